This is an optimization exercise on Yosys and OpenROAD, whose aim is small area and a short achievable clock period, not a production implementation. At most, simulation tests tie the RTL to the original design; equivalence was not proved. Runs are listed by start time; runs that overlapped did not see each other's results, and the first one shown may already differ from the original design. The series may have gaps, and a smaller design here may also do less where the tests do not look. Function not checked in runs 2 and 3: the RTL went through the layout flow alone. No activity file was given, so power comes from the tool's default toggle rates.

## flow/config.mk

```make
export PLATFORM = sky130hd
export DESIGN_NAME = cache_tag_check
export DESIGN_NICKNAME = cache_tag_check
export VERILOG_FILES = /design/flow/design.v
export SDC_FILE = /design/flow/constraint.sdc
export NUM_CORES = 4
export LEC_CHECK = 0
export ABC_CLOCK_PERIOD_IN_PS = 4500
export CAP_MARGIN = 20
export CORE_MARGIN = 2
export CORE_UTILIZATION = 35
export SETUP_SLACK_MARGIN = 0.2
export SLEW_MARGIN = 20
```

## flow/design.v

```verilog
module cache_tag_check #(
    parameter int  WAYS  = 4,
    parameter int  SETS  = 16,
    parameter int  TAG_W = 20,
    localparam int WAY_W = (WAYS > 1) ? $clog2(WAYS) : 1,
    localparam int IDX_W = $clog2(SETS)
) (
    input  logic             clk,
    input  logic             rst,
    input  logic             lkp_valid,
    input  logic [IDX_W-1:0] lkp_index,
    input  logic [TAG_W-1:0] lkp_tag,
    output logic             lkp_ready,
    output logic             rsp_valid,
    output logic             rsp_hit,
    output logic [WAY_W-1:0] rsp_way,
    input  logic             fill_valid,
    input  logic [IDX_W-1:0] fill_index,
    input  logic [TAG_W-1:0] fill_tag,
    output logic             fill_done,
    output logic [WAY_W-1:0] fill_way,
    input  logic             flush,
    output logic             busy,
    output logic             err
);
    typedef enum logic [0:0] {
        S_IDLE  = 1'b0,
        S_FLUSH = 1'b1
    } state_t;
    state_t                       state_q, state_d;
    logic [IDX_W-1:0]             fcnt_q;
    logic [SETS-1:0][WAYS-1:0]    vld_q;
    logic [SETS-1:0][WAY_W-1:0]   ptr_q;
    logic [TAG_W-1:0]             tag_mem [SETS][WAYS];
    logic                         lkp_acc, fill_acc;
    logic [WAYS-1:0]              lkp_tmatch, lkp_perr, lkp_hitv;
    logic [WAYS-1:0]              fill_match, fill_inv;
    logic                         hit_any;
    logic [WAY_W-1:0]             hit_way;
    logic [WAY_W-1:0]             victim;
    logic                         ptr_adv;
    logic [WAY_W-1:0]             ptr_cur, ptr_next;
    assign lkp_ready = (state_q == S_IDLE);
    assign busy      = (state_q == S_FLUSH);
    assign lkp_acc   = lkp_valid  & lkp_ready & ~flush;
    assign fill_acc  = fill_valid & lkp_ready & ~flush;
    for (genvar w = 0; w < WAYS; w++) begin : g_way
        assign lkp_tmatch[w] = vld_q[lkp_index][w] && (tag_mem[lkp_index][w] == lkp_tag);
        assign lkp_perr[w]   = 1'b0;
        assign lkp_hitv[w]   = lkp_tmatch[w] & ~lkp_perr[w];
        assign fill_match[w] = vld_q[fill_index][w] && (tag_mem[fill_index][w] == fill_tag);
        assign fill_inv[w]   = ~vld_q[fill_index][w];
    end
    always_comb begin
        hit_any = |lkp_hitv;
        hit_way = '0;
        for (int w = WAYS - 1; w >= 0; w--) begin
            if (lkp_hitv[w]) hit_way = WAY_W'(w);
        end
    end
    assign ptr_cur  = ptr_q[fill_index];
    assign ptr_next = (ptr_cur == WAY_W'(WAYS - 1)) ? '0 : ptr_cur + WAY_W'(1);
    always_comb begin
        victim  = ptr_cur;
        ptr_adv = 1'b0;
        if (|fill_match) begin
            for (int w = WAYS - 1; w >= 0; w--) begin
                if (fill_match[w]) victim = WAY_W'(w);
            end
        end else if (|fill_inv) begin
            for (int w = WAYS - 1; w >= 0; w--) begin
                if (fill_inv[w]) victim = WAY_W'(w);
            end
        end else begin
            ptr_adv = 1'b1;
        end
    end
    always_comb begin
        state_d = state_q;
        case (state_q)
            S_IDLE:  if (flush) state_d = S_FLUSH;
            S_FLUSH: if (fcnt_q == IDX_W'(SETS - 1)) state_d = S_IDLE;
            default: state_d = S_IDLE;
        endcase
    end
    always_ff @(posedge clk) begin
        if (rst) begin
            state_q <= S_IDLE;
            fcnt_q  <= '0;
        end else begin
            state_q <= state_d;
            fcnt_q  <= (state_q == S_FLUSH) ? fcnt_q + IDX_W'(1) : '0;
        end
    end
    always_ff @(posedge clk) begin
        if (rst) begin
            vld_q <= '0;
            ptr_q <= '0;
        end else begin
            if (state_q == S_FLUSH) vld_q[fcnt_q] <= '0;
            if (fill_acc) begin
                vld_q[fill_index][victim] <= 1'b1;
                if (ptr_adv) ptr_q[fill_index] <= ptr_next;
            end
        end
    end
    always_ff @(posedge clk) begin
        if (fill_acc) begin
            tag_mem[fill_index][victim] <= fill_tag;
        end
    end
    always_ff @(posedge clk) begin
        if (rst) begin
            rsp_valid <= 1'b0;
            rsp_hit   <= 1'b0;
            rsp_way   <= '0;
            fill_done <= 1'b0;
            fill_way  <= '0;
        end else begin
            rsp_valid <= lkp_acc;
            rsp_hit   <= lkp_acc & hit_any;
            rsp_way   <= lkp_acc ? hit_way : '0;
            fill_done <= fill_acc;
            if (fill_acc) fill_way <= victim;
        end
    end
    assign err = 1'b0;
endmodule
```

## flow/constraint.sdc

```tcl
create_clock -name core_clock -period 5.5 [get_ports {clk}]
set_input_delay 1.1000 -clock core_clock [delete_from_list [all_inputs] [get_ports {clk}]]
set_output_delay 1.1000 -clock core_clock [all_outputs]
set_load 0.01 [all_outputs]
```

## flow/run.sh

```bash
#!/bin/bash
# synth_recipe.tcl (not shown) runs the flow's synth.tcl, then flattens the netlist and writes it again
# the make line also repeats each setting of config.mk as NAME=value (left out here)
make -C /OpenROAD-flow-scripts/flow DESIGN_CONFIG=/design/flow/config.mk WORK_HOME=/design/flow/orfs CLKGATE_MAP_FILE= SYNTH_SCRIPT=/design/flow/synth_recipe.tcl finish
```

==> impl_metrics.yaml, run 1 <==
status:
  status: "complete, no violations"
layout:
  num-fill-cells: 16700
  layout_common_cells: "edfxtp_1 (1,280), mux4_2 (660), buf_4 (467)"
  fin_area_mm2: 0.0816
  layout_commonest_cell: "edfxtp_1"
  nets: 4376
  final-seq-area_mm2: 0.0406
  area_growth_pct: 21.2
  multi_input_area_mm2: 0.0254
  drive_gt1_share_pct: 38.7
sta:
  final.period_utilization_pct: 93.0
  hold_viol_final: 0
  fin_worst_skew_ps: 44.3
  setup_viol: 0
  fin_setup_tns_ps: 0
  period_needed_ps: 5120
  rsz0062_at_grt: "false"
  slew_violations: 0
  max_freq_ghz: 0.195
  slew_headroom_pct: 21.3
  tightest_slew_ps: 1180
clock_tree:
  cts_tree: "done"
  cts_hold_buf: 0
  cts.clk_slew.worst_paths_ps: 70
  clockBufferDepth: 3
  root_buffer: "clkbuf_16"
  h-tree-depth: 4
  cts_buffers: 153
  clk_latency_ps: 810
  cts.sinks: 1388
worst_setup_path:
  worstSetupPathType: "input port to flop"
  r2r-end: "tag_mem[18][11]"
  rr_startpoint: "tag_mem[2][6]"
  rr_worst_depth: 17
  crit_path_end_kind: "flop"
  rrSetupSlack_ps: 800
  critPathLaunchType: "input port"
  cp-endpoint: "vld_q[32]"
  cp.required_ps: 6160
  worst-path-max-fanout: 8
  crit_path_start: "fill_index[0]"
  cp.arrival_ps: 5770
synth:
  ys_types: 102
  yosys_warnings: 1
  synth_edf_count: 1280
  synth-seq-cells: 1388
  syn_area_mm2: 0.0673
  postSynth.asyncResetShare_pct: 0
  syn_avg_cell_area_um2: 18.0
  synth-main-ff-cell: "edfxtp_1"
  syn-num-nets: 3809
  synth_seq_area_share_pct: 60.3
  synthCells: 3745
pwr:
  peakVddDrop_v: 0.000277
  p_leak_nw: 26.8
  p_per_area_mw_per_mm2: 297
die:
  die_h_um: 442
  ios: 63
  die-area_mm2: 0.196
  dieWidth_um: 442
  core-area_mm2: 0.191
  start_util_pct: 35.3
  num_rows: 160
drt:
  wl_per_cell_um: 34.0
  totalWireLength_um: 237000
  vias_per_cell: 6.16
  drt_iter0_markers: 6150
  drtAntennaViolNets: 0
  drc: 0
  dr.pass1.iters: 5
  vias: 42800
placed_design:
  portBuffers: 61
  dpl_cell_area_mm2: 0.0759
  hpwl_um: 160000
  routabilityCongestion: 0.917
global_routing:
  grt-ovfl-total: 0
  grt_max_degree: 70
  grt_pass1_wl_um: 326000
  antenna_found_initial: 8
  grt_pass1_vias: 41800
  grt_usage_pct: 23.6
min_path:
  hp-class: "flop to flop"
run:
  timing.max_cap.violations: 0
synth_stat cells, types with 12 or more instances:
cell type	n	area, um^2
inv_1	40	150
mux4_2	659	14800
xnor2_1	123	1080
nor2_1	113	424
a22oi_1	25	188
nand3_1	40	200
a221oi_1	12	105
o32ai_1	20	175
buf_1	60	225
o22ai_1	63	394
o31ai_1	21	158
nor3_1	40	200
a22o_1	23	201
buf_4	28	210
buf_6	35	394
and3_1	18	113
dfxtp_1	108	2160
mux2i_1	258	2580
nor4_1	24	150
a21oi_1	49	245
clkbuf_1	94	353
nor2b_1	15	93.8
a211oi_1	14	105
nand2_1	140	526
mux2_2	41	462
buf_2	49	245
nand4_1	30	188
o21ai_0	57	285
and2_1	14	87.6
edfxtp_1	1280	38400
o211ai_1	16	120
xor2_1	34	298
timing repair:
action,CTS,global route
pin swaps,2,13
setup endpoints to repair,999,203
setup buffers,2,27
resized for setup,12,44
gates cloned,0,6
critical path, stage by stage:
cell and delay [ps]:
buf_12 140, buf_4 230, buf_4 190, mux4_2 520, mux4_2 630, o311ai_1 270
a2111oi_2 110, nand4_1 190, nor4b_4 60, buf_4 190, buf_4 160, nor3b_2 390
o21ai_4 100, nor4_1 190, ha_1 250, a31oi_2 50, buf_4 160, nor2b_4 120
buf_4 140, a41oi_2 400, o21ai_0 150
how the worst min path moves through the flow:
| stage | start | to | slack (ps) | cells past startpoint |
|---|---|---|---|---|
| floorplan | ptr_q[24] | ptr_q[24] | 430 | 2 |
| global placement | ptr_q[25] | ptr_q[25] | 450 | 2 |
| detailed placement | vld_q[35] | vld_q[35] | 460 | 2 |
| CTS | vld_q[35] | vld_q[35] | 460 | 2 |
| global route | vld_q[62] | vld_q[62] | 490 | 2 |
| finish | vld_q[49] | vld_q[49] | 460 | 2 |
report_power, final:
| part | switching (mW) | total (mW) | internal, mW |
|---|---|---|---|
| clock network | 4.30 | 10.2 | 5.94 |
| logic | 1.40 | 2.47 | 1.07 |
| registers | 0.00860 | 11.5 | 11.5 |
kinds of logic after synthesis:
logic type / Yosys count / synth area share [%]
xor+xnor: 158 / 2.07
fa+ha+maj: 11 / 0.205
buf+inv: 328 / 2.71
other cells: 1 / 0.00557
compound gates: 392 / 4.14
mux: 961 / 26.7
simple gates: 506 / 3.88
flops: 1388 / 60.3
per-stage QoR:
step / hold slack (ps) / worst slack, ps / total power [mW] / std cells / utilization (%)
3_3_place_gp: 451 / -1420 / 14.1 / 6633 / 39.8
2_1_floorplan: 432 / -306 / 13.1 / 3745 / -
3_5_place_dp: 455 / -1090 / 14.1 / 6633 / 39.8
6_report: 460 / 384 / 24.2 / 6949 / 42.8
5_1_grt: 487 / 145 / 24.8 / 6947 / 42.8
4_1_cts: 463 / 212 / 24.3 / 6909 / 42.5
per-layer routing:
layer | vias up | track usage [%] | routed length [um]
met1 | 22800 | 31.9 | 91900
li1 | 16900 | - | -
met5 | - | 0 | 13
met3 | 444 | 4.55 | 23300
met2 | 2630 | 37.1 | 110000
met4 | 2 | 10.2 | 11200
final cells by class:
cell class | count | area share, %
Sequential cell | 1388 | 49.8
Antenna cell | 7 | 0.0215
Inverter | 50 | 0.236
Tap cell | 2511 | 3.85
Clock buffer | 189 | 4.95
Clock inverter | 85 | 1.12
Timing Repair Buffer | 690 | 8.98
Multi-Input combinational cell | 2029 | 31.1
state kept, by name, indices dropped and copies added (netlist names):
signal / flops
rsp_way: 2
fill_way: 2
vld_q: 64
fill_done: 1
tag_mem: 1280
state_q: 1
fcnt_q: 4
rsp_valid: 1
rsp_hit: 1
ptr_q: 32
==> inputs of run 2 (changes only) <==
==> flow/design.v (replaced) <==
module cache_tag_check #(
    parameter int  WAYS  = 4,
    parameter int  SETS  = 16,
    parameter int  TAG_W = 20,
    localparam int WAY_W = (WAYS > 1) ? $clog2(WAYS) : 1,
    localparam int IDX_W = $clog2(SETS)
) (
    input  logic             clk,
    input  logic             rst,
    input  logic             lkp_valid,
    input  logic [IDX_W-1:0] lkp_index,
    input  logic [TAG_W-1:0] lkp_tag,
    output logic             lkp_ready,
    output logic             rsp_valid,
    output logic             rsp_hit,
    output logic [WAY_W-1:0] rsp_way,
    input  logic             fill_valid,
    input  logic [IDX_W-1:0] fill_index,
    input  logic [TAG_W-1:0] fill_tag,
    output logic             fill_done,
    output logic [WAY_W-1:0] fill_way,
    input  logic             flush,
    output logic             busy,
    output logic             err
);
    logic                         busy_q;
    logic [IDX_W-1:0]             fcnt_q;
    logic [SETS-1:0][WAYS-1:0]    vld_q;
    logic [SETS-1:0][WAY_W-1:0]   ptr_q;
    logic [TAG_W-1:0]             tag_mem [SETS][WAYS];
    logic                         pw_vld;
    logic [IDX_W-1:0]             pw_idx;
    logic [WAY_W-1:0]             pw_way;
    logic [TAG_W-1:0]             pw_tag;
    logic                         pw_adv;
    logic                         lkp_acc, fill_acc;
    logic                         l_byp, f_byp;
    logic                         l_ptag_eq, f_ptag_eq;
    logic [WAYS-1:0]              lkp_hitv, fill_match, fill_inv;
    logic                         hit_any;
    logic [WAY_W-1:0]             hit_way;
    logic [WAY_W-1:0]             victim;
    logic                         ptr_adv;
    logic [WAY_W-1:0]             ptr_cur;
    assign lkp_ready = ~busy_q;
    assign busy      = busy_q;
    assign err       = 1'b0;
    assign lkp_acc   = lkp_valid  & ~busy_q & ~flush;
    assign fill_acc  = fill_valid & ~busy_q & ~flush;
    assign l_byp     = pw_vld && (pw_idx == lkp_index);
    assign f_byp     = pw_vld && (pw_idx == fill_index);
    assign l_ptag_eq = (pw_tag == lkp_tag);
    assign f_ptag_eq = (pw_tag == fill_tag);
    for (genvar w = 0; w < WAYS; w++) begin : g_way
        logic l_pw, f_pw;
        assign l_pw = l_byp && (pw_way == WAY_W'(w));
        assign f_pw = f_byp && (pw_way == WAY_W'(w));
        assign lkp_hitv[w]   = l_pw ? l_ptag_eq
                             : (vld_q[lkp_index][w] && (tag_mem[lkp_index][w] == lkp_tag));
        assign fill_match[w] = f_pw ? f_ptag_eq
                             : (vld_q[fill_index][w] && (tag_mem[fill_index][w] == fill_tag));
        assign fill_inv[w]   = ~f_pw & ~vld_q[fill_index][w];
    end
    always_comb begin
        hit_any = |lkp_hitv;
        hit_way = '0;
        for (int w = WAYS - 1; w >= 0; w--) begin
            if (lkp_hitv[w]) hit_way = WAY_W'(w);
        end
    end
    assign ptr_cur = ptr_q[fill_index] + WAY_W'(f_byp & pw_adv);
    always_comb begin
        victim  = ptr_cur;
        ptr_adv = 1'b0;
        if (|fill_match) begin
            for (int w = WAYS - 1; w >= 0; w--) begin
                if (fill_match[w]) victim = WAY_W'(w);
            end
        end else if (|fill_inv) begin
            for (int w = WAYS - 1; w >= 0; w--) begin
                if (fill_inv[w]) victim = WAY_W'(w);
            end
        end else begin
            ptr_adv = 1'b1;
        end
    end
    always_ff @(posedge clk) begin
        if (rst) begin
            busy_q <= 1'b0;
            fcnt_q <= '0;
        end else if (busy_q) begin
            fcnt_q <= fcnt_q + IDX_W'(1);
            if (fcnt_q == IDX_W'(SETS - 1)) busy_q <= 1'b0;
        end else if (flush) begin
            busy_q <= 1'b1;
        end
    end
    always_ff @(posedge clk) begin
        if (rst) pw_vld <= 1'b0;
        else     pw_vld <= fill_acc;
        if (fill_acc) begin
            pw_idx <= fill_index;
            pw_way <= victim;
            pw_tag <= fill_tag;
            pw_adv <= ptr_adv;
        end
    end
    always_ff @(posedge clk) begin
        if (rst) begin
            vld_q <= '0;
            ptr_q <= '0;
        end else begin
            if (pw_vld) begin
                vld_q[pw_idx][pw_way] <= 1'b1;
                if (pw_adv) ptr_q[pw_idx] <= ptr_q[pw_idx] + WAY_W'(1);
            end
            if (~busy_q & flush) vld_q <= '0;
        end
    end
    always_ff @(posedge clk) begin
        if (pw_vld) tag_mem[pw_idx][pw_way] <= pw_tag;
    end
    always_ff @(posedge clk) begin
        if (rst) begin
            rsp_valid <= 1'b0;
            rsp_hit   <= 1'b0;
            rsp_way   <= '0;
            fill_done <= 1'b0;
            fill_way  <= '0;
        end else begin
            rsp_valid <= lkp_acc;
            rsp_hit   <= lkp_acc & hit_any;
            rsp_way   <= lkp_acc ? hit_way : '0;
            fill_done <= fill_acc;
            if (fill_acc) fill_way <= victim;
        end
    end
endmodule
==> run 2 against run 1 <==
Still clean; first-iteration DRC count about the same; critical path depth down 9; power up 0.52%; non-clock buffer count down 337; fmax up 9.5%; synthesized area up 1.9%; synthesized cell count up 1.8%; final cell count down 2.4%; via count down 1.9%; core utilization down 2.4 points.
==> impl_metrics.yaml, run 2 <==
status:
  status: "complete, no violations"
drt:
  totalWireLength_um: 236000
  vias_per_cell: 6.19
  drc: 0
  drtAntennaViolNets: 0
  wl_per_cell_um: 34.8
  vias: 42000
  drt_iter0_markers: 6156
  dr.pass1.iters: 5
placed_design:
  hpwl_um: 146000
  portBuffers: 61
  dpl.cell_count: 6497
  dpl_worst_slack_ps: 80.4
  dpl_cell_area_mm2: 0.0735
  routabilityCongestion: 0.890
synth:
  postSynth.asyncResetShare_pct: 0
  syn_avg_cell_area_um2: 18.0
  synth.area.mux_share_pct: 26.3
  synthCells: 3812
  syn-num-nets: 3877
  syn_area_mm2: 0.0686
  synth_top_area_share_pct: 57.2
  synth-main-ff-cell: "edfxtp_1"
  synth_seq_area_share_pct: 60.4
  yosys_warnings: 1
  synth_xor_area_share_pct: 2.98
  ys_types: 88
  synth-seq-cells: 1415
  synth_compound_area_share_pct: 3.35
  synth_most_common_cell: "edfxtp_1"
  synth_edf_count: 1307
  synth_comb_area_leader: "multiplexers"
  synth_area_leader_cell: "edfxtp_1"
  yosys-top-cells-count: "edfxtp_1 (1,307), mux4_2 (700), nor2_1 (235), mux2i_1 (172), xnor2_1 (131)"
  synthTopCellsByArea: "edfxtp_1 (57%), mux4_2 (23%), dfxtp_1 (3.2%)"
  synthSimpleGateAreaFrac_pct: 4.22
  synthAdderAreaFrac_pct: 0.219
layout:
  fin_area_mm2: 0.0787
  layout_common_cells: "edfxtp_1 (1,307), mux4_2 (700), buf_4 (261)"
  largest_register: "tag_mem"
  finish.utilization_pct: 40.4
  area_growth_pct: 14.7
  nets: 4096
  drive_gt1_share_pct: 32.0
  layout_commonest_cell: "edfxtp_1"
  fin_cells: 6779
  reg_top3: "tag_mem: 1280 flops, vld_q: 64 flops, ptr_q: 32 flops"
  largest_reg_flops: 1280
die:
  start_util_pct: 35.2
  dieWidth_um: 447
  num_rows: 162
  die_h_um: 447
  die-area_mm2: 0.199
  ios: 63
  core-area_mm2: 0.195
clock_tree:
  h-tree-depth: 4
  cts.sinks: 1415
  cts_resized: 0
  clk_latency_ps: 820
  root_buffer: "clkbuf_16"
  cts_hold_buf: 0
  cts.clk_slew.worst_paths_ps: 60
  clockBufferDepth: 3
  cts_tree: "done"
  post_cts_buffers: 0
  cts_buffers: 155
worst_setup_path:
  cp.arrival_ps: 5240
  crit_path_end_kind: "flop"
  r2r-end: "pw_way[0]"
  cp.required_ps: 6070
  worst-path-max-fanout: 39
  rr_startpoint: "pw_way[0]"
  rr_worst_depth: 10
  worstSetupPathType: "input port to flop"
  rrSetupSlack_ps: 1530
  critPathLaunchType: "input port"
sta:
  slew_headroom_pct: 19.4
  fin_worst_skew_ps: 45.7
  tightest_slew_ps: 1200
  hold_viol_final: 0
  final.period_utilization_pct: 84.9
  period_needed_ps: 4670
  rsz0062_at_grt: "false"
  slew_violations: 0
  fin_setup_tns_ps: 0
  setup_slack_ps: 828
  setup_viol: 0
  max_freq_ghz: 0.214
  fin_hold_ws_ps: 481
global_routing:
  grt_pass1_vias: 41400
  grt_pass1_wl_um: 326000
  grt_max_degree: 67
  grt-ovfl-total: 0
  antenna_found_initial: 9
  grt_usage_pct: 23.4
pwr:
  p_leak_nw: 24.9
  peakVddDrop_v: 0.000255
  cellInternalPower_mw: 18.6
  finalPower_mw: 24.4
  p_sw_mw: 5.73
  netSwitchingFraction_pct: 23.5
  seqPwrFrac_pct: 48.1
  p_per_area_mw_per_mm2: 310
  power_frac_clock_pct: 42.9
  pwr-share-comb_pct: 9.0
run:
  timing.max_cap.violations: 0
min_path:
  holdCritStartpoint: "ptr_q[17]"
  holdPathStages: 2
  hp-class: "flop to flop"
  hold_end: "ptr_q[17]"
## run 2: cell count changes in the layout (fill, tap and decap cells not counted), sizes merged, moves of 42 or more
cell / delta
a21oi: +42
buf: -349
mux2i: -86
mux4: +49
nor2: +120
o21ai: -42
xor2: +68
## run 2: per-layer routing
metal / track usage [%] / vias up / share of wire (%)
met4: 12.6 / 6 / 6.0
met5: 0 / - / 0.016
met3: 5.67 / 578 / 11
li1: - / 16300 / -
met1: 30.4 / 22200 / 37
met2: 36.4 / 2823 / 46
## run 2: worst max path at each step
stage,end,cells after the start,from,slack (ps)
global route,pw_way[0],12,fill_index[0],820
detailed placement,pw_way[0],12,fill_index[0],80
CTS,pw_way[0],12,fill_index[0],950
global placement,pw_way[0],12,fill_index[0],140
finish,pw_way[0],12,fill_index[0],830
floorplan,pw_way[0],14,fill_index[0],1230
## run 2: power groups by stage
stage | clock [mW] | combinational (mW) | sequential, mW
after floorplan | 0 | 1.32 | 12.0
after global placement | 0 | 2.15 | 12.0
after detailed placement | 0 | 2.16 | 12.0
after CTS | 10.6 | 2.17 | 11.7
after global routing | 11.0 | 2.27 | 11.7
final | 10.5 | 2.19 | 11.7
## run 2: critical path, cell delays in order
cell and delay (ps):
buf_8 440, buf_4 540, mux4_2 570, xor2_1 160
a32oi_1 410, nand4_1 190, nor4b_1 340, nand4_1 150
o31ai_1 690, buf_4 290, a211oi_1 90, o21a_1 140
## run 2: cell families after synthesis
family,count (synthesis)
other,1
muxes,910
DFF,1415
buffers and inverters,307
adders and majority gates,12
AOI/OAI and AO/OA,334
and+or+nand+nor,600
xor gates and xnor gates,233
## run 2: area by class of cell
class | count | area, um^2
fill | 17300 | 116000
sequential | 1415 | 41400
multi-input combinational | 2090 | 25600
clock buffer | 189 | 4030
tap | 2624 | 3280
timing repair buffer | 353 | 3180
clock inverter | 88 | 1060
inverter | 16 | 61.3
antenna | 4 | 10.0
==> inputs of run 3 (changes only) <==
--- a/flow/design.v
+++ b/flow/design.v
@@ -52,4 +52,36 @@
     assign l_ptag_eq = (pw_tag == lkp_tag);
     assign f_ptag_eq = (pw_tag == fill_tag);
+    logic [SETS-1:0]              l_seln, f_seln;
+    logic [TAG_W-1:0]             l_mm [WAYS];
+    logic [TAG_W-1:0]             f_mm [WAYS];
+    logic [WAYS-1:0]              l_vrd, f_vrd;
+    always_comb begin
+        for (int s = 0; s < SETS; s++) begin
+            l_seln[s] = (lkp_index != IDX_W'(s));
+            f_seln[s] = (fill_index != IDX_W'(s));
+        end
+        l_vrd = '0;
+        f_vrd = '0;
+        for (int s = 0; s < SETS; s++) begin
+            l_vrd = l_vrd | ({WAYS{~l_seln[s]}} & vld_q[s]);
+            f_vrd = f_vrd | ({WAYS{~f_seln[s]}} & vld_q[s]);
+        end
+    end
+    for (genvar w = 0; w < WAYS; w++) begin : g_rd
+        for (genvar b = 0; b < TAG_W; b++) begin : g_bit
+            ctc_cmp_bit #(.SETS(SETS)) u_l (
+                .seln(l_seln), .t(lkp_tag[b]), .mm(l_mm[w][b]),
+                .d({tag_mem[15][w][b], tag_mem[14][w][b], tag_mem[13][w][b], tag_mem[12][w][b],
+                    tag_mem[11][w][b], tag_mem[10][w][b], tag_mem[9][w][b],  tag_mem[8][w][b],
+                    tag_mem[7][w][b],  tag_mem[6][w][b],  tag_mem[5][w][b],  tag_mem[4][w][b],
+                    tag_mem[3][w][b],  tag_mem[2][w][b],  tag_mem[1][w][b],  tag_mem[0][w][b]}));
+            ctc_cmp_bit #(.SETS(SETS)) u_f (
+                .seln(f_seln), .t(fill_tag[b]), .mm(f_mm[w][b]),
+                .d({tag_mem[15][w][b], tag_mem[14][w][b], tag_mem[13][w][b], tag_mem[12][w][b],
+                    tag_mem[11][w][b], tag_mem[10][w][b], tag_mem[9][w][b],  tag_mem[8][w][b],
+                    tag_mem[7][w][b],  tag_mem[6][w][b],  tag_mem[5][w][b],  tag_mem[4][w][b],
+                    tag_mem[3][w][b],  tag_mem[2][w][b],  tag_mem[1][w][b],  tag_mem[0][w][b]}));
+        end
+    end
     for (genvar w = 0; w < WAYS; w++) begin : g_way
         logic l_pw, f_pw;
@@ -57,8 +89,8 @@
         assign f_pw = f_byp && (pw_way == WAY_W'(w));
         assign lkp_hitv[w]   = l_pw ? l_ptag_eq
-                             : (vld_q[lkp_index][w] && (tag_mem[lkp_index][w] == lkp_tag));
+                             : (l_vrd[w] && ~|l_mm[w]);
         assign fill_match[w] = f_pw ? f_ptag_eq
-                             : (vld_q[fill_index][w] && (tag_mem[fill_index][w] == fill_tag));
-        assign fill_inv[w]   = ~f_pw & ~vld_q[fill_index][w];
+                             : (f_vrd[w] && ~|f_mm[w]);
+        assign fill_inv[w]   = ~f_pw & ~f_vrd[w];
     end
     always_comb begin
@@ -99,10 +131,8 @@
         if (rst) pw_vld <= 1'b0;
         else     pw_vld <= fill_acc;
-        if (fill_acc) begin
-            pw_idx <= fill_index;
-            pw_way <= victim;
-            pw_tag <= fill_tag;
-            pw_adv <= ptr_adv;
-        end
+        pw_idx <= fill_index;
+        pw_way <= victim;
+        pw_tag <= fill_tag;
+        pw_adv <= ptr_adv;
     end
     always_ff @(posedge clk) begin
@@ -137,2 +167,28 @@
     end
 endmodule
+module ctc_cmp_bit #(
+    parameter int SETS = 16
+) (
+    input  logic [SETS-1:0] seln,
+    input  logic [SETS-1:0] d,
+    input  logic            t,
+    output logic            mm
+);
+    logic [SETS/2-1:0] o;
+    for (genvar k = 0; k < SETS / 2; k++) begin : g_pair
+        ctc_o22ai u_o (.a1(d[2*k]), .a2(seln[2*k]), .b1(d[2*k+1]), .b2(seln[2*k+1]), .y(o[k]));
+    end
+    ctc_mmx #(.N(SETS / 2)) u_m (.o(o), .t(t), .mm(mm));
+endmodule
+module ctc_o22ai (input logic a1, a2, b1, b2, output logic y);
+    assign y = ~((a1 | a2) & (b1 | b2));
+endmodule
+module ctc_mmx #(
+    parameter int N = 8
+) (
+    input  logic [N-1:0] o,
+    input  logic         t,
+    output logic         mm
+);
+    assign mm = (~|o) ^ t;
+endmodule
--- a/flow/config.mk
+++ b/flow/config.mk
@@ -12,2 +12,3 @@
 export SETUP_SLACK_MARGIN = 0.2
 export SLEW_MARGIN = 20
+export SYNTH_HIERARCHICAL = 1
==> run 3 against run 2 <==
Core utilization rose by 2.1 points; via count rose by 13%; global-route usage grew 3.4 points; wire length shrank 0.13%; die area shrank 15%; setup slack lost 550 ps; still clean on timing, DRC and antenna.
==> impl_metrics.yaml, run 3 <==
global_routing:
  antenna_found_initial: 5
  grt_usage_pct: 26.8
  grt-ovfl-total: 0
  grt_pass1_vias: 45400
  grt_max_degree: 67
  grt_pass1_wl_um: 326000
placed_design:
  dpl_worst_slack_ps: -344
  hpwl_um: 147000
  dpl_cell_area_mm2: 0.0660
  dpl.cell_count: 6824
  routabilityCongestion: 0.965
  portBuffers: 61
synth:
  syn_area_mm2: 0.0585
  syn-num-nets: 4272
  ys_types: 73
  synthTopCellsByArea: "edfxtp_1 (66%), o22ai_1 (14%), dfxtp_1 (4.6%)"
  yosys_warnings: 9
  synth_top_area_share_pct: 65.7
  synth-seq-cells: 1415
  synthCells: 4210
  synth_edf_count: 1280
  synth_seq_area_share_pct: 70.3
  syn_avg_cell_area_um2: 13.9
  synth-main-ff-cell: "edfxtp_1"
  synth_most_common_cell: "o22ai_1"
  synth_area_leader_cell: "edfxtp_1"
  postSynth.asyncResetShare_pct: 0
  yosys-top-cells-count: "o22ai_1 (1,281), edfxtp_1 (1,280), nor4_1 (368), nand2_1 (260), nor2_1 (199)"
die:
  core-area_mm2: 0.167
  ios: 63
  num_rows: 150
  die_h_um: 413
  dieWidth_um: 413
  die-area_mm2: 0.170
  start_util_pct: 35.1
clock_tree:
  clk_latency_ps: 820
  cts_hold_buf: 0
  cts_tree: "done"
  cts_resized: 0
  h-tree-depth: 4
  cts_buffers: 147
  post_cts_buffers: 0
  clockBufferDepth: 3
  cts.sinks: 1415
  cts.clk_slew.worst_paths_ps: 60
  root_buffer: "clkbuf_16"
min_path:
  hp-class: "flop to flop"
  holdCritStartpoint: "ptr_q[31]"
  hold_end: "ptr_q[31]"
  holdPathStages: 2
drt:
  drc: 0
  drtAntennaViolNets: 0
  vias: 47200
  wl_per_cell_um: 33.2
  drt_iter0_markers: 7435
  totalWireLength_um: 235000
  dr.pass1.iters: 6
  vias_per_cell: 6.66
layout:
  multi_input_area_mm2: 0.0174
  fin_area_mm2: 0.0708
  nets: 4831
  layout_commonest_cell: "o22ai_1"
  layout_common_cells: "o22ai_1 (1,281), edfxtp_1 (1,280), nor4_1 (368)"
  final-seq-area_mm2: 0.0412
  num-fill-cells: 15100
  drive_gt1_share_pct: 15.9
  largest_register: "tag_mem"
  largest_reg_flops: 1280
  finish.utilization_pct: 42.5
  area_growth_pct: 21.1
  fin_cells: 7089
  reg_top3: "tag_mem: 1280 flops, vld_q: 64 flops, ptr_q: 32 flops"
  antenna_cells: 0
worst_setup_path:
  worst_path_dominant_cell_family: "simple AND/OR/NAND/NOR gates"
  cp.required_ps: 6160
  worst-path-buf-inv: 4
  crit_chain: "clkdlybuf4s50_1, and2_1, buf_12, nand2_4, buf_12, buf_4, o22ai_1, nor4_1, nand2_1, xnor2_1, nor4_1, nand3_1, or4b_1, o21ai_0, or4_1, a31oi_1"
  worst-path-max-fanout: 12
  max_stage_delay_ps: 760
  rrSetupSlack_ps: 1900
  crit_path_end_kind: "flop"
  rr_startpoint: "pw_idx[0]"
  critPathLaunchType: "input port"
  worstSetupPathType: "input port to flop"
  cp.arrival_ps: 5870
  slowest_stage: "nor4_1"
  rr_worst_depth: 10
  r2r-end: "vld_q[1]"
pwr:
  p_per_area_mw_per_mm2: 333
  p_leak_nw: 23.1
  peakVddDrop_v: 0.000295
sta:
  period_needed_ps: 5220
  hold_viol_final: 0
  setup_viol: 0
  slew_headroom_pct: 15.9
  fin_worst_skew_ps: 50.4
  slew_violations: 0
  fin_setup_tns_ps: 0
  max_freq_ghz: 0.192
  setup_slack_ps: 283
  rsz0062_at_grt: "false"
  tightest_slew_ps: 1260
  final.period_utilization_pct: 94.9
status:
  status: "complete, no violations"
run:
  timing.max_cap.violations: 0
run 3: cell types whose count changed after synthesis, sizes merged, moves of 75 or more:
| cell | change |
|---|---|
| o22ai | +1251 |
| mux4 | -688 |
| nor4 | +342 |
| buf | -168 |
| nand2 | +148 |
| mux2i | -136 |
| xor2 | -75 |
run 3: worst max path at each step:
stage,slack [ps],depth (start not counted),to,from
floorplan,510,15,fill_way[0],fill_index[0]
global placement,-360,15,fill_way[0],fill_index[3]
detailed placement,-340,15,fill_way[0],fill_index[3]
CTS,450,15,fill_way[0],fill_index[3]
global route,300,16,fill_way[0],fill_index[2]
finish,280,16,fill_way[0],fill_index[2]
run 3: logic make-up after synthesis:
kind of cell	share of synthesized area, %
AO/OA/AOI/OAI	15.6
flip-flops	70.3
AND/OR/NAND/NOR	8.37
XOR/XNOR	3.31
buffers and inverters	0.612
multiplexers	1.56
adder cells (fa/ha/maj)	0.193
other	0.00641
run 3: layout make-up:
type,instances,area share (%)
tap,2204,3.89
clock inverter,75,1.16
timing repair buffer,473,6.52
inverter,15,0.0830
multi-input combinational,2717,24.6
sequential,1415,58.1
clock buffer,190,5.58
run 3: modules after synthesis, one instance, submodules excluded, a selection:
| module | cells | flops+latches | copies in the design | cell area [um^2] |
|---|---|---|---|---|
| ctc_o22ai | 1 | 0 | 1280 | 6.26 |
| cache_tag_check | 2290 | 1415 | 1 | 46500 |
run 3: power breakdown:
| group | internal [mW] | switching (mW) |
|---|---|---|
| logic | 0.615 | 1.18 |
| clock network | 5.68 | 4.35 |
| registers | 11.7 | 0.0385 |
| total | 18.0 | 5.57 |
run 3: through the flow:
step	total power, mW	hold WS [ps]
floorplan	12.8	443
global placement	13.7	450
detailed placement	13.7	464
CTS	23.6	472
global route	24.1	507
finish	23.6	468
run 3: layer usage:
layer | track usage (%) | share of wire, % | up-vias
met2 | 40.1 | 43 | 3932
li1 | - | - | 19100
met5 | 0 | 0.022 | -
met4 | 15.7 | 6.8 | 2
met3 | 7.56 | 14 | 916
met1 | 34.7 | 37 | 23300
run 3: worst reg2reg max path: cells and delay by family (launching register included):
family	cells	cell delay (ps)
fa+ha+maj	1	470
simple gates	5	1260
buf+inv	2	600
flops	1	930
compound gates	2	270
==> inputs of run 4 (changes only) <==
--- a/flow/design.v
+++ b/flow/design.v
@@ -29,18 +29,12 @@
     logic [SETS-1:0][WAY_W-1:0]   ptr_q;
     logic [TAG_W-1:0]             tag_mem [SETS][WAYS];
-    logic                         pw_vld;
-    logic [IDX_W-1:0]             pw_idx;
-    logic [WAY_W-1:0]             pw_way;
-    logic [TAG_W-1:0]             pw_tag;
-    logic                         pw_adv;
     logic                         lkp_acc, fill_acc;
-    logic                         l_byp, f_byp;
-    logic                         l_ptag_eq, f_ptag_eq;
-    logic [WAYS-1:0]              lkp_hitv, fill_match, fill_inv;
-    logic                         hit_any;
-    logic [WAY_W-1:0]             hit_way;
+    logic                         l_v_q, f_v_q;
+    logic [WAYS-1:0]              l_hitv_q, f_match_q, f_inv_q;
+    logic [WAY_W-1:0]             f_ptr_q;
+    logic [IDX_W-1:0]             f_idx_q;
+    logic [TAG_W-1:0]             f_tag_q;
     logic [WAY_W-1:0]             victim;
     logic                         ptr_adv;
-    logic [WAY_W-1:0]             ptr_cur;
     assign lkp_ready = ~busy_q;
     assign busy      = busy_q;
@@ -48,12 +42,9 @@
     assign lkp_acc   = lkp_valid  & ~busy_q & ~flush;
     assign fill_acc  = fill_valid & ~busy_q & ~flush;
-    assign l_byp     = pw_vld && (pw_idx == lkp_index);
-    assign f_byp     = pw_vld && (pw_idx == fill_index);
-    assign l_ptag_eq = (pw_tag == lkp_tag);
-    assign f_ptag_eq = (pw_tag == fill_tag);
     logic [SETS-1:0]              l_seln, f_seln;
     logic [TAG_W-1:0]             l_mm [WAYS];
     logic [TAG_W-1:0]             f_mm [WAYS];
     logic [WAYS-1:0]              l_vrd, f_vrd;
+    logic [WAY_W-1:0]             f_prd;
     always_comb begin
         for (int s = 0; s < SETS; s++) begin
@@ -63,7 +54,9 @@
         l_vrd = '0;
         f_vrd = '0;
+        f_prd = '0;
         for (int s = 0; s < SETS; s++) begin
             l_vrd = l_vrd | ({WAYS{~l_seln[s]}} & vld_q[s]);
             f_vrd = f_vrd | ({WAYS{~f_seln[s]}} & vld_q[s]);
+            f_prd = f_prd | ({WAY_W{~f_seln[s]}} & ptr_q[s]);
         end
     end
@@ -84,37 +77,51 @@
         end
     end
+    logic                         l_byp, f_byp, l_peq, f_peq;
+    logic [WAYS-1:0]              l_hitv, f_match, f_inv;
+    assign l_byp = f_v_q && (f_idx_q == lkp_index);
+    assign f_byp = f_v_q && (f_idx_q == fill_index);
+    assign l_peq = (f_tag_q == lkp_tag);
+    assign f_peq = (f_tag_q == fill_tag);
     for (genvar w = 0; w < WAYS; w++) begin : g_way
         logic l_pw, f_pw;
-        assign l_pw = l_byp && (pw_way == WAY_W'(w));
-        assign f_pw = f_byp && (pw_way == WAY_W'(w));
-        assign lkp_hitv[w]   = l_pw ? l_ptag_eq
-                             : (l_vrd[w] && ~|l_mm[w]);
-        assign fill_match[w] = f_pw ? f_ptag_eq
-                             : (f_vrd[w] && ~|f_mm[w]);
-        assign fill_inv[w]   = ~f_pw & ~f_vrd[w];
+        assign l_pw       = l_byp && (victim == WAY_W'(w));
+        assign f_pw       = f_byp && (victim == WAY_W'(w));
+        assign l_hitv[w]  = l_pw ? l_peq : (l_vrd[w] & ~|l_mm[w]);
+        assign f_match[w] = f_pw ? f_peq : (f_vrd[w] & ~|f_mm[w]);
+        assign f_inv[w]   = ~f_pw & ~f_vrd[w];
     end
+    always_ff @(posedge clk) begin
+        if (rst) begin
+            l_v_q <= 1'b0;
+            f_v_q <= 1'b0;
+        end else begin
+            l_v_q <= lkp_acc;
+            f_v_q <= fill_acc;
+        end
+        l_hitv_q  <= l_hitv;
+        f_match_q <= f_match;
+        f_inv_q   <= f_inv;
+        f_ptr_q   <= f_prd + WAY_W'(f_byp & ptr_adv);
+        f_idx_q   <= fill_index;
+        f_tag_q   <= fill_tag;
+    end
+    logic [WAY_W-1:0]             hit_way;
+    assign hit_way[1] = ~l_hitv_q[0] & ~l_hitv_q[1] & (l_hitv_q[2] | l_hitv_q[3]);
+    assign hit_way[0] = ~l_hitv_q[0] & (l_hitv_q[1] | (~l_hitv_q[2] & l_hitv_q[3]));
+    assign rsp_valid = l_v_q;
+    assign rsp_hit   = l_v_q & |l_hitv_q;
+    assign rsp_way   = l_v_q ? hit_way : '0;
     always_comb begin
-        hit_any = |lkp_hitv;
-        hit_way = '0;
+        victim = f_ptr_q;
         for (int w = WAYS - 1; w >= 0; w--) begin
-            if (lkp_hitv[w]) hit_way = WAY_W'(w);
+            if (f_inv_q[w]) victim = WAY_W'(w);
+        end
+        for (int w = WAYS - 1; w >= 0; w--) begin
+            if (f_match_q[w]) victim = WAY_W'(w);
         end
     end
-    assign ptr_cur = ptr_q[fill_index] + WAY_W'(f_byp & pw_adv);
-    always_comb begin
-        victim  = ptr_cur;
-        ptr_adv = 1'b0;
-        if (|fill_match) begin
-            for (int w = WAYS - 1; w >= 0; w--) begin
-                if (fill_match[w]) victim = WAY_W'(w);
-            end
-        end else if (|fill_inv) begin
-            for (int w = WAYS - 1; w >= 0; w--) begin
-                if (fill_inv[w]) victim = WAY_W'(w);
-            end
-        end else begin
-            ptr_adv = 1'b1;
-        end
-    end
+    assign ptr_adv = ~|f_inv_q & ~|f_match_q;
+    assign fill_done = f_v_q;
+    assign fill_way  = victim;
     always_ff @(posedge clk) begin
         if (rst) begin
@@ -129,19 +136,11 @@
     end
     always_ff @(posedge clk) begin
-        if (rst) pw_vld <= 1'b0;
-        else     pw_vld <= fill_acc;
-        pw_idx <= fill_index;
-        pw_way <= victim;
-        pw_tag <= fill_tag;
-        pw_adv <= ptr_adv;
-    end
-    always_ff @(posedge clk) begin
         if (rst) begin
             vld_q <= '0;
             ptr_q <= '0;
         end else begin
-            if (pw_vld) begin
-                vld_q[pw_idx][pw_way] <= 1'b1;
-                if (pw_adv) ptr_q[pw_idx] <= ptr_q[pw_idx] + WAY_W'(1);
+            if (f_v_q) begin
+                vld_q[f_idx_q][victim] <= 1'b1;
+                if (ptr_adv) ptr_q[f_idx_q] <= f_ptr_q + WAY_W'(1);
             end
             if (~busy_q & flush) vld_q <= '0;
@@ -149,20 +148,5 @@
     end
     always_ff @(posedge clk) begin
-        if (pw_vld) tag_mem[pw_idx][pw_way] <= pw_tag;
-    end
-    always_ff @(posedge clk) begin
-        if (rst) begin
-            rsp_valid <= 1'b0;
-            rsp_hit   <= 1'b0;
-            rsp_way   <= '0;
-            fill_done <= 1'b0;
-            fill_way  <= '0;
-        end else begin
-            rsp_valid <= lkp_acc;
-            rsp_hit   <= lkp_acc & hit_any;
-            rsp_way   <= lkp_acc ? hit_way : '0;
-            fill_done <= fill_acc;
-            if (fill_acc) fill_way <= victim;
-        end
+        if (f_v_q) tag_mem[f_idx_q][victim] <= f_tag_q;
     end
 endmodule
--- a/flow/config.mk
+++ b/flow/config.mk
@@ -10,5 +10,5 @@
 export CORE_MARGIN = 2
 export CORE_UTILIZATION = 35
-export SETUP_SLACK_MARGIN = 0.2
+export SETUP_SLACK_MARGIN = 2.5
 export SLEW_MARGIN = 20
 export SYNTH_HIERARCHICAL = 1
==> run 4 against run 3 <==
Combinational power is 37% higher; non-clock buffer count is 337 higher; first-iteration DRC count is 39% higher; hold slack better by 6.6 ps; cell area is 12% higher; synthesized area is 0.24% higher; power is 3.2% higher; core utilization is 5.1 points higher; largest cell class unchanged.
==> impl_metrics.yaml, run 4 <==
synth:
  synthSimpleGateAreaFrac_pct: 8.10
  postSynth.asyncResetShare_pct: 0
  synth.area.mux_share_pct: 0.757
  syn_area_mm2: 0.0586
  synth_top_area_share_pct: 65.5
  syn-num-nets: 4258
  synth_most_common_cell: "o22ai_1"
  synthTopCellsByArea: "edfxtp_1 (66%), o22ai_1 (14%), dfxtp_1 (4.8%)"
  synth_seq_area_share_pct: 70.4
  yosys_warnings: 9
  syn_avg_cell_area_um2: 14.0
  synth_xor_area_share_pct: 3.20
  synth_edf_count: 1280
  synthAdderAreaFrac_pct: 0.192
  synth_area_leader_cell: "edfxtp_1"
  yosys-top-cells-count: "o22ai_1 (1,291), edfxtp_1 (1,280), nor4_1 (373), nand2_1 (244), xnor2_1 (189)"
  synthCells: 4196
  synth_compound_area_share_pct: 16.7
  synth-seq-cells: 1421
  ys_types: 65
  synth_comb_area_leader: "compound AO/OA/AOI/OAI gates"
  synth-main-ff-cell: "edfxtp_1"
worst_setup_path:
  crit_path_start: "fill_index[3]"
  rrSetupSlack_ps: 2450
  cp-endpoint: "f_match_q[1]"
  rr_worst_depth: 9
  worst-path-max-fanout: 14
  worstSetupPathType: "input port to flop"
  crit_path_end_kind: "flop"
  rr_startpoint: "f_inv_q[3]"
  cp.required_ps: 6230
  r2r-end: "tag_mem[37][14]"
  cp.arrival_ps: 4110
  critPathLaunchType: "input port"
global_routing:
  grt_pass1_wl_um: 375000
  grt-ovfl-total: 0
  grt_pass1_vias: 47900
  grt_usage_pct: 31.4
  grt_max_degree: 66
  antenna_found_initial: 13
drt:
  totalWireLength_um: 282000
  drtAntennaViolNets: 0
  dr.pass1.iters: 7
  wl_per_cell_um: 37.9
  vias_per_cell: 7.06
  vias: 52600
  drc: 0
  drt_iter0_markers: 10300
min_path:
  hp-class: "flop to flop"
status:
  status: "complete, no violations"
die:
  core-area_mm2: 0.167
  num_rows: 150
  die-area_mm2: 0.171
  ios: 63
  start_util_pct: 35.1
  dieWidth_um: 413
  die_h_um: 413
layout:
  area_growth_pct: 35.5
  drive_gt1_share_pct: 29.7
  reg_top3: "tag_mem: 1280 flops, vld_q: 64 flops, ptr_q: 32 flops"
  fin_cells: 7444
  layout_common_cells: "edfxtp_1 (1,280), o22ai_1 (1,211), buf_4 (475)"
  largest_reg_flops: 1280
  finish.utilization_pct: 47.6
  layout_commonest_cell: "edfxtp_1"
  nets: 5179
  largest_register: "tag_mem"
clock_tree:
  cts.clk_slew.worst_paths_ps: 60
  cts_hold_buf: 0
  cts_buffers: 147
  cts_tree: "done"
  root_buffer: "clkbuf_16"
  clockBufferDepth: 3
  clk_latency_ps: 820
  h-tree-depth: 4
  cts.sinks: 1421
sta:
  rsz0062_at_grt: "true"
  setup_viol: 0
  fin_worst_skew_ps: 55.6
  slew_violations: 0
  hold_viol_final: 0
  slew_headroom_pct: 7.22
  final.period_utilization_pct: 61.4
  period_needed_ps: 3380
  tightest_slew_ps: 1390
  max_freq_ghz: 0.296
placed_design:
  routabilityCongestion: 0.943
  portBuffers: 61
  hpwl_um: 147000
  dpl.cell_count: 6689
run:
  timing.max_cap.violations: 0
pwr:
  p_per_area_mw_per_mm2: 306
  finalPower_mw: 24.4
  p_leak_nw: 26.0
  peakVddDrop_v: 0.000288
[run 4: metal layers]
layer | track usage [%] | vias up | wire length (um)
li1 | - | 20000 | -
met4 | 20.5 | 24 | 23800
met1 | 39.3 | 25600 | 93500
met2 | 42.8 | 5510 | 112000
met3 | 14.9 | 1371 | 52800
met5 | 0.396 | - | 569
[run 4: through the flow]
| step | hold WS, ps | setup TNS, ps | setup slack, ps | instance area, um^2 |
|---|---|---|---|---|
| 3_3_place_gp | 464 | -190 | -190 | 65300 |
| 5_1_grt | 469 | 0 | 2110 | 79500 |
| 2_1_floorplan | 445 | 0 | 2010 | 59600 |
| 4_1_cts | 475 | 0 | 2320 | 76700 |
| 6_report | 475 | 0 | 2120 | 79500 |
| 3_5_place_dp | 469 | -213 | -213 | 65300 |
[run 4: worst min path at each step]
stage	start	end	slack (ps)	cells past startpoint
CTS	ptr_q[28]	ptr_q[28]	480	2
global placement	ptr_q[28]	ptr_q[28]	460	2
floorplan	ptr_q[20]	ptr_q[20]	440	2
detailed placement	ptr_q[28]	ptr_q[28]	470	2
finish	ptr_q[28]	ptr_q[28]	480	2
global route	fill_index[1]	f_idx_q[1]	470	1
[run 4: cells by family (layout without fill, tap and decap cells)]
family,Yosys count,count (layout)
adders and majority gates,9,9
muxes,35,35
DFF,1421,1421
xor gates and xnor gates,214,214
other,1,10
AOI/OAI and AO/OA,1519,1519
buffers and inverters,94,1086
and+or+nand+nor,903,946
[run 4: critical path, cell delays in order]
cell and delay, ps:
buf_12 110, nor2b_4 150, buf_12 170, nand2_8 160, buf_12 150, buf_6 230, o22ai_1 200, nor4_4 520
nand2_1 190, xnor2_2 200, nor4_4 370, and3_4 270, nand4_1 80, o22ai_1 140
[run 4: layout make-up]
type                    instances  area, um^2
well taps                    2204        2760
flip-flops and latches       1421       41300
diodes                          9        22.5
clock inverters                72         736
multi-input cells            2724       21300
inverters                      13        61.3
repair buffers                810        9290
fillers                     14000       87400
clock buffers                 191        4010
[run 4: power breakdown]
group | total, mW | switching (mW) | leakage, nW | internal (mW)
registers | 11.9 | 0.0780 | 12.7 | 11.8
clock network | 10.0 | 4.37 | 2.32 | 5.68
logic | 2.45 | 1.55 | 11.1 | 0.905
total | 24.4 | 6.00 | 26.0 | 18.4
[run 4: what timing repair did]
action / CTS / global route
pin swaps: 201 / 157
gates resized for setup: 535 / 218
setup buffers: 288 / 131
setup endpoints to repair: 590 / 323
gates cloned: 54 / 9
hold endpoints to repair: 0 / 0
[run 4: Yosys stat by module (local to each module, per instance), a selection]
| module | times used | cells inside | flip-flops and latches | area, um^2 |
|---|---|---|---|---|
| cache_tag_check | 1 | 2276 | 1421 | 46600 |
| ctc_o22ai | 1280 | 1 | 0 | 6.26 |
==> inputs of run 5 (changes only) <==
--- a/flow/design.v
+++ b/flow/design.v
@@ -32,5 +32,5 @@
     logic                         l_v_q, f_v_q;
     logic [WAYS-1:0]              l_hitv_q, f_match_q, f_inv_q;
-    logic [WAY_W-1:0]             f_ptr_q;
+    logic [WAY_W-1:0]             f_ptr_q, f_alt_q;
     logic [IDX_W-1:0]             f_idx_q;
     logic [TAG_W-1:0]             f_tag_q;
@@ -79,4 +79,5 @@
     logic                         l_byp, f_byp, l_peq, f_peq;
     logic [WAYS-1:0]              l_hitv, f_match, f_inv;
+    logic [WAY_W-1:0]             f_ptr, f_alt;
     assign l_byp = f_v_q && (f_idx_q == lkp_index);
     assign f_byp = f_v_q && (f_idx_q == fill_index);
@@ -87,7 +88,23 @@
         assign l_pw       = l_byp && (victim == WAY_W'(w));
         assign f_pw       = f_byp && (victim == WAY_W'(w));
-        assign l_hitv[w]  = l_pw ? l_peq : (l_vrd[w] & ~|l_mm[w]);
-        assign f_match[w] = f_pw ? f_peq : (f_vrd[w] & ~|f_mm[w]);
+        logic [TAG_W/4-1:0] l_g, f_g;
+        for (genvar k = 0; k < TAG_W / 4; k++) begin : g_grp
+            ctc_nor4 u_lg (.a(l_mm[w][4*k]), .b(l_mm[w][4*k+1]), .c(l_mm[w][4*k+2]),
+                           .d(l_mm[w][4*k+3]), .y(l_g[k]));
+            ctc_nor4 u_fg (.a(f_mm[w][4*k]), .b(f_mm[w][4*k+1]), .c(f_mm[w][4*k+2]),
+                           .d(f_mm[w][4*k+3]), .y(f_g[k]));
+        end
+        ctc_hit #(.N(TAG_W / 4)) u_lh (.g(l_g), .c(l_vrd[w] & ~l_pw), .h(l_pw & l_peq),
+                                       .y(l_hitv[w]));
+        ctc_hit #(.N(TAG_W / 4)) u_fh (.g(f_g), .c(f_vrd[w] & ~f_pw), .h(f_pw & f_peq),
+                                       .y(f_match[w]));
         assign f_inv[w]   = ~f_pw & ~f_vrd[w];
+    end
+    assign f_ptr = f_prd + WAY_W'(f_byp & ptr_adv);
+    always_comb begin
+        f_alt = f_ptr;
+        for (int w = WAYS - 1; w >= 0; w--) begin
+            if (f_inv[w]) f_alt = WAY_W'(w);
+        end
     end
     always_ff @(posedge clk) begin
@@ -102,5 +119,6 @@
         f_match_q <= f_match;
         f_inv_q   <= f_inv;
-        f_ptr_q   <= f_prd + WAY_W'(f_byp & ptr_adv);
+        f_ptr_q   <= f_ptr;
+        f_alt_q   <= f_alt;
         f_idx_q   <= fill_index;
         f_tag_q   <= fill_tag;
@@ -113,8 +131,5 @@
     assign rsp_way   = l_v_q ? hit_way : '0;
     always_comb begin
-        victim = f_ptr_q;
-        for (int w = WAYS - 1; w >= 0; w--) begin
-            if (f_inv_q[w]) victim = WAY_W'(w);
-        end
+        victim = f_alt_q;
         for (int w = WAYS - 1; w >= 0; w--) begin
             if (f_match_q[w]) victim = WAY_W'(w);
@@ -177,2 +192,15 @@
     assign mm = (~|o) ^ t;
 endmodule
+module ctc_nor4 (input logic a, b, c, d, output logic y);
+    assign y = ~(a | b | c | d);
+endmodule
+module ctc_hit #(
+    parameter int N = 5
+) (
+    input  logic [N-1:0] g,
+    input  logic         c,
+    input  logic         h,
+    output logic         y
+);
+    assign y = (&g & c) | h;
+endmodule
==> run 5 against run 4 <==
Critical endpoint is now tag_mem[62][2]; largest power group unchanged; sequential share of layout area grew 2.0 points; synthesized area is 0.36% higher; fmax is 8.0% higher; count of clock-buffer cells in the layout up 8; critical path depth decreased by 11.
==> impl_metrics.yaml, run 5 <==
status:
  status: "complete, no violations"
synth:
  synth_top_area_share_pct: 65.3
  synth_seq_area_share_pct: 70.2
  synth_edf_count: 1280
  syn_avg_cell_area_um2: 14.0
  syn-num-nets: 4274
  synthTopCellsByArea: "edfxtp_1 (65%), o22ai_1 (14%), dfxtp_1 (4.9%)"
  synth_most_common_cell: "o22ai_1"
  postSynth.asyncResetShare_pct: 0
  syn_area_mm2: 0.0588
  synthCells: 4212
  synth.area.mux_share_pct: 0.663
  synth-seq-cells: 1423
  synthAdderAreaFrac_pct: 0.191
  synth_area_leader_cell: "edfxtp_1"
  synth_xor_area_share_pct: 3.21
  synthSimpleGateAreaFrac_pct: 8.64
  synth-main-ff-cell: "edfxtp_1"
  yosys_warnings: 9
  yosys-top-cells-count: "o22ai_1 (1,282), edfxtp_1 (1,280), nor4_1 (334), nand2_1 (247), xnor2_1 (185)"
  synth_compound_area_share_pct: 16.5
  synth_comb_area_leader: "compound AO/OA/AOI/OAI gates"
  ys_types: 79
worst_setup_path:
  rr_startpoint: "f_idx_q[1]"
  crit_path_end_kind: "flop"
  critPathLaunchType: "flop"
  cp.required_ps: 5980
  worst-path-max-fanout: 17
  crit_path_start: "f_idx_q[1]"
  rr_worst_depth: 3
  worstSetupPathType: "flop to flop"
  cp.arrival_ps: 3610
layout:
  layout_common_cells: "edfxtp_1 (1,280), o22ai_1 (1,225), buf_4 (382)"
  fin_cells: 7286
  multi_input_area_mm2: 0.0204
  largest_register: "tag_mem"
  num-fill-cells: 14400
  largest_reg_flops: 1280
  layout_commonest_cell: "edfxtp_1"
  reg_top3: "tag_mem: 1280 flops, vld_q: 64 flops, ptr_q: 32 flops"
  drive_gt1_share_pct: 25.6
  nets: 5008
  final-seq-area_mm2: 0.0414
  area_growth_pct: 30.2
drt:
  drt_iter0_markers: 9355
  drtAntennaViolNets: 0
  vias_per_cell: 6.98
  vias: 50900
  dr.pass1.iters: 7
  totalWireLength_um: 273000
  wl_per_cell_um: 37.4
  drc: 0
global_routing:
  grt_usage_pct: 30.1
  grt_max_degree: 67
  grt-ovfl-total: 0
  grt_pass1_vias: 46800
  antenna_found_initial: 23
  grt_pass1_wl_um: 365000
pwr:
  pwr-share-comb_pct: 9.3
  netSwitchingFraction_pct: 24.9
  peakVddDrop_v: 0.000333
  p_sw_mw: 6.11
  power_frac_clock_pct: 42.4
  seqPwrFrac_pct: 48.3
  cellInternalPower_mw: 18.5
  p_leak_nw: 25.0
  p_per_area_mw_per_mm2: 321
sta:
  setup_viol: 0
  slew_headroom_pct: 29.3
  rsz0062_at_grt: "true"
  max_freq_ghz: 0.320
  final.period_utilization_pct: 56.9
  slew_violations: 0
  fin_setup_tns_ps: 0
  period_needed_ps: 3130
  hold_viol_final: 0
  fin_worst_skew_ps: 75.8
  tightest_slew_ps: 1060
die:
  start_util_pct: 35.2
  ios: 63
  core-area_mm2: 0.167
  die_h_um: 414
  die-area_mm2: 0.171
  num_rows: 150
  dieWidth_um: 414
placed_design:
  portBuffers: 61
  routabilityCongestion: 0.968
  dpl.cell_count: 6710
  hpwl_um: 146000
clock_tree:
  root_buffer: "clkbuf_16"
  clockBufferDepth: 3
  cts_hold_buf: 0
  cts_tree: "done"
  h-tree-depth: 4
  clk_latency_ps: 850
  cts.clk_slew.worst_paths_ps: 60
  cts_buffers: 149
  cts.sinks: 1423
min_path:
  hp-class: "flop to flop"
  holdCritStartpoint: "fcnt_q[3]"
  holdPathStages: 1
run:
  timing.max_cap.violations: 0
==> run 5: cell count changes after synthesis, sizes merged, moves of 12 or more <==
cell | before | now
a32o | 67 | 1
a22oi | 7 | 30
a21oi | 49 | 61
or3 | 12 | 0
nor2 | 117 | 167
a22o | 11 | 41
o21ai | 38 | 20
==> run 5: path summary, 6_finish.rpt <==
check	to	slack, ps
worst max-delay path	tag_mem[62][2]	2370
worst min-delay path	busy_q	480
worst max register to register	tag_mem[62][2]	2370
worst min register to register	busy_q	480
==> run 5: per-layer routing <==
| metal | track usage, % | vias to the layer above | share of wire (%) | routed length (um) |
|---|---|---|---|---|
| met5 | 0.583 | - | 0.17 | 452 |
| met4 | 20.0 | 28 | 8.2 | 22500 |
| met3 | 14.0 | 1355 | 17 | 47500 |
| met2 | 41.6 | 5089 | 40 | 110000 |
| met1 | 37.4 | 24800 | 34 | 92500 |
| li1 | - | 19600 | - | - |
==> run 5: per-stage QoR <==
stage	power, mW	worst slack, ps	util [%]	hold slack, ps	cell area (um^2)
2_1_floorplan	13.0	2420	-	446	59900
3_3_place_gp	13.8	652	39.4	468	65800
3_5_place_dp	13.8	569	39.4	472	65800
4_1_cts	24.3	2350	45.0	484	75100
5_1_grt	25.0	2400	45.8	509	76600
6_report	24.6	2370	45.9	481	76600
==> run 5: what timing repair did <==
action | 4_1_cts | 5_1_grt
pin swaps | 78 | 64
setup buffers | 159 | 61
endpoints found under the setup margin | 638 | 203
cloned | 63 | 6
resized for setup | 310 | 151
==> run 5: power groups by stage <==
stage / combinational, mW / sequential, mW / clock (mW)
floorplan: 0.912 / 12.1 / 0
global placement: 1.71 / 12.1 / 0
detailed placement: 1.72 / 12.1 / 0
CTS: 2.05 / 11.9 / 10.4
global route: 2.27 / 11.9 / 10.9
finish: 2.28 / 11.9 / 10.4
==> run 5: critical path, stage by stage (launching register included) <==
cell	delay (ps)
dfxtp_1	750
nand4_1	990
nor2_2	660
buf_4	400
==> run 5: final cells by class <==
cell class / instances / area share (%)
Antenna cell: 12 / 0.0392
Inverter: 12 / 0.0751
Tap cell: 2204 / 3.60
Clock buffer: 199 / 5.36
Timing Repair Buffer: 614 / 9.14
Clock inverter: 76 / 1.17
Sequential cell: 1423 / 54.0
Multi-Input combinational cell: 2746 / 26.6
==> run 5: cells by family (layout without fill, tap and decap cells) <==
| family | count (synthesis) | count (layout) |
|---|---|---|
| other | 1 | 13 |
| DFF | 1423 | 1423 |
| and+or+nand+nor | 939 | 976 |
| AOI/OAI and AO/OA | 1510 | 1510 |
| adders and majority gates | 9 | 9 |
| xor gates and xnor gates | 216 | 216 |
| muxes | 34 | 34 |
| buffers and inverters | 80 | 901 |
==> run 5: modules after synthesis, one instance, submodules excluded, excerpt <==
module,times used,cell area (um^2),cells
ctc_o22ai,1280,6.26,1
ctc_nor4,40,12.5,1
cache_tag_check,1,46200,2228
==> inputs of run 6 (changes only) <==
--- a/flow/design.v
+++ b/flow/design.v
@@ -34,4 +34,5 @@
     logic [WAY_W-1:0]             f_ptr_q, f_alt_q;
     logic [IDX_W-1:0]             f_idx_q;
+    logic [SETS-1:0]              f_sel_q;   
     logic [TAG_W-1:0]             f_tag_q;
     logic [WAY_W-1:0]             victim;
@@ -88,14 +89,12 @@
         assign l_pw       = l_byp && (victim == WAY_W'(w));
         assign f_pw       = f_byp && (victim == WAY_W'(w));
-        logic [TAG_W/4-1:0] l_g, f_g;
-        for (genvar k = 0; k < TAG_W / 4; k++) begin : g_grp
-            ctc_nor4 u_lg (.a(l_mm[w][4*k]), .b(l_mm[w][4*k+1]), .c(l_mm[w][4*k+2]),
-                           .d(l_mm[w][4*k+3]), .y(l_g[k]));
-            ctc_nor4 u_fg (.a(f_mm[w][4*k]), .b(f_mm[w][4*k+1]), .c(f_mm[w][4*k+2]),
-                           .d(f_mm[w][4*k+3]), .y(f_g[k]));
-        end
-        ctc_hit #(.N(TAG_W / 4)) u_lh (.g(l_g), .c(l_vrd[w] & ~l_pw), .h(l_pw & l_peq),
+        logic [TAG_W/2-1:0] l_g, f_g;
+        for (genvar k = 0; k < TAG_W / 2; k++) begin : g_grp
+            ctc_nor2 u_lg (.a(l_mm[w][2*k]), .b(l_mm[w][2*k+1]), .y(l_g[k]));
+            ctc_nor2 u_fg (.a(f_mm[w][2*k]), .b(f_mm[w][2*k+1]), .y(f_g[k]));
+        end
+        ctc_hit #(.N(TAG_W / 2)) u_lh (.g(l_g), .c(l_vrd[w] & ~l_pw), .h(l_pw & l_peq),
                                        .y(l_hitv[w]));
-        ctc_hit #(.N(TAG_W / 4)) u_fh (.g(f_g), .c(f_vrd[w] & ~f_pw), .h(f_pw & f_peq),
+        ctc_hit #(.N(TAG_W / 2)) u_fh (.g(f_g), .c(f_vrd[w] & ~f_pw), .h(f_pw & f_peq),
                                        .y(f_match[w]));
         assign f_inv[w]   = ~f_pw & ~f_vrd[w];
@@ -122,4 +121,5 @@
         f_alt_q   <= f_alt;
         f_idx_q   <= fill_index;
+        f_sel_q   <= ~f_seln;
         f_tag_q   <= fill_tag;
     end
@@ -155,7 +155,9 @@
             ptr_q <= '0;
         end else begin
-            if (f_v_q) begin
-                vld_q[f_idx_q][victim] <= 1'b1;
-                if (ptr_adv) ptr_q[f_idx_q] <= f_ptr_q + WAY_W'(1);
+            for (int s = 0; s < SETS; s++) begin
+                if (f_v_q && f_sel_q[s]) begin
+                    vld_q[s][victim] <= 1'b1;
+                    if (ptr_adv) ptr_q[s] <= f_ptr_q + WAY_W'(1);
+                end
             end
             if (~busy_q & flush) vld_q <= '0;
@@ -163,5 +165,9 @@
     end
     always_ff @(posedge clk) begin
-        if (f_v_q) tag_mem[f_idx_q][victim] <= f_tag_q;
+        for (int s = 0; s < SETS; s++) begin
+            for (int w = 0; w < WAYS; w++) begin
+                if (f_v_q && f_sel_q[s] && victim == WAY_W'(w)) tag_mem[s][w] <= f_tag_q;
+            end
+        end
     end
 endmodule
@@ -178,23 +184,26 @@
         ctc_o22ai u_o (.a1(d[2*k]), .a2(seln[2*k]), .b1(d[2*k+1]), .b2(seln[2*k+1]), .y(o[k]));
     end
-    ctc_mmx #(.N(SETS / 2)) u_m (.o(o), .t(t), .mm(mm));
+    logic [SETS/4-1:0] a;
+    logic              rdn;
+    for (genvar j = 0; j < SETS / 4; j++) begin : g_quad
+        ctc_nor2 u_a (.a(o[2*j]), .b(o[2*j+1]), .y(a[j]));
+    end
+    ctc_nand4 u_r (.a(a[0]), .b(a[1]), .c(a[2]), .d(a[3]), .y(rdn));
+    ctc_xnor2 u_x (.a(rdn), .b(t), .y(mm));
 endmodule
 module ctc_o22ai (input logic a1, a2, b1, b2, output logic y);
     assign y = ~((a1 | a2) & (b1 | b2));
 endmodule
-module ctc_mmx #(
-    parameter int N = 8
-) (
-    input  logic [N-1:0] o,
-    input  logic         t,
-    output logic         mm
-);
-    assign mm = (~|o) ^ t;
-endmodule
-module ctc_nor4 (input logic a, b, c, d, output logic y);
-    assign y = ~(a | b | c | d);
+module ctc_nor2 (input logic a, b, output logic y);
+    assign y = ~(a | b);
+endmodule
+module ctc_nand4 (input logic a, b, c, d, output logic y);
+    assign y = ~(a & b & c & d);
+endmodule
+module ctc_xnor2 (input logic a, b, output logic y);
+    assign y = ~(a ^ b);
 endmodule
 module ctc_hit #(
-    parameter int N = 5
+    parameter int N = 10
 ) (
     input  logic [N-1:0] g,
==> run 6 against run 5 <==
Still clean; critical path depth up 9; hold slack better by 14 ps; clock skew down 35 ps; setup slack worse by 83 ps; via count down 3.9%; combinational power down 17%; synthesized area up 0.66%; sequential cell count up 16; fmax down 2.6%; global-route usage down 2.1 points; critical path type is now input port to flop; critical endpoint is now f_match_q[1]; largest cell class unchanged.
==> impl_metrics.yaml, run 6 <==
status:
  status: "complete, no violations"
synth:
  synth_comb_area_leader: "compound AO/OA/AOI/OAI gates"
  synthAdderAreaFrac_pct: 0.0422
  synth_top_area_share_pct: 64.9
  synthSimpleGateAreaFrac_pct: 9.49
  syn_area_mm2: 0.0592
  synthTopCellsByArea: "edfxtp_1 (65%), o22ai_1 (14%), nor2_1 (5.5%)"
  syn_avg_cell_area_um2: 13.1
  synth_compound_area_share_pct: 15.9
  syn-num-nets: 4585
  postSynth.asyncResetShare_pct: 0
  synth_xor_area_share_pct: 3.15
  synth.area.mux_share_pct: 0.511
  synth_most_common_cell: "o22ai_1"
  synth-seq-cells: 1439
  synth_seq_area_share_pct: 70.3
  yosys-top-cells-count: "o22ai_1 (1,286), edfxtp_1 (1,280), nor2_1 (874), xnor2_1 (187), nand4_1 (185)"
  yosys_warnings: 11
  ys_types: 67
  synth_edf_count: 1280
  synth_area_leader_cell: "edfxtp_1"
  synthCells: 4530
  synth-main-ff-cell: "edfxtp_1"
worst_setup_path:
  worstSetupPathType: "input port to flop"
  critPathLaunchType: "input port"
  cp.arrival_ps: 3910
  crit_path_end_kind: "flop"
  r2r-end: "tag_mem[63][18]"
  max_stage_delay_ps: 510
  slowest_stage: "nand4_1"
  crit_chain: "buf_6, nor2b_4, buf_4, nand2_8, buf_6, o22ai_1, nor2_1, nand4_1, xnor2_1, nor2_2, nand4_1, o31ai_1"
  rr_worst_depth: 4
  cp.required_ps: 6200
  rrSetupSlack_ps: 2370
  rr_startpoint: "f_match_q[3]"
  worst-path-max-fanout: 15
clock_tree:
  cts_buffers: 154
  cts.sinks: 1439
  clk_latency_ps: 830
  h-tree-depth: 4
  clockBufferDepth: 3
  root_buffer: "clkbuf_16"
  cts.clk_slew.worst_paths_ps: 60
  cts_tree: "done"
die:
  core-area_mm2: 0.168
  ios: 63
  die_h_um: 415
  die-area_mm2: 0.173
  dieWidth_um: 415
  start_util_pct: 35.3
  num_rows: 150
sta:
  hold_viol_final: 0
  fin_worst_skew_ps: 41.2
  final.period_utilization_pct: 58.4
  fin_setup_tns_ps: 0
  max_freq_ghz: 0.311
  setup_viol: 0
  period_needed_ps: 3210
  tightest_slew_ps: 1270
  slew_headroom_pct: 15.3
  slew_violations: 0
  rsz0062_at_grt: "true"
global_routing:
  grt_max_degree: 67
  antenna_found_initial: 3
  grt-ovfl-total: 0
  grt_pass1_vias: 45400
  grt_pass1_wl_um: 344000
  grt_usage_pct: 28.0
layout:
  area_growth_pct: 24.0
  drive_gt1_share_pct: 16.4
  layout_common_cells: "edfxtp_1 (1,280), o22ai_1 (1,220), nor2_1 (787)"
  largest_register: "tag_mem"
  finish.utilization_pct: 43.8
  largest_reg_flops: 1280
  final-seq-area_mm2: 0.0417
  multi_input_area_mm2: 0.0191
  reg_top3: "tag_mem: 1280 flops, vld_q: 63 flops, ptr_q: 32 flops"
  num-fill-cells: 14900
  nets: 5096
  layout_commonest_cell: "edfxtp_1"
run:
  timing.max_cap.violations: 0
drt:
  drt_iter0_markers: 8175
  drtAntennaViolNets: 0
  vias: 48900
  totalWireLength_um: 255000
  vias_per_cell: 6.63
  wl_per_cell_um: 34.5
  dr.pass1.iters: 8
  drc: 0
min_path:
  holdCritStartpoint: "ptr_q[25]"
  hold_end: "ptr_q[25]"
  hp-class: "flop to flop"
  holdPathStages: 2
pwr:
  p_per_area_mw_per_mm2: 333
  peakVddDrop_v: 0.000354
  p_leak_nw: 23.4
placed_design:
  routabilityCongestion: 0.931
  hpwl_um: 140000
  portBuffers: 61
[run 6: changes by cell type after synthesis, moves of 32 or more]
cell	delta
o21a_1	+62
nor4_2	-41
nor2_1	+708
a21oi_1	-32
nand2_1	-186
nand4_1	+168
nor4_1	-326
a22o_1	-38
[run 6: layer usage]
layer | routed length [um] | share of wire [%] | global-route usage [%] | vias to the layer above
met5 | 12 | 0.0047 | 0 | -
met4 | 18600 | 7.3 | 17.5 | 2
met1 | 91000 | 36 | 36.3 | 24200
li1 | - | - | - | 19600
met2 | 106000 | 42 | 40.2 | 4202
met3 | 39000 | 15 | 9.41 | 867
[run 6: logic make-up after synthesis]
logic type,after synthesis
AND/OR/NAND/NOR,1277
AO/OA/AOI/OAI,1473
multiplexers,28
other,1
buffers and inverters,97
flip-flops,1439
XOR/XNOR,213
adder cells (fa/ha/maj),2
[run 6: layout make-up]
cell class | instances | share of cell area (%)
sequential | 1439 | 56.7
multi-input combinational | 3020 | 26.0
timing repair buffer | 391 | 6.37
clock buffer | 206 | 5.69
tap | 2204 | 3.75
clock inverter | 77 | 1.26
inverter | 35 | 0.216
antenna | 4 | 0.0136
[run 6: worst max-delay path, delay by kind of cell]
| kind | cells | cell delay (ps) |
|---|---|---|
| compound gates | 2 | 630 |
| xor+xnor | 1 | 90 |
| buf+inv | 3 | 670 |
| simple gates | 6 | 1370 |
[run 6: per-stage QoR]
stage / area, um^2 / power [mW] / hold WS, ps / worst slack [ps] / std cells
2_1_floorplan: 60100 / 13.1 / 447 / 1850 / 4530
3_3_place_gp: 65400 / 13.8 / 473 / 649 / 6930
3_5_place_dp: 65400 / 13.8 / 487 / 653 / 6930
4_1_cts: 72600 / 24.3 / 499 / 2370 / 7321
5_1_grt: 73400 / 24.9 / 524 / 2340 / 7372
6_report: 73400 / 24.5 / 495 / 2290 / 7376
[run 6: timing repair]
item / 4_1_cts / 5_1_grt
resized for setup: 155 / 64
setup buffers: 67 / 40
setup endpoints to repair: 1054 / 190
gates cloned: 41 / 9
hold buffers: 0 / 0
pin swaps: 60 / 51
[run 6: modules after synthesis (local to each module, per instance), a selection]
module,cells,copies in the design
ctc_o22ai,1,1280
ctc_xnor2,1,160
ctc_nor2,1,720
ctc_nand4,1,160
cache_tag_check,2170,1
[run 6: how the worst max path moves through the flow]
stage                   end  slack (ps)  depth (start not counted)     startpoint
5_1_grt        f_match_q[2]        2340                         14  fill_index[0]
3_5_place_dp   f_match_q[1]         650                         12  fill_index[0]
3_3_place_gp   f_match_q[1]         650                         12  fill_index[0]
2_1_floorplan  f_match_q[0]        1850                         14  fill_index[3]
4_1_cts         fill_way[1]        2370                          3     f_alt_q[1]
6_report       f_match_q[1]        2290                         12  fill_index[2]
[run 6: power by group]
| group | switching, mW | internal, mW | total (mW) |
|---|---|---|---|
| logic | 1.24 | 0.652 | 1.89 |
| registers | 0.0634 | 11.9 | 12.0 |
| clock network | 4.58 | 6.02 | 10.6 |
| total | 5.88 | 18.6 | 24.5 |
==> inputs of run 7 (changes only) <==
--- a/flow/config.mk
+++ b/flow/config.mk
@@ -10,4 +10,6 @@
 export CORE_MARGIN = 2
 export CORE_UTILIZATION = 35
+export CTS_CLUSTER_DIAMETER = 80
+export CTS_CLUSTER_SIZE = 25
 export SETUP_SLACK_MARGIN = 2.5
 export SLEW_MARGIN = 20
==> run 7 against run 6 <==
Still clean on timing, DRC and antenna; count of clock-buffer cells in the layout down 103; sequential cell count unchanged; hold slack better by 3.0 ps; register-to-register slack better by 170 ps; sequential power about the same; global-route usage fell by 0.15 points; clock skew grew 36 ps; synthesized cell count is the same; power shrank 15%; combinational power hardly changed; final cell count is 1.9% lower; critical endpoint unchanged.
==> impl_metrics.yaml, run 7 <==
status:
  status: "complete, no violations"
pwr:
  seqPwrFrac_pct: 57.5
  finalPower_mw: 20.8
  power_frac_clock_pct: 33.3
  p_sw_mw: 5.26
  peakVddDrop_v: 0.000296
  netSwitchingFraction_pct: 25.3
  pwr-share-comb_pct: 9.2
  p_per_area_mw_per_mm2: 292
  p_leak_nw: 22.3
  cellInternalPower_mw: 15.5
worst_setup_path:
  worstSetupPathType: "input port to flop"
  crit_path_end_kind: "flop"
  cp.arrival_ps: 3920
  critPathLaunchType: "input port"
  worst-path-max-fanout: 6
  worst_path_most_repeated_cell: "buf_12"
  slowest_stage: "o31ai_1"
  crit_path_start: "fill_index[0]"
  crit_chain: "buf_12, buf_12, or2_4, nor3_4, clkinvlp_4, buf_12, buf_12, buf_16, buf_12, o22ai_4, nor2_2, nand4_1, xnor2_1, nor2_1, nand4_1, o31ai_1"
  rr_startpoint: "f_match_q[3]"
  cp.required_ps: 6150
  worst_path_dominant_cell_family: "simple AND/OR/NAND/NOR gates"
  rrSetupSlack_ps: 2540
  r2r-end: "tag_mem[1][9]"
  worst-path-buf-inv: 7
  rr_worst_depth: 4
  max_stage_delay_ps: 350
drt:
  dr.pass1.iters: 8
  vias: 48300
  drc: 0
  drtAntennaViolNets: 0
  drt_iter0_markers: 8454
  wl_per_cell_um: 34.9
  vias_per_cell: 6.67
  totalWireLength_um: 253000
synth:
  synth_top_area_share_pct: 64.9
  syn-num-nets: 4585
  synth-seq-cells: 1439
  postSynth.asyncResetShare_pct: 0
  synth_area_leader_cell: "edfxtp_1"
  synthTopCellsByArea: "edfxtp_1 (65%), o22ai_1 (14%), nor2_1 (5.5%)"
  synth_most_common_cell: "o22ai_1"
  yosys_warnings: 11
  synth-main-ff-cell: "edfxtp_1"
  yosys-top-cells-count: "o22ai_1 (1,286), edfxtp_1 (1,280), nor2_1 (874), xnor2_1 (187), nand4_1 (185)"
  synth_seq_area_share_pct: 70.3
  synthCells: 4530
  syn_area_mm2: 0.0592
  ys_types: 67
  syn_avg_cell_area_um2: 13.1
  synth_edf_count: 1280
clock_tree:
  cts.sinks: 1439
  cts.clk_slew.worst_paths_ps: 100
  root_buffer: "clkbuf_16"
  cts_buffers: 78
  clk_latency_ps: 770
  h-tree-depth: 3
  cts_tree: "done"
  clockBufferDepth: 3
sta:
  max_freq_ghz: 0.306
  hold_viol_final: 0
  slew_headroom_pct: 21.8
  fin_setup_tns_ps: 0
  period_needed_ps: 3270
  slew_violations: 0
  final.period_utilization_pct: 59.4
  tightest_slew_ps: 1170
  fin_worst_skew_ps: 76.7
  setup_viol: 0
  rsz0062_at_grt: "true"
min_path:
  hold_end: "busy_q"
  hp-class: "flop to flop"
  holdCritStartpoint: "fcnt_q[3]"
  holdPathStages: 1
layout:
  nets: 5021
  area_growth_pct: 20.2
  fin_area_mm2: 0.0712
  drive_gt1_share_pct: 15.0
  final-seq-area_mm2: 0.0417
  layout_common_cells: "edfxtp_1 (1,280), o22ai_1 (1,215), nor2_1 (786)"
  num-fill-cells: 15100
  largest_reg_flops: 1280
  finish.utilization_pct: 42.5
  largest_register: "tag_mem"
  layout_commonest_cell: "edfxtp_1"
  multi_input_area_mm2: 0.0191
  reg_top3: "tag_mem: 1280 flops, vld_q: 63 flops, ptr_q: 32 flops"
global_routing:
  grt_usage_pct: 27.9
  grt_pass1_wl_um: 342000
  grt_pass1_vias: 44600
  grt_max_degree: 67
  antenna_found_initial: 12
  grt-ovfl-total: 0
die:
  dieWidth_um: 415
  ios: 63
  num_rows: 150
  core-area_mm2: 0.168
  start_util_pct: 35.3
  die-area_mm2: 0.173
  die_h_um: 415
placed_design:
  hpwl_um: 140000
  portBuffers: 61
  dpl_cell_area_mm2: 0.0654
  routabilityCongestion: 0.931
run:
  timing.max_cap.violations: 0
-- run 7: cell counts after synthesis --
No cell type changed its count.
-- run 7: power by group through the flow --
stage	Sequential (mW)	Combinational, mW	Clock, mW
2_1_floorplan	12.2	0.838	0
3_3_place_gp	12.2	1.57	0
3_5_place_dp	12.2	1.58	0
4_1_cts	12.0	1.78	6.93
5_1_grt	12.0	1.94	7.28
6_report	12.0	1.90	6.92
-- run 7: per-layer routing --
| metal | wire length [um] | vias up | track usage, % |
|---|---|---|---|
| met5 | 37 | - | 0 |
| met4 | 17200 | 6 | 15.9 |
| met3 | 39200 | 833 | 8.80 |
| met2 | 106000 | 4157 | 40.4 |
| met1 | 90600 | 23900 | 36.8 |
| li1 | - | 19400 | - |
-- run 7: final cells by class --
cell class | count | area share (%)
antenna | 5 | 0.0176
tap | 2204 | 3.87
timing repair buffer | 391 | 6.84
multi-input combinational | 3021 | 26.9
sequential | 1439 | 58.5
clock buffer | 103 | 2.92
clock inverter | 41 | 0.773
inverter | 35 | 0.223
-- run 7: how the worst max path moves through the flow --
stage	to	depth (start not counted)
after CTS	tag_mem[59][13]	2
after detailed placement	f_match_q[1]	12
after floorplan	f_match_q[0]	14
final	f_match_q[1]	16
after global routing	f_match_q[1]	15
after global placement	f_match_q[1]	12
-- run 7: modules after synthesis (local to each module, per instance), a selection --
| module | cell area (um^2) | cells inside | times used |
|---|---|---|---|
| ctc_nand4 | 6.26 | 1 | 160 |
| ctc_o22ai | 6.26 | 1 | 1280 |
| ctc_nor2 | 3.75 | 1 | 720 |
| ctc_xnor2 | 8.76 | 1 | 160 |
| cache_tag_check | 45900 | 2170 | 1 |
-- run 7: logic make-up (layout without fill, tap and decap cells) --
kind of cell	after synthesis	after routing	share of synthesized area [%]
DFF	1439	1439	70.3
AOI/OAI and AO/OA	1473	1473	15.9
and+or+nand+nor	1277	1304	9.49
buffers and inverters	97	570	0.686
other	1	6	0.00633
muxes	28	28	0.511
xor gates and xnor gates	213	213	3.15
adders and majority gates	2	2	0.0422
-- run 7: timing repair --
| item | 4_1_cts | 5_1_grt |
|---|---|---|
| resized for setup | 182 | 52 |
| endpoints found under the setup margin | 965 | 172 |
| setup buffers | 80 | 24 |
| gates cloned | 40 | 11 |
| pin swaps | 66 | 52 |
| hold buffers | 0 | 0 |
-- run 7: worst register-to-register path: stages (launching register included) --
cell,delay [ps]
dfxtp_4,390
nor3_4,340
a21oi_1,130
or2_2,660
nor2_4,960
-- run 7: through the flow --
stage	worst slack [ps]	cells	hold slack [ps]
2_1_floorplan	1850	4530	447
3_3_place_gp	649	6930	473
3_5_place_dp	653	6930	487
4_1_cts	2420	7194	502
5_1_grt	2250	7238	531
6_report	2230	7239	498
==> inputs of run 8 (changes only) <==
--- a/flow/design.v
+++ b/flow/design.v
@@ -63,7 +63,10 @@
     end
     for (genvar w = 0; w < WAYS; w++) begin : g_rd
+        logic [SETS-1:0] l_wseln, f_wseln;
+        ctc_dec #(.IDX_W(IDX_W), .SETS(SETS)) u_ld (.idx(lkp_index), .seln(l_wseln));
+        ctc_dec #(.IDX_W(IDX_W), .SETS(SETS)) u_fd (.idx(fill_index), .seln(f_wseln));
         for (genvar b = 0; b < TAG_W; b++) begin : g_bit
             ctc_cmp_bit #(.SETS(SETS)) u_l (
-                .seln(l_seln), .t(lkp_tag[b]), .mm(l_mm[w][b]),
+                .seln(l_wseln), .t(lkp_tag[b]), .mm(l_mm[w][b]),
                 .d({tag_mem[15][w][b], tag_mem[14][w][b], tag_mem[13][w][b], tag_mem[12][w][b],
                     tag_mem[11][w][b], tag_mem[10][w][b], tag_mem[9][w][b],  tag_mem[8][w][b],
@@ -71,5 +74,5 @@
                     tag_mem[3][w][b],  tag_mem[2][w][b],  tag_mem[1][w][b],  tag_mem[0][w][b]}));
             ctc_cmp_bit #(.SETS(SETS)) u_f (
-                .seln(f_seln), .t(fill_tag[b]), .mm(f_mm[w][b]),
+                .seln(f_wseln), .t(fill_tag[b]), .mm(f_mm[w][b]),
                 .d({tag_mem[15][w][b], tag_mem[14][w][b], tag_mem[13][w][b], tag_mem[12][w][b],
                     tag_mem[11][w][b], tag_mem[10][w][b], tag_mem[9][w][b],  tag_mem[8][w][b],
@@ -172,4 +175,26 @@
     end
 endmodule
+module ctc_dec #(
+    parameter int IDX_W = 4,
+    parameter int SETS  = 16
+) (
+    input  logic [IDX_W-1:0] idx,
+    output logic [SETS-1:0]  seln
+);
+    logic [3:0] lo, hi;
+    ctc_pre u_lo (.i(idx[1:0]), .y(lo));
+    ctc_pre u_hi (.i(idx[3:2]), .y(hi));
+    for (genvar s = 0; s < SETS; s++) begin : g_s
+        ctc_nand2 u_n (.a(lo[s % 4]), .b(hi[s / 4]), .y(seln[s]));
+    end
+endmodule
+module ctc_pre (input logic [1:0] i, output logic [3:0] y);
+    always_comb begin
+        for (int j = 0; j < 4; j++) y[j] = (i == 2'(j));
+    end
+endmodule
+module ctc_nand2 (input logic a, b, output logic y);
+    assign y = ~(a & b);
+endmodule
 module ctc_cmp_bit #(
     parameter int SETS = 16
--- a/flow/config.mk
+++ b/flow/config.mk
@@ -12,4 +12,5 @@
 export CTS_CLUSTER_DIAMETER = 80
 export CTS_CLUSTER_SIZE = 25
+export PLACE_DENSITY = 0.75
 export SETUP_SLACK_MARGIN = 2.5
 export SLEW_MARGIN = 20
==> run 8 against run 7 <==
Via count fell by 0.82%; largest cell class unchanged; sequential power is essentially flat; fmax is 0.13% lower; largest power group unchanged.
==> impl_metrics.yaml, run 8 <==
status:
  status: "complete, no violations"
min_path:
  holdCritStartpoint: "fcnt_q[3]"
  hp-class: "flop to flop"
synth:
  yosys-top-cells-count: "o22ai_1 (1,283), edfxtp_1 (1,280), nor2_1 (900), xnor2_1 (191), nand4_1 (188)"
  synthSimpleGateAreaFrac_pct: 10.5
  synth_seq_area_share_pct: 69.4
  synth.area.mux_share_pct: 0.678
  synth_comb_area_leader: "compound AO/OA/AOI/OAI gates"
  synthAdderAreaFrac_pct: 0.0417
  synth-main-ff-cell: "edfxtp_1"
  yosys_warnings: 12
  syn_avg_cell_area_um2: 12.8
  postSynth.asyncResetShare_pct: 0
  synth_compound_area_share_pct: 15.6
  ys_types: 70
  syn_area_mm2: 0.0600
  synth_edf_count: 1280
  synth_area_leader_cell: "edfxtp_1"
  synth_top_area_share_pct: 64.1
  synthTopCellsByArea: "edfxtp_1 (64%), o22ai_1 (13%), nor2_1 (5.6%)"
  syn-num-nets: 4724
  synth_xor_area_share_pct: 3.11
  synthCells: 4669
  synth_most_common_cell: "o22ai_1"
  synth-seq-cells: 1439
clock_tree:
  clockBufferDepth: 3
  root_buffer: "clkbuf_16"
  h-tree-depth: 3
  cts_hold_buf: 0
  cts.clk_slew.worst_paths_ps: 90
  cts_buffers: 74
  cts_tree: "done"
  clk_latency_ps: 760
  cts.sinks: 1439
pwr:
  p_sw_mw: 5.04
  p_leak_nw: 21.2
  peakVddDrop_v: 0.000279
  power_frac_clock_pct: 31.7
  cellInternalPower_mw: 15.2
  p_per_area_mw_per_mm2: 295
  pwr-share-comb_pct: 9.1
  seqPwrFrac_pct: 59.2
  netSwitchingFraction_pct: 24.9
sta:
  rsz0062_at_grt: "true"
  setup_viol: 0
  period_needed_ps: 3270
  tightest_slew_ps: 1160
  max_freq_ghz: 0.305
  final.period_utilization_pct: 59.5
  fin_hold_ws_ps: 493
  fin_worst_skew_ps: 59.4
  fin_setup_tns_ps: 0
  slew_headroom_pct: 22.9
  slew_violations: 0
  hold_viol_final: 0
worst_setup_path:
  critPathLaunchType: "input port"
  worst-path-max-fanout: 27
  cp.arrival_ps: 3840
  worstSetupPathType: "input port to flop"
  crit_path_start: "lkp_index[0]"
  max_stage_delay_ps: 480
  crit_chain: "buf_6, and2b_2, nand2_4, o22ai_1, nor2_1, nand4_1, xnor2_1, nor2_1, nand4_1, o31ai_2"
  cp.required_ps: 6070
  crit_path_end_kind: "flop"
  rr_startpoint: "f_tag_q[12]"
  slowest_stage: "o31ai_2"
layout:
  nets: 5040
  largest_reg_flops: 1280
  largest_register: "tag_mem"
  area_growth_pct: 14.2
  drive_gt1_share_pct: 13.1
  layout_common_cells: "o22ai_1 (1,283), edfxtp_1 (1,280), nor2_1 (812)"
  layout_commonest_cell: "o22ai_1"
  reg_top3: "tag_mem: 1280 flops, vld_q: 63 flops, ptr_q: 32 flops"
global_routing:
  grt-ovfl-total: 0
  grt_pass1_wl_um: 322000
  grt_pass1_vias: 44200
  grt_max_degree: 66
  antenna_found_initial: 5
  grt_usage_pct: 25.7
die:
  die_h_um: 418
  dieWidth_um: 418
  die-area_mm2: 0.175
  start_util_pct: 35.3
  num_rows: 151
  ios: 63
  core-area_mm2: 0.170
drt:
  wl_per_cell_um: 32.1
  drt_iter0_markers: 9674
  vias_per_cell: 6.60
  dr.pass1.iters: 8
  totalWireLength_um: 233000
  drtAntennaViolNets: 0
  drc: 0
  vias: 47900
placed_design:
  hpwl_um: 150000
  portBuffers: 61
  routabilityCongestion: 1.03
run:
  timing.max_cap.violations: 0
-- run 8: cell count changes after synthesis, sizes merged, moves of 14 or more --
cell   before  now
and2        7   21
and2b       0   16
inv        35   17
nand2      61  166
nor2      874  900
nor2b      11   26
-- run 8: final cells by class --
cell class	instances	area, um^2
clock inverter	27	322
timing repair buffer	300	2440
clock buffer	100	2030
tap	2218	2780
multi-input combinational	3153	19200
sequential	1439	41700
inverter	17	63.8
fill	15300	101000
antenna	10	25.0
-- run 8: repair_timing --
item	4_1_cts	5_1_grt
setup buffers	1	3
endpoints found under the setup margin	21	13
pin swaps	4	8
resized for setup	209	96
-- run 8: cell families after synthesis --
group / Yosys count
xor gates and xnor gates: 213
muxes: 36
AOI/OAI and AO/OA: 1466
DFF: 1439
other: 1
buffers and inverters: 77
and+or+nand+nor: 1435
adders and majority gates: 2
-- run 8: power groups by stage --
stage                     Sequential [mW]  Combinational, mW  Clock (mW)
after global routing                 12.0               1.86        6.76
after floorplan                      12.2              0.842           0
after detailed placement             12.2               1.66           0
after CTS                            12.0               1.71        6.40
after global placement               12.2               1.64           0
final                                12.0               1.83        6.42
-- run 8: worst paths after layout --
check | cells after the start | endpoint | slack [ps]
setup reg to reg | 8 | f_match_q[1] | 2560
hold / removal | 1 | busy_q | 490
setup / recovery | 10 | l_hitv_q[2] | 2230
hold reg to reg | 1 | busy_q | 490
-- run 8: metal layers --
| layer | vias to the layer above | GRT usage [%] | share of wire, % |
|---|---|---|---|
| met5 | - | 0 | 0.0056 |
| li1 | 19500 | - | - |
| met1 | 23400 | 31.8 | 33 |
| met3 | 865 | 7.49 | 15 |
| met4 | 2 | 18.3 | 8.9 |
| met2 | 4190 | 38.4 | 43 |
-- run 8: worst max-delay path, delay by kind of cell --
| family | cells | cell delay [ps] |
|---|---|---|
| AND/OR/NAND/NOR | 6 | 1670 |
| XOR/XNOR | 1 | 170 |
| buffers and inverters | 1 | 260 |
| AO/OA/AOI/OAI | 2 | 620 |
-- run 8: per-stage QoR --
stage	setup slack, ps	power (mW)	instances	utilization, %	area (um^2)
CTS	2270	20.1	7250	40.1	68100
global route	2360	20.6	7255	40.3	68500
global placement	880	13.9	7121	38.3	65100
detailed placement	798	13.9	7122	38.3	65100
finish	2230	20.2	7264	40.3	68500
floorplan	2500	13.1	4669	-	60000
-- run 8: Yosys stat by module, one instance, submodules excluded, a selection --
module / copies in the design / flops+latches / area (um^2)
ctc_xnor2: 160 / 0 / 8.76
ctc_nand4: 160 / 0 / 6.26
ctc_o22ai: 1280 / 0 / 6.26
ctc_nand2: 128 / 0 / 3.75
ctc_nor2: 720 / 0 / 3.75
ctc_pre: 16 / 0 / 26.3
cache_tag_check: 1 / 1439 / 45700
==> inputs of run 9 (changes only) <==
--- a/flow/design.v
+++ b/flow/design.v
@@ -97,5 +97,6 @@
             ctc_nor2 u_fg (.a(f_mm[w][2*k]), .b(f_mm[w][2*k+1]), .y(f_g[k]));
         end
-        ctc_hit #(.N(TAG_W / 2)) u_lh (.g(l_g), .c(l_vrd[w] & ~l_pw), .h(l_pw & l_peq),
+        ctc_hit #(.N(TAG_W / 2)) u_lh (.g(l_g), .c(lkp_acc & l_vrd[w] & ~l_pw),
+                                       .h(lkp_acc & l_pw & l_peq),
                                        .y(l_hitv[w]));
         ctc_hit #(.N(TAG_W / 2)) u_fh (.g(f_g), .c(f_vrd[w] & ~f_pw), .h(f_pw & f_peq),
@@ -131,6 +132,6 @@
     assign hit_way[0] = ~l_hitv_q[0] & (l_hitv_q[1] | (~l_hitv_q[2] & l_hitv_q[3]));
     assign rsp_valid = l_v_q;
-    assign rsp_hit   = l_v_q & |l_hitv_q;
-    assign rsp_way   = l_v_q ? hit_way : '0;
+    assign rsp_hit   = |l_hitv_q;
+    assign rsp_way   = hit_way;
     always_comb begin
         victim = f_alt_q;
==> run 9 against run 8 <==
Fmax increased by 7.0%; critical path depth unchanged; still clean; final cell count decreased by 0.45%.
==> impl_metrics.yaml, run 9 <==
sta:
  tightest_slew_ps: 1210
  setup_slack_ps: 2440
  max_freq_ghz: 0.327
  rsz0062_at_grt: "true"
  setup_viol: 0
  fin_setup_tns_ps: 0
  slew_headroom_pct: 19.4
  period_needed_ps: 3060
  fin_hold_ws_ps: 500
  fin_worst_skew_ps: 63.4
  hold_viol_final: 0
  slew_violations: 0
  final.period_utilization_pct: 55.6
worst_setup_path:
  crit_path_end_kind: "flop"
  crit_chain: "buf_6, and2b_2, nand2_2, o22ai_1, nor2_1, nand4_1, xnor2_1, nor2_1, nand4_1, o31ai_1"
  cp.required_ps: 6100
  rrSetupSlack_ps: 2610
  worst-path-max-fanout: 24
  max_stage_delay_ps: 360
  critPathLaunchType: "input port"
  worstSetupPathType: "input port to flop"
  cp.arrival_ps: 3660
  slowest_stage: "and2b_2"
synth:
  syn_avg_cell_area_um2: 12.8
  synth_seq_area_share_pct: 69.4
  synth_area_leader_cell: "edfxtp_1"
  yosys_warnings: 12
  synth-seq-cells: 1439
  syn_area_mm2: 0.0600
  syn-num-nets: 4731
  ys_types: 70
  yosys-top-cells-count: "o22ai_1 (1,285), edfxtp_1 (1,280), nor2_1 (900), nand4_1 (185), xnor2_1 (184)"
  synth_most_common_cell: "o22ai_1"
  synthCells: 4676
  synth-main-ff-cell: "edfxtp_1"
  postSynth.asyncResetShare_pct: 0
  synthTopCellsByArea: "edfxtp_1 (64%), o22ai_1 (13%), nor2_1 (5.6%)"
  synth_top_area_share_pct: 64.1
  synth_edf_count: 1280
die:
  die-area_mm2: 0.175
  core-area_mm2: 0.170
  die_h_um: 418
  ios: 63
  num_rows: 151
  dieWidth_um: 418
  start_util_pct: 35.3
clock_tree:
  root_buffer: "clkbuf_16"
  cts.sinks: 1439
  cts.clk_slew.worst_paths_ps: 90
  cts_buffers: 72
  cts_tree: "done"
  clk_latency_ps: 710
  h-tree-depth: 3
  clockBufferDepth: 3
placed_design:
  routabilityCongestion: 1.01
  portBuffers: 61
  dpl_cell_area_mm2: 0.0650
  hpwl_um: 142000
  dpl_worst_slack_ps: 1200
  dpl.cell_count: 7105
drt:
  dr.pass1.iters: 10
  vias_per_cell: 6.64
  wl_per_cell_um: 31.4
  drc: 0
  vias: 48000
  drtAntennaViolNets: 0
  drt_iter0_markers: 9617
  totalWireLength_um: 227000
global_routing:
  grt_max_degree: 66
  grt_usage_pct: 24.9
  grt_pass1_wl_um: 316000
  grt_pass1_vias: 44600
  grt-ovfl-total: 0
  antenna_found_initial: 6
layout:
  nets: 5018
  fin_cells: 7231
  largest_reg_flops: 1280
  finish.utilization_pct: 40.2
  area_growth_pct: 13.9
  fin_area_mm2: 0.0683
  largest_register: "tag_mem"
  drive_gt1_share_pct: 12.7
  layout_commonest_cell: "o22ai_1"
  layout_common_cells: "o22ai_1 (1,285), edfxtp_1 (1,280), nor2_1 (816)"
  reg_top3: "tag_mem: 1280 flops, vld_q: 63 flops, ptr_q: 32 flops"
min_path:
  hp-class: "flop to flop"
pwr:
  p_leak_nw: 21.2
  peakVddDrop_v: 0.000262
  finalPower_mw: 20.2
  p_per_area_mw_per_mm2: 295
status:
  status: "complete, no violations"
run:
  timing.max_cap.violations: 0
run 9: cells by family (layout without fill, tap and decap cells):
logic type               Yosys count  after routing  synth area share, %
other                              1              6              0.00625
buffers and inverters             75            407                0.561
multiplexers                      37             37                0.717
XOR/XNOR                         213            213                 3.11
flip-flops                      1439           1439                 69.4
AO/OA/AOI/OAI                   1457           1457                 15.5
adder cells (fa/ha/maj)            2              2               0.0417
AND/OR/NAND/NOR                 1452           1452                 10.7
run 9: where the power goes:
part           internal (mW)  leakage, nW  switching, mW  total (mW)
clock network           2.92         1.13           3.57        6.48
logic                  0.535         7.28           1.25        1.78
registers               11.9         12.8         0.0331        11.9
total                   15.3         21.2           4.85        20.2
run 9: worst paths after layout:
path                                     from               to  depth (start not counted)
worst min-delay path                 vld_q[2]         vld_q[2]                          1
worst max register to register   f_match_q[3]  tag_mem[50][14]                          5
worst min register to register       vld_q[2]         vld_q[2]                          1
worst max-delay path            fill_index[0]     f_match_q[1]                         10
run 9: worst max-delay path: cells and delay by family:
kind	cells	cell delay [ps]
xor+xnor	1	210
buf+inv	1	270
simple gates	6	1560
compound gates	2	480
run 9: cell type report:
type                       count  area [um^2]
inverter                      16         60.1
fill                       15300       102000
timing repair buffer         272         2250
antenna                        5         12.5
tap                         2218         2780
multi-input combinational   3162        19200
clock inverter                21          358
clock buffer                  98         1980
sequential                  1439        41700
run 9: per-module statistics from Yosys (local to each module, per instance), a selection:
module | cells | area, um^2 | times used | flops+latches
cache_tag_check | 2124 | 45700 | 1 | 1439
ctc_o22ai | 1 | 6.26 | 1280 | 0
ctc_pre | 4 | 26.3 | 16 | 0
ctc_nand2 | 1 | 3.75 | 128 | 0
ctc_nor2 | 1 | 3.75 | 720 | 0
ctc_nand4 | 1 | 6.26 | 160 | 0
ctc_xnor2 | 1 | 8.76 | 160 | 0
run 9: repair_timing:
item / in CTS / in global routing
setup buffers: 2 / 0
resized for setup: 172 / 131
hold endpoints to repair: 0 / 0
hold buffers: 0 / 0
endpoints found under the setup margin: 237 / 12
pin swaps: 4 / 2
run 9: routing by layer:
layer | vias up | share of wire [%] | track usage, %
li1 | 19500 | - | -
met3 | 895 | 17 | 9.56
met2 | 4418 | 43 | 36.9
met5 | - | 0.032 | 0
met1 | 23300 | 34 | 30.9
met4 | 10 | 6.9 | 14.7
==> inputs of run 10 (changes only) <==
--- a/flow/config.mk
+++ b/flow/config.mk
@@ -13,5 +13,5 @@
 export CTS_CLUSTER_SIZE = 25
 export PLACE_DENSITY = 0.75
-export SETUP_SLACK_MARGIN = 2.5
+export SETUP_SLACK_MARGIN = 2.9
 export SLEW_MARGIN = 20
 export SYNTH_HIERARCHICAL = 1
==> run 10 against run 9 <==
Sequential share of layout area down 3.5 points; sequential power about the same; core utilization up 2.5 points; register-to-register slack better by 140 ps; clock skew down 11 ps; highest routed layer unchanged; critical path type unchanged; synthesized cell count unchanged; hold slack better by 3.3 ps.
==> impl_metrics.yaml, run 10 <==
drt:
  vias: 50700
  vias_per_cell: 6.88
  dr.pass1.iters: 14
  drc: 0
  drt_iter0_markers: 11100
  drtAntennaViolNets: 0
  wl_per_cell_um: 34.0
  totalWireLength_um: 251000
global_routing:
  grt_usage_pct: 26.1
  grt_pass1_vias: 44500
  grt_max_degree: 67
  grt-ovfl-total: 0
  antenna_found_initial: 16
  grt_pass1_wl_um: 329000
min_path:
  hp-class: "flop to flop"
  holdPathStages: 1
  hold_end: "vld_q[30]"
  holdCritStartpoint: "vld_q[30]"
die:
  ios: 63
  die_h_um: 418
  start_util_pct: 35.3
  die-area_mm2: 0.175
  core-area_mm2: 0.170
  dieWidth_um: 418
  num_rows: 151
worst_setup_path:
  r2r-end: "l_hitv_q[3]"
  cp.arrival_ps: 3490
  worst-path-max-fanout: 14
  max_stage_delay_ps: 310
  rrSetupSlack_ps: 2750
  worst_path_most_repeated_cell: "buf_12"
  critPathLaunchType: "input port"
  rr_startpoint: "f_match_q[0]"
  worstSetupPathType: "input port to flop"
  rr_worst_depth: 6
  slowest_stage: "o31ai_4"
  crit_chain: "buf_12, buf_12, and2b_4, buf_12, nand2_8, buf_12, o22ai_1, nor2_1, nand4_1, xnor2_1, nor2_1, nand4_1, o31ai_4"
  cp.required_ps: 6120
  crit_path_end_kind: "flop"
synth:
  synth-main-ff-cell: "edfxtp_1"
  yosys-top-cells-count: "o22ai_1 (1,285), edfxtp_1 (1,280), nor2_1 (900), nand4_1 (185), xnor2_1 (184)"
  synth_edf_count: 1280
  syn_area_mm2: 0.0600
  yosys_warnings: 12
  synth_area_leader_cell: "edfxtp_1"
  syn-num-nets: 4731
  synth_most_common_cell: "o22ai_1"
  syn_avg_cell_area_um2: 12.8
  postSynth.asyncResetShare_pct: 0
  synthCells: 4676
  synthTopCellsByArea: "edfxtp_1 (64%), o22ai_1 (13%), nor2_1 (5.6%)"
  synth_seq_area_share_pct: 69.4
  synth_top_area_share_pct: 64.1
  ys_types: 70
  synth-seq-cells: 1439
run:
  timing.max_cap.violations: 0
layout:
  layout_common_cells: "edfxtp_1 (1,280), o22ai_1 (1,253), nor2_1 (694)"
  largest_register: "tag_mem"
  nets: 5148
  reg_top3: "tag_mem: 1280 flops, vld_q: 63 flops, ptr_q: 32 flops"
  area_growth_pct: 20.9
  fin_cells: 7368
  multi_input_area_mm2: 0.0220
  final-seq-area_mm2: 0.0417
  drive_gt1_share_pct: 18.5
  layout_commonest_cell: "edfxtp_1"
  num-fill-cells: 14800
  largest_reg_flops: 1280
pwr:
  finalPower_mw: 20.5
  p_per_area_mw_per_mm2: 283
  peakVddDrop_v: 0.000206
  p_leak_nw: 22.4
placed_design:
  hpwl_um: 143000
  routabilityCongestion: 1.03
  dpl.cell_count: 7030
  portBuffers: 61
sta:
  fin_setup_tns_ps: 0
  max_freq_ghz: 0.349
  setup_viol: 0
  final.period_utilization_pct: 52.2
  tightest_slew_ps: 1100
  slew_headroom_pct: 27.0
  fin_hold_ws_ps: 503
  fin_worst_skew_ps: 52.0
  hold_viol_final: 0
  period_needed_ps: 2870
  slew_violations: 0
  rsz0062_at_grt: "true"
clock_tree:
  clockBufferDepth: 3
  root_buffer: "clkbuf_16"
  cts_hold_buf: 0
  h-tree-depth: 3
  cts.clk_slew.worst_paths_ps: 110
  cts_tree: "done"
  clk_latency_ps: 740
  cts.sinks: 1439
  cts_buffers: 73
status:
  status: "complete, no violations"
==> run 10: cell counts after synthesis <==
Identical to the previous run, type by type.
==> run 10: through the flow <==
| step | util [%] | setup WS, ps | area [um^2] |
|---|---|---|---|
| 6_report | 42.7 | 2630 | 72500 |
| 2_1_floorplan | - | 2520 | 60400 |
| 5_1_grt | 42.7 | 2670 | 72500 |
| 3_3_place_gp | 38.1 | 847 | 64700 |
| 3_5_place_dp | 38.1 | 792 | 64700 |
| 4_1_cts | 40.8 | 2570 | 69300 |
==> run 10: cells by family after synthesis <==
logic type / count (synthesis) / share of synthesized area, %
multiplexers: 37 / 0.717
AND/OR/NAND/NOR: 1452 / 10.7
adder cells (fa/ha/maj): 2 / 0.0417
XOR/XNOR: 213 / 3.11
other: 1 / 0.00625
buffers and inverters: 75 / 0.561
flip-flops: 1439 / 69.4
AO/OA/AOI/OAI: 1457 / 15.5
==> run 10: worst max-delay path by stage <==
stage                  start            to  cells past startpoint
3_5_place_dp   fill_index[2]  f_match_q[0]                     11
3_3_place_gp   fill_index[2]  f_match_q[0]                     11
6_report        lkp_index[1]   l_hitv_q[3]                     13
4_1_cts        fill_index[3]  f_match_q[0]                     12
2_1_floorplan  fill_index[0]    f_alt_q[1]                     10
5_1_grt         f_match_q[2]   fill_way[1]                      3
==> run 10: layer usage <==
layer  share of wire, %  wire length, um  vias up  global-route usage, %
met5             0.0092               23        -                      0
met4                 10            25000        4                   18.4
met3                 18            44400     1271                   9.99
met2                 41           102000     5242                   37.0
met1                 32            79500    24400                   32.6
li1                   -                -    19800                      -
==> run 10: worst max-delay path, delay by kind of cell <==
kind	cells	cell delay [ps]
compound gates	2	390
xor+xnor	1	230
buf+inv	4	620
simple gates	6	1110
==> run 10: modules after synthesis, one instance, submodules excluded, a selection <==
module           cells inside  flip-flops and latches
cache_tag_check          2124                    1439
ctc_nor2                    1                       0
ctc_xnor2                   1                       0
ctc_nand2                   1                       0
ctc_o22ai                   1                       0
ctc_nand4                   1                       0
ctc_pre                     4                       0
==> run 10: cell type report <==
class,count,area share (%)
sequential,1439,57.5
multi-input combinational,3221,30.3
timing repair buffer,342,5.12
tap,2218,3.83
clock buffer,98,2.72
clock inverter,21,0.400
inverter,16,0.0880
antenna,13,0.0448
==> run 10: power breakdown <==
group	internal [mW]	switching, mW
registers	11.9	0.0669
logic	0.709	1.50
clock network	2.68	3.67
==> run 10: repair_timing <==
action / in CTS / in global routing
pin swaps: 39 / 117
cloned: 16 / 54
setup endpoints to repair: 193 / 75
resized for setup: 380 / 295
setup buffers: 45 / 91
==> inputs of run 11 (changes only) <==
--- a/flow/config.mk
+++ b/flow/config.mk
@@ -12,6 +12,6 @@
 export CTS_CLUSTER_DIAMETER = 80
 export CTS_CLUSTER_SIZE = 25
-export PLACE_DENSITY = 0.75
-export SETUP_SLACK_MARGIN = 2.9
+export PLACE_DENSITY = 0.85
+export SETUP_SLACK_MARGIN = 2.8
 export SLEW_MARGIN = 20
 export SYNTH_HIERARCHICAL = 1
==> run 11 against run 10 <==
Still clean on timing, DRC and antenna; first-iteration DRC count increased by 1.8%; sequential cell count unchanged; synthesized cell count unchanged.
==> impl_metrics.yaml, run 11 <==
die:
  dieWidth_um: 418
  ios: 63
  die_h_um: 418
  num_rows: 151
  start_util_pct: 35.3
  die-area_mm2: 0.175
  core-area_mm2: 0.170
worst_setup_path:
  worst-path-max-fanout: 34
  critPathLaunchType: "input port"
  slowest_stage: "nor2_1"
  max_stage_delay_ps: 510
  crit_path_end_kind: "flop"
  crit_chain: "buf_16, nor2b_4, buf_12, buf_12, nand2_4, o22ai_1, nor2_1, nand4_1, xnor2_1, nor2_1, nand4_1, o31ai_2"
  worstSetupPathType: "input port to flop"
  cp.arrival_ps: 3730
  cp.required_ps: 6100
clock_tree:
  cts_tree: "done"
  clk_latency_ps: 710
  clockBufferDepth: 3
  cts_buffers: 73
  root_buffer: "clkbuf_16"
  cts_hold_buf: 0
  cts.sinks: 1439
  cts.clk_slew.worst_paths_ps: 90
  h-tree-depth: 3
synth:
  synth_most_common_cell: "o22ai_1"
  synth_seq_area_share_pct: 69.4
  synth-main-ff-cell: "edfxtp_1"
  synth_edf_count: 1280
  syn_area_mm2: 0.0600
  yosys_warnings: 12
  synthTopCellsByArea: "edfxtp_1 (64%), o22ai_1 (13%), nor2_1 (5.6%)"
  postSynth.asyncResetShare_pct: 0
  ys_types: 70
  synth-seq-cells: 1439
  syn-num-nets: 4731
  syn_avg_cell_area_um2: 12.8
  synthCells: 4676
  synth_area_leader_cell: "edfxtp_1"
  synth_top_area_share_pct: 64.1
  yosys-top-cells-count: "o22ai_1 (1,285), edfxtp_1 (1,280), nor2_1 (900), nand4_1 (185), xnor2_1 (184)"
layout:
  reg_top3: "tag_mem: 1280 flops, vld_q: 63 flops, ptr_q: 32 flops"
  largest_reg_flops: 1280
  multi_input_area_mm2: 0.0205
  layout_common_cells: "o22ai_1 (1,281), edfxtp_1 (1,280), nor2_1 (747)"
  largest_register: "tag_mem"
  layout_commonest_cell: "o22ai_1"
  nets: 5036
  final-seq-area_mm2: 0.0417
  area_growth_pct: 16.5
  drive_gt1_share_pct: 15.1
  num-fill-cells: 14900
drt:
  drt_iter0_markers: 11300
  dr.pass1.iters: 17
  drtAntennaViolNets: 0
  wl_per_cell_um: 32.7
  vias_per_cell: 6.89
  vias: 50100
  totalWireLength_um: 238000
  drc: 0
global_routing:
  grt-ovfl-total: 0
  grt_max_degree: 66
  grt_usage_pct: 25.2
  grt_pass1_wl_um: 320000
  antenna_found_initial: 19
  grt_pass1_vias: 44500
sta:
  rsz0062_at_grt: "true"
  hold_viol_final: 0
  setup_viol: 0
  fin_worst_skew_ps: 43.3
  slew_violations: 0
  fin_setup_tns_ps: 0
  slew_headroom_pct: 26.9
  max_freq_ghz: 0.320
  tightest_slew_ps: 1090
  period_needed_ps: 3120
  final.period_utilization_pct: 56.8
pwr:
  power_frac_clock_pct: 31.2
  peakVddDrop_v: 0.000237
  seqPwrFrac_pct: 59.1
  pwr-share-comb_pct: 9.7
  p_sw_mw: 5.11
  cellInternalPower_mw: 15.1
  finalPower_mw: 20.2
  p_leak_nw: 21.8
  netSwitchingFraction_pct: 25.2
  p_per_area_mw_per_mm2: 290
run:
  timing.max_cap.violations: 0
min_path:
  hp-class: "flop to flop"
placed_design:
  portBuffers: 61
  hpwl_um: 143000
  routabilityCongestion: 1.05
status:
  status: "complete, no violations"
[run 11: modules after synthesis (local to each module, per instance), excerpt]
| module | flops+latches | times used | cells inside |
|---|---|---|---|
| cache_tag_check | 1439 | 1 | 2124 |
| ctc_pre | 0 | 16 | 4 |
| ctc_xnor2 | 0 | 160 | 1 |
| ctc_nand4 | 0 | 160 | 1 |
| ctc_o22ai | 0 | 1280 | 1 |
| ctc_nand2 | 0 | 128 | 1 |
| ctc_nor2 | 0 | 720 | 1 |
[run 11: power by group through the flow]
stage,Combinational (mW),Clock (mW),Sequential [mW]
2_1_floorplan,0.819,0,12.2
6_report,1.97,6.31,12.0
4_1_cts,1.68,6.24,12.0
3_5_place_dp,1.59,0,12.2
3_3_place_gp,1.56,0,12.2
5_1_grt,1.97,6.63,12.0
[run 11: layout make-up]
cell class                      count  share of cell area, %
Multi-Input combinational cell   3175                   29.3
Timing Repair Buffer              276                   3.68
Clock buffer                      112                   2.87
Tap cell                         2218                   3.97
Sequential cell                  1439                   59.6
Antenna cell                       13                 0.0465
Inverter                           16                 0.0859
Clock inverter                     23                  0.390
[run 11: critical path, delay by kind of cell]
kind	cells	cell delay, ps
AOI/OAI and AO/OA	2	530
buffers and inverters	3	520
xor gates and xnor gates	1	180
and+or+nand+nor	6	1380
[run 11: what timing repair did]
| action | CTS | global route |
|---|---|---|
| cloned | 1 | 15 |
| setup endpoints to repair | 95 | 54 |
| gates resized for setup | 385 | 226 |
| setup buffers | 5 | 44 |
| hold endpoints to repair | 0 | 0 |
| pin swaps | 12 | 41 |
[run 11: metrics by stage]
stage / cells / hold WS (ps) / setup WS, ps / utilization (%) / instance area, um^2
2_1_floorplan: 4676 / 450 / 2520 / - / 60100
3_3_place_gp: 7059 / 471 / 840 / 38.0 / 64500
3_5_place_dp: 7059 / 475 / 843 / 38.0 / 64600
4_1_cts: 7200 / 500 / 2660 / 40.1 / 68200
5_1_grt: 7264 / 519 / 2540 / 41.1 / 69900
6_report: 7272 / 501 / 2380 / 41.2 / 69900
[run 11: cell families (layout without fill, tap and decap cells)]
| logic type | Yosys count | in the layout | synth area share [%] |
|---|---|---|---|
| other | 1 | 14 | 0.00625 |
| adder cells (fa/ha/maj) | 2 | 2 | 0.0417 |
| XOR/XNOR | 213 | 213 | 3.11 |
| flip-flops | 1439 | 1439 | 69.4 |
| multiplexers | 37 | 37 | 0.717 |
| AO/OA/AOI/OAI | 1457 | 1457 | 15.5 |
| AND/OR/NAND/NOR | 1452 | 1465 | 10.7 |
| buffers and inverters | 75 | 427 | 0.561 |
[run 11: routing by layer]
metal / vias up / GRT usage [%] / wire (um) / part of all wire (%)
li1: 19500 / - / - / -
met1: 23900 / 30.8 / 74000 / 31
met2: 5388 / 36.2 / 96800 / 41
met3: 1237 / 10.5 / 43900 / 19
met4: 22 / 17.1 / 22200 / 9.4
met5: - / 0 / 510 / 0.21
[run 11: final timing paths]
kind / startpoint / end / cells after the start / slack, ps
worst max-delay path: lkp_index[1] / l_hitv_q[2] / 12 / 2380
worst min-delay path: busy_q / f_v_q / 1 / 500
worst max register to register: f_tag_q[19] / f_match_q[1] / 7 / 2720
worst min register to register: busy_q / f_v_q / 1 / 500
==> inputs of run 12 (changes only) <==
--- a/flow/design.v
+++ b/flow/design.v
@@ -83,4 +83,6 @@
     logic                         l_byp, f_byp, l_peq, f_peq;
     logic [WAYS-1:0]              l_hitv, f_match, f_inv;
+    logic                         l_take;    
+    assign l_take = lkp_acc & ~rst;
     logic [WAY_W-1:0]             f_ptr, f_alt;
     assign l_byp = f_v_q && (f_idx_q == lkp_index);
@@ -97,6 +99,6 @@
             ctc_nor2 u_fg (.a(f_mm[w][2*k]), .b(f_mm[w][2*k+1]), .y(f_g[k]));
         end
-        ctc_hit #(.N(TAG_W / 2)) u_lh (.g(l_g), .c(lkp_acc & l_vrd[w] & ~l_pw),
-                                       .h(lkp_acc & l_pw & l_peq),
+        ctc_hit #(.N(TAG_W / 2)) u_lh (.g(l_g), .c(l_take & l_vrd[w] & ~l_pw),
+                                       .h(l_take & l_pw & l_peq),
                                        .y(l_hitv[w]));
         ctc_hit #(.N(TAG_W / 2)) u_fh (.g(f_g), .c(f_vrd[w] & ~f_pw), .h(f_pw & f_peq),
--- a/flow/config.mk
+++ b/flow/config.mk
@@ -12,6 +12,6 @@
 export CTS_CLUSTER_DIAMETER = 80
 export CTS_CLUSTER_SIZE = 25
-export PLACE_DENSITY = 0.85
-export SETUP_SLACK_MARGIN = 2.8
+export PLACE_DENSITY = 0.75
+export SETUP_SLACK_MARGIN = 2.9
 export SLEW_MARGIN = 20
 export SYNTH_HIERARCHICAL = 1
==> run 12 against run 11 <==
Still clean; sequential share of layout area decreased by 0.71 points; die area hardly changed; register-to-register slack better by 60 ps; clock power is 0.8% higher; critical path depth shrank 7; final cell count increased by 0.32%; hold slack got worse by 16 ps; fmax up 8.0%; first-iteration DRC count is 15% lower; global-route usage up 0.55 points; sequential cell count stayed put.
==> impl_metrics.yaml, run 12 <==
status:
  status: "complete, no violations"
synth:
  ys_types: 67
  synth_most_common_cell: "o22ai_1"
  synth_seq_area_share_pct: 69.4
  synth_edf_count: 1280
  synth_xor_area_share_pct: 3.11
  synth.area.mux_share_pct: 0.568
  synth_compound_area_share_pct: 15.6
  postSynth.asyncResetShare_pct: 0
  syn_area_mm2: 0.0599
  synth_area_leader_cell: "edfxtp_1"
  synth_top_area_share_pct: 64.1
  syn_avg_cell_area_um2: 12.8
  synth-seq-cells: 1439
  synthTopCellsByArea: "edfxtp_1 (64%), o22ai_1 (13%), nor2_1 (5.6%)"
  synthCells: 4671
  yosys-top-cells-count: "o22ai_1 (1,285), edfxtp_1 (1,280), nor2_1 (902), nand4_1 (184), xnor2_1 (179)"
  syn-num-nets: 4726
  synth-main-ff-cell: "edfxtp_1"
  yosys_warnings: 12
  synthAdderAreaFrac_pct: 0.0418
  synthSimpleGateAreaFrac_pct: 10.6
  synth_comb_area_leader: "compound AO/OA/AOI/OAI gates"
sta:
  fin_setup_tns_ps: 0
  max_freq_ghz: 0.346
  period_needed_ps: 2890
  fin_worst_skew_ps: 38.4
  setup_viol: 0
  slew_headroom_pct: 32.9
  hold_viol_final: 0
  final.period_utilization_pct: 52.6
  tightest_slew_ps: 1000
  setup_slack_ps: 2610
  slew_violations: 0
  rsz0062_at_grt: "true"
layout:
  layout_common_cells: "edfxtp_1 (1,280), o22ai_1 (1,278), nor2_1 (752)"
  fin_cells: 7295
  reg_top3: "tag_mem: 1280 flops, vld_q: 63 flops, ptr_q: 32 flops"
  layout_commonest_cell: "edfxtp_1"
  drive_gt1_share_pct: 16.0
  finish.utilization_pct: 41.7
  largest_reg_flops: 1280
  largest_register: "tag_mem"
  nets: 5063
  area_growth_pct: 18.1
drt:
  drtAntennaViolNets: 0
  totalWireLength_um: 240000
  dr.pass1.iters: 8
  wl_per_cell_um: 32.9
  drc: 0
  vias: 49300
  vias_per_cell: 6.75
  drt_iter0_markers: 9631
die:
  start_util_pct: 35.3
  dieWidth_um: 418
  die-area_mm2: 0.175
  die_h_um: 418
  core-area_mm2: 0.170
  ios: 63
  num_rows: 151
clock_tree:
  cts.clk_slew.worst_paths_ps: 100
  clockBufferDepth: 3
  cts.sinks: 1439
  cts_buffers: 71
  h-tree-depth: 3
  cts_tree: "done"
  root_buffer: "clkbuf_16"
  clk_latency_ps: 730
global_routing:
  grt_max_degree: 66
  antenna_found_initial: 11
  grt_usage_pct: 25.8
  grt-ovfl-total: 0
  grt_pass1_vias: 44300
  grt_pass1_wl_um: 325000
worst_setup_path:
  rr_startpoint: "f_match_q[3]"
  max_stage_delay_ps: 490
  worstSetupPathType: "flop to output port"
  worst_path_dominant_cell_family: "flip-flops"
  rrSetupSlack_ps: 2780
  worst-path-buf-inv: 1
  critPathLaunchType: "flop"
  slowest_stage: "dfxtp_4"
  crit_chain: "nor2_4, nor2_2, nor2_2, nor2_4, buf_6"
  r2r-end: "l_hitv_q[1]"
  worst-path-max-fanout: 4
  cp.required_ps: 4400
  rr_worst_depth: 8
  crit_path_end_kind: "output port"
  path_depth: 5
  cp.arrival_ps: 1790
min_path:
  holdPathStages: 1
  hold_end: "busy_q"
  holdCritStartpoint: "fcnt_q[3]"
  hp-class: "flop to flop"
pwr:
  p_per_area_mw_per_mm2: 288
  peakVddDrop_v: 0.000305
  p_leak_nw: 21.8
placed_design:
  routabilityCongestion: 1.04
  dpl.cell_count: 7032
  dpl_worst_slack_ps: 837
  hpwl_um: 146000
  portBuffers: 61
run:
  timing.max_cap.violations: 0
[run 12: cell count changes after synthesis, moves of 6 or more]
cell and delta:
a221oi_1 +9, a22oi_1 +6, mux2i_1 -9, nand3_1 +8, nor3_1 -11
[run 12: metrics by stage]
stage	hold WS, ps	power [mW]	instance area, um^2
3_5_place_dp	477	13.8	64600
5_1_grt	509	20.7	70700
4_1_cts	483	20.1	69200
3_3_place_gp	469	13.8	64600
6_report	485	20.4	70800
2_1_floorplan	449	13.1	60300
[run 12: report_power, final]
part / internal, mW / switching, mW
Clock: 2.76 / 3.60
Sequential: 11.9 / 0.0731
Combinational: 0.643 / 1.41
[run 12: cell type report]
cell class              instances  area (um^2)
multi-input cells            3172        21000
flip-flops and latches       1439        41700
repair buffers                305         2920
clock inverters                20          245
clock buffers                 111         2020
well taps                    2218         2780
fillers                     15100        98900
inverters                      19         75.1
diodes                         11         27.5
[run 12: what timing repair did]
| action | in CTS | in global routing |
|---|---|---|
| pin swaps | 26 | 48 |
| hold buffers | 0 | 0 |
| endpoints found under the hold margin | 0 | 0 |
| cloned | 5 | 15 |
| endpoints found under the setup margin | 321 | 77 |
| setup buffers | 31 | 70 |
| resized for setup | 478 | 147 |
[run 12: cells by family after synthesis]
logic type / Yosys count
xor gates and xnor gates: 213
and+or+nand+nor: 1441
AOI/OAI and AO/OA: 1468
adders and majority gates: 2
other: 1
muxes: 29
DFF: 1439
buffers and inverters: 78
[run 12: worst max-delay path by stage]
stage | startpoint | end | slack [ps]
6_report | f_match_q[3] | fill_way[0] | 2610
5_1_grt | f_match_q[3] | fill_way[0] | 2610
4_1_cts | f_match_q[3] | fill_way[1] | 2610
3_5_place_dp | lkp_tag[1] | l_hitv_q[0] | 840
3_3_place_gp | lkp_tag[1] | l_hitv_q[0] | 830
2_1_floorplan | fill_index[1] | f_alt_q[1] | 2540
[run 12: worst reg2reg max path, cell delays in order (launching register included)]
cell	delay, ps
dfxtp_4	490
nor3_4	70
buf_4	140
a21oi_1	140
or2_2	710
o21ai_0	240
a21oi_1	370
nand3_1	200
o31ai_4	250
[run 12: metal layers]
metal | vias to the layer above | global-route usage [%] | share of wire (%)
met3 | 1021 | 9.47 | 16
met5 | - | 0.806 | 0.068
met2 | 4654 | 37.6 | 42
met1 | 24000 | 32.3 | 34
met4 | 8 | 16.1 | 8.0
li1 | 19600 | - | -
[run 12: per-module statistics from Yosys, one instance, submodules excluded, excerpt]
| module | cells inside | cell area [um^2] |
|---|---|---|
| cache_tag_check | 2119 | 45700 |
| ctc_nand2 | 1 | 3.75 |
| ctc_nand4 | 1 | 6.26 |
| ctc_nor2 | 1 | 3.75 |
| ctc_pre | 4 | 26.3 |
| ctc_xnor2 | 1 | 8.76 |
==> inputs of run 13 (changes only) <==
--- a/flow/config.mk
+++ b/flow/config.mk
@@ -10,6 +10,6 @@
 export CORE_MARGIN = 2
 export CORE_UTILIZATION = 35
-export CTS_CLUSTER_DIAMETER = 80
-export CTS_CLUSTER_SIZE = 25
+export CTS_CLUSTER_DIAMETER = 100
+export CTS_CLUSTER_SIZE = 20
 export PLACE_DENSITY = 0.75
 export SETUP_SLACK_MARGIN = 2.9
==> run 13 against run 12 <==
Combinational power hardly changed; still clean; sequential share of layout area is 0.12 points lower; clock power is 1% higher; via count is 0.80% higher; critical path type is now flop to flop; first-iteration DRC count is 5.4% higher; largest power group unchanged; wire length is 0.70% higher.
==> impl_metrics.yaml, run 13 <==
sta:
  hold_viol_final: 0
  max_freq_ghz: 0.350
  slew_violations: 0
  setup_slack_ps: 2640
  setup_viol: 0
  fin_worst_skew_ps: 39.5
  fin_hold_ws_ps: 484
  rsz0062_at_grt: "true"
  final.period_utilization_pct: 52.0
  fin_setup_tns_ps: 0
  tightest_slew_ps: 999
  period_needed_ps: 2860
  slew_headroom_pct: 33.3
die:
  dieWidth_um: 418
  start_util_pct: 35.3
  ios: 63
  die_h_um: 418
  die-area_mm2: 0.175
  core-area_mm2: 0.170
  num_rows: 151
clock_tree:
  cts_buffers: 81
  cts_tree: "done"
  clk_latency_ps: 740
  h-tree-depth: 3
  cts.clk_slew.worst_paths_ps: 90
  cts.sinks: 1439
  root_buffer: "clkbuf_16"
  clockBufferDepth: 3
synth:
  ys_types: 67
  yosys-top-cells-count: "o22ai_1 (1,285), edfxtp_1 (1,280), nor2_1 (902), nand4_1 (184), xnor2_1 (179)"
  synth_top_area_share_pct: 64.1
  synth-seq-cells: 1439
  syn-num-nets: 4726
  synth_edf_count: 1280
  synth_seq_area_share_pct: 69.4
  synthTopCellsByArea: "edfxtp_1 (64%), o22ai_1 (13%), nor2_1 (5.6%)"
  postSynth.asyncResetShare_pct: 0
  syn_area_mm2: 0.0599
  syn_avg_cell_area_um2: 12.8
  synth_area_leader_cell: "edfxtp_1"
  yosys_warnings: 12
  synthCells: 4671
  synth-main-ff-cell: "edfxtp_1"
  synth_most_common_cell: "o22ai_1"
drt:
  vias_per_cell: 6.79
  drc: 0
  wl_per_cell_um: 33.1
  drt_iter0_markers: 10200
  totalWireLength_um: 242000
  vias: 49700
  dr.pass1.iters: 12
  drtAntennaViolNets: 0
min_path:
  hp-class: "flop to flop"
global_routing:
  grt_pass1_vias: 44200
  grt_pass1_wl_um: 324000
  grt-ovfl-total: 0
  grt_max_degree: 66
  antenna_found_initial: 13
  grt_usage_pct: 25.7
worst_setup_path:
  worstSetupPathType: "flop to flop"
  worst_path_most_repeated_cell: "a21oi_1"
  worst_path_dominant_cell_family: "compound AO/OA/AOI/OAI gates"
  slowest_stage: "or2_2"
  crit_path_end_kind: "flop"
  critPathLaunchType: "flop"
  max_stage_delay_ps: 760
  worst-path-buf-inv: 1
  cp.arrival_ps: 3480
  worst-path-max-fanout: 23
  cp.required_ps: 6120
  crit_chain: "nor3_4, buf_4, a21oi_1, or2_2, o21ai_0, a21oi_1, nand3_1, o31ai_2"
placed_design:
  dpl_worst_slack_ps: 837
  dpl.cell_count: 7032
  dpl_cell_area_mm2: 0.0646
  portBuffers: 61
  hpwl_um: 146000
  routabilityCongestion: 1.04
pwr:
  p_leak_nw: 21.8
  peakVddDrop_v: 0.000234
  finalPower_mw: 20.5
  p_per_area_mw_per_mm2: 289
layout:
  layout_commonest_cell: "edfxtp_1"
  finish.utilization_pct: 41.8
  layout_common_cells: "edfxtp_1 (1,280), o22ai_1 (1,278), nor2_1 (747)"
  largest_reg_flops: 1280
  nets: 5068
  area_growth_pct: 18.3
  drive_gt1_share_pct: 15.8
  reg_top3: "tag_mem: 1280 flops, vld_q: 63 flops, ptr_q: 32 flops"
  fin_area_mm2: 0.0709
  fin_cells: 7317
  largest_register: "tag_mem"
run:
  timing.max_cap.violations: 0
status:
  status: "complete, no violations"
-- run 13: cell counts after synthesis --
Identical to the previous run, type by type.
-- run 13: logic make-up (layout without fill, tap and decap cells) --
group | count (synthesis) | count (layout) | synth area share [%]
AO/OA/AOI/OAI | 1468 | 1468 | 15.6
AND/OR/NAND/NOR | 1441 | 1463 | 10.6
flip-flops | 1439 | 1439 | 69.4
XOR/XNOR | 213 | 213 | 3.11
buffers and inverters | 78 | 465 | 0.568
multiplexers | 29 | 29 | 0.568
adder cells (fa/ha/maj) | 2 | 2 | 0.0417
other | 1 | 20 | 0.00626
-- run 13: routing by layer --
layer / up-vias / part of all wire (%) / GRT usage [%]
met5: - / 0.18 / 0.722
li1: 19600 / - / -
met1: 24200 / 33 / 32.2
met2: 4789 / 42 / 37.6
met4: 14 / 7.7 / 15.7
met3: 1011 / 17 / 9.27
-- run 13: cell type report --
cell class / count / area (um^2)
Fill cell: 15100 / 98800
Clock inverter: 6 / 71.3
Antenna cell: 19 / 47.5
Inverter: 19 / 75.1
Clock buffer: 144 / 2280
Tap cell: 2218 / 2780
Timing Repair Buffer: 296 / 2860
Sequential cell: 1439 / 41700
Multi-Input combinational cell: 3176 / 21100
-- run 13: what timing repair did --
action	CTS	global route
hold buffers	0	0
setup buffers	21	71
pin swaps	15	66
endpoints found under the setup margin	308	72
gates cloned	0	24
resized for setup	475	162
-- run 13: path summary, 6_finish.rpt --
kind	slack [ps]	depth (start not counted)	to	from
hold reg to reg	480	1	busy_q	fcnt_q[3]
setup / recovery	2640	8	l_hitv_q[1]	f_match_q[3]
setup reg to reg	2640	8	l_hitv_q[1]	f_match_q[3]
hold / removal	480	1	busy_q	fcnt_q[3]
-- run 13: Yosys stat by module, one instance, submodules excluded, excerpt --
module / cells inside / copies in the design
cache_tag_check: 2119 / 1
ctc_nor2: 1 / 720
ctc_nand2: 1 / 128
ctc_o22ai: 1 / 1280
ctc_nand4: 1 / 160
ctc_xnor2: 1 / 160
ctc_pre: 4 / 16
-- run 13: power breakdown --
part	switching (mW)	total [mW]	internal (mW)
clock	3.60	6.45	2.85
sequential	0.0749	12.0	11.9
combinational	1.42	2.06	0.642

## static timing again, ports no longer ideal
The flow's constraints put no driver on any port. The routed layouts listed below were extracted and timed again, unchanged, in two steps.
Step 1, drivers: a clkbuf_16 drives clk and a buf_2 each remaining input, both assumed.
Step 2 adds t to the input delays and takes it off the output delays; t is the mean of the earliest and latest rising clock arrival at the registers after step 1. Input paths then give back, and output paths get back, about the clock's delay inside the block.
a / b / c = no drivers / after step 1 / after step 2; a / b = the first two.
| run | t, ns | setup slack, ns | hold slack, ns | latest minus earliest clock arrival (ns) | worst slew at a driven data input, ns |
|---|---|---|---|---|---|
| run 1 | 0.869 | 0.384 / 0.153 / -0.716 | 0.460 / 0.460 / 0.460 | 0.044 / 0.045 | 0.37 |
| run 2 | 0.887 | 0.828 / 0.864 / -0.024 | 0.481 / 0.481 / 0.481 | 0.053 / 0.053 | 0.22 |
| run 3 | 0.873 | 0.283 / 0.341 / -0.532 | 0.468 / 0.468 / 0.468 | 0.054 / 0.054 | 0.07 |
| run 4 | 0.873 | 2.121 / 2.126 / 1.252 | 0.475 / 0.454 / 0.475 | 0.059 / 0.059 | 0.11 |
| run 5 | 0.891 | 2.372 / 2.310 / 1.513 | 0.481 / 0.481 / 0.481 | 0.085 / 0.086 | 0.10 |
| run 6 | 0.892 | 2.289 / 2.248 / 1.356 | 0.495 / 0.495 / 0.495 | 0.046 / 0.046 | 0.24 |
| run 7 | 0.814 | 2.231 / 2.244 / 1.430 | 0.498 / 0.498 / 0.498 | 0.078 / 0.078 | 0.11 |
| run 8 | 0.810 | 2.226 / 2.203 / 1.393 | 0.493 / 0.493 / 0.493 | 0.062 / 0.062 | 0.14 |
| run 9 | 0.758 | 2.441 / 2.429 / 1.675 | 0.500 / 0.500 / 0.500 | 0.065 / 0.065 | 0.11 |
| run 10 | 0.811 | 2.631 / 2.478 / 1.667 | 0.503 / 0.503 / 0.503 | 0.056 / 0.057 | 0.36 |
| run 11 | 0.773 | 2.375 / 2.223 / 1.450 | 0.501 / 0.501 / 0.501 | 0.050 / 0.050 | 0.33 |
| run 12 | 0.785 | 2.607 / 2.528 / 1.877 | 0.485 / 0.485 / 0.485 | 0.047 / 0.046 | 0.25 |
| run 13 | 0.794 | 2.640 / 2.570 / 1.860 | 0.484 / 0.484 / 0.484 | 0.045 / 0.045 | 0.27 |
Met with ideal ports but missed after step 2: setup timing in run 1, run 2 and run 3. For run 1, which loses most, drivers alone change the setup slack by -0.231 ns; drivers and shift together by -1.100 ns.
